Background: an optimization exercise with open tools, aiming at small area, a short achievable clock period and few clock cycles. Do not read the settings as production practice. Where RTL was checked, it was by simulation tests only, not by an equivalence proof against the original. Runs are listed by start time; runs that overlapped did not see each other's results, and the first one shown may already differ from the original design. Some runs may be left out. An edit can pass the tests and still lose a function that they never use. No functional check of the RTL was part of run 3. Power is estimated from default activity; no workload was simulated.

[run.sh]
#!/bin/bash
# synth_recipe.tcl (not shown) runs the flow's synth.tcl, then flattens the netlist and writes it again
# the make line also repeats each setting of config.mk as NAME=value (left out here)
make -C /OpenROAD-flow-scripts/flow DESIGN_CONFIG=/design/flow/config.mk WORK_HOME=/design/flow/orfs CLKGATE_MAP_FILE= SYNTH_SCRIPT=/design/flow/synth_recipe.tcl finish
[config.mk]
export PLATFORM = sky130hd
export DESIGN_NAME = threshold_point_clustering
export DESIGN_NICKNAME = threshold_point_clustering
export VERILOG_FILES = /design/flow/design.v
export SDC_FILE = /design/flow/constraint.sdc
export NUM_CORES = 4
export LEC_CHECK = 0
export CAP_MARGIN = 20
export CORE_MARGIN = 2
export CORE_UTILIZATION = 45
export SLEW_MARGIN = 20
[constraint.sdc]
create_clock -name core_clock -period 9.0 [get_ports {aclk}]
set_input_delay 1.8000 -clock core_clock [delete_from_list [all_inputs] [get_ports {aclk}]]
set_output_delay 1.8000 -clock core_clock [all_outputs]
set_load 0.01 [all_outputs]
[design.v]
package tpc_pkg;
    localparam int MAX_POINTS_DEF = 64;
    localparam int COORD_BITS_DEF = 12;
    localparam int THR_W          = 12;
    localparam int THR_RESET      = 100;
    localparam int MEMBER_W       = 7;
    typedef struct packed {
        logic load;        
        logic start;       
        logic rd;          
        logic seed;        
        logic seed_ld;     
        logic latch_j;     
        logic absorb;      
        logic div_start;   
        logic emit;        
        logic clear;       
    } tpc_cmd_t;
    typedef struct packed {
        logic unassigned_bit;
        logic member_bit;
        logic near;
        logic div_done;
        logic out_busy;
    } tpc_status_t;
endpackage
module tpc_ram #(
    parameter int WIDTH = 24,
    parameter int DEPTH = 64
) (
    input  logic                     aclk,
    input  logic                     wr_en,
    input  logic [$clog2(DEPTH)-1:0] wr_addr,
    input  logic [WIDTH-1:0]         wr_data,
    input  logic                     rd_en,
    input  logic [$clog2(DEPTH)-1:0] rd_addr,
    output logic [WIDTH-1:0]         rd_data
);
    logic [WIDTH-1:0] mem [DEPTH];
    logic [WIDTH-1:0] rd_data_reg;
    always_ff @(posedge aclk) begin
        if (wr_en) begin
            mem[wr_addr] <= wr_data;
        end
        if (rd_en) begin
            rd_data_reg <= mem[rd_addr];
        end
    end
    assign rd_data = rd_data_reg;
endmodule
module tpc_divider #(
    parameter int NUM_W = 19,
    parameter int DEN_W = 7
) (
    input  logic             aclk,
    input  logic             aresetn,
    input  logic             start,
    input  logic [NUM_W-1:0] dividend,
    input  logic [DEN_W-1:0] divisor,
    output logic             done,
    output logic [NUM_W-1:0] quotient
);
    localparam int CNT_W = $clog2(NUM_W + 1);
    logic [NUM_W-1:0] quo_reg;
    logic [DEN_W-1:0] rem_reg;
    logic [DEN_W-1:0] den_reg;
    logic [CNT_W-1:0] cnt_reg;
    logic             done_reg;
    logic [DEN_W:0]   trial;
    logic             fits;
    assign trial = {rem_reg, quo_reg[NUM_W-1]};
    assign fits  = trial >= {1'b0, den_reg};
    always_ff @(posedge aclk) begin
        if (!aresetn) begin
            cnt_reg  <= '0;
            done_reg <= 1'b0;
        end else begin
            done_reg <= 1'b0;
            if (start) begin
                cnt_reg <= CNT_W'(NUM_W);
            end else if (cnt_reg != '0) begin
                cnt_reg <= cnt_reg - 1'b1;
                if (cnt_reg == CNT_W'(1)) begin
                    done_reg <= 1'b1;
                end
            end
        end
    end
    always_ff @(posedge aclk) begin
        if (start) begin
            quo_reg <= dividend;
            rem_reg <= '0;
            den_reg <= divisor;
        end else if (cnt_reg != '0) begin
            quo_reg <= {quo_reg[NUM_W-2:0], fits};
            rem_reg <= fits ? DEN_W'(trial - {1'b0, den_reg}) : trial[DEN_W-1:0];
        end
    end
    assign done     = done_reg;
    assign quotient = quo_reg;
endmodule
module tpc_datapath #(
    parameter int MAX_POINTS = 64,
    parameter int COORD_BITS = 12
) (
    input  logic                               aclk,
    input  logic                               aresetn,
    input  tpc_pkg::tpc_cmd_t                  cmd,
    input  logic [$clog2(MAX_POINTS+1)-1:0]    idx,
    output tpc_pkg::tpc_status_t               status,
    output logic [$clog2(MAX_POINTS+1)-1:0]    loaded_cnt,
    output logic [$clog2(MAX_POINTS+1)-1:0]    rem_cnt,
    input  logic                               cfg_valid,
    input  logic [tpc_pkg::THR_W-1:0]          cfg_data,
    input  logic [COORD_BITS-1:0]              s_point_x,
    input  logic [COORD_BITS-1:0]              s_point_y,
    output logic                               m_valid,
    input  logic                               m_ready,
    output logic [COORD_BITS-1:0]              m_centroid_x,
    output logic [COORD_BITS-1:0]              m_centroid_y,
    output logic [tpc_pkg::MEMBER_W-1:0]       m_member_count,
    output logic                               m_last_cluster,
    output logic                               m_overflow
);
    localparam int IDX_W   = $clog2(MAX_POINTS);
    localparam int CNT_W   = $clog2(MAX_POINTS + 1);
    localparam int SUM_W   = COORD_BITS + CNT_W;
    localparam int LIMIT_W = 2 * tpc_pkg::THR_W;
    localparam int SQ_W    = 2 * COORD_BITS;
    localparam int DIST_W  = (SQ_W + 1 > LIMIT_W) ? SQ_W + 1 : LIMIT_W;
    logic [CNT_W-1:0]        cnt_reg;
    logic                    ovf_reg;
    logic [MAX_POINTS-1:0]   unassigned_reg;
    logic [MAX_POINTS-1:0]   member_reg;
    logic [CNT_W-1:0]        rem_reg;
    logic [CNT_W-1:0]        members_reg;
    logic [SUM_W-1:0]        sx_reg;
    logic [SUM_W-1:0]        sy_reg;
    logic [COORD_BITS-1:0]   jx_reg;
    logic [COORD_BITS-1:0]   jy_reg;
    logic [SQ_W-1:0]         sqx_reg;
    logic [SQ_W-1:0]         sqy_reg;
    logic [LIMIT_W-1:0]      limit_reg;
    logic                    m_valid_reg;
    logic [COORD_BITS-1:0]   cx_reg;
    logic [COORD_BITS-1:0]   cy_reg;
    logic [tpc_pkg::MEMBER_W-1:0]     mc_reg;
    logic                    last_reg;
    logic                    movf_reg;
    logic [2*COORD_BITS-1:0] rd_data;
    logic [COORD_BITS-1:0]   rx;
    logic [COORD_BITS-1:0]   ry;
    logic [COORD_BITS-1:0]   dx;
    logic [COORD_BITS-1:0]   dy;
    logic [DIST_W-1:0]       dist_sum;
    logic [IDX_W-1:0]        addr;
    logic                    store_en;
    logic [SUM_W-1:0]        qx;
    logic [SUM_W-1:0]        qy;
    logic                    done_x;
    logic                    done_y;
    assign addr     = idx[IDX_W-1:0];
    assign store_en = cmd.load && (cnt_reg < CNT_W'(MAX_POINTS));
    tpc_ram #(.WIDTH(2 * COORD_BITS), .DEPTH(MAX_POINTS)) u_store (
        .aclk    (aclk),
        .wr_en   (store_en),
        .wr_addr (cnt_reg[IDX_W-1:0]),
        .wr_data ({s_point_y, s_point_x}),
        .rd_en   (cmd.rd),
        .rd_addr (addr),
        .rd_data (rd_data)
    );
    assign rx = rd_data[COORD_BITS-1:0];
    assign ry = rd_data[2*COORD_BITS-1:COORD_BITS];
    assign dx = (rx > jx_reg) ? rx - jx_reg : jx_reg - rx;
    assign dy = (ry > jy_reg) ? ry - jy_reg : jy_reg - ry;
    assign dist_sum = DIST_W'(sqx_reg) + DIST_W'(sqy_reg);
    tpc_divider #(.NUM_W(SUM_W), .DEN_W(CNT_W)) u_div_x (
        .aclk     (aclk),
        .aresetn  (aresetn),
        .start    (cmd.div_start),
        .dividend (sx_reg),
        .divisor  (members_reg),
        .done     (done_x),
        .quotient (qx)
    );
    tpc_divider #(.NUM_W(SUM_W), .DEN_W(CNT_W)) u_div_y (
        .aclk     (aclk),
        .aresetn  (aresetn),
        .start    (cmd.div_start),
        .dividend (sy_reg),
        .divisor  (members_reg),
        .done     (done_y),
        .quotient (qy)
    );
    always_ff @(posedge aclk) begin
        if (!aresetn) begin
            cnt_reg        <= '0;
            ovf_reg        <= 1'b0;
            unassigned_reg <= '0;
            member_reg     <= '0;
            rem_reg        <= '0;
            limit_reg      <= LIMIT_W'(tpc_pkg::THR_RESET * tpc_pkg::THR_RESET);
            m_valid_reg    <= 1'b0;
        end else begin
            if (cfg_valid) begin
                limit_reg <= LIMIT_W'(cfg_data) * LIMIT_W'(cfg_data);
            end
            if (cmd.load) begin
                if (store_en) begin
                    cnt_reg <= cnt_reg + 1'b1;
                end else begin
                    ovf_reg <= 1'b1;
                end
            end
            if (cmd.start) begin
                unassigned_reg <= ~({MAX_POINTS{1'b1}} << cnt_reg);
                member_reg     <= '0;
                rem_reg        <= cnt_reg;
            end
            if (cmd.seed) begin
                unassigned_reg[addr] <= 1'b0;
                member_reg           <= MAX_POINTS'(1) << addr;
                rem_reg              <= rem_reg - 1'b1;
            end
            if (cmd.absorb) begin
                unassigned_reg[addr] <= 1'b0;
                member_reg[addr]     <= 1'b1;
                rem_reg              <= rem_reg - 1'b1;
            end
            if (cmd.emit) begin
                m_valid_reg <= 1'b1;
            end else if (m_ready) begin
                m_valid_reg <= 1'b0;
            end
            if (cmd.clear) begin
                cnt_reg        <= '0;
                ovf_reg        <= 1'b0;
                unassigned_reg <= '0;
                member_reg     <= '0;
            end
        end
    end
    always_ff @(posedge aclk) begin
        sqx_reg <= dx * dx;
        sqy_reg <= dy * dy;
        if (cmd.seed_ld) begin
            sx_reg      <= SUM_W'(rx);
            sy_reg      <= SUM_W'(ry);
            members_reg <= CNT_W'(1);
        end
        if (cmd.latch_j) begin
            jx_reg <= rx;
            jy_reg <= ry;
        end
        if (cmd.absorb) begin
            sx_reg      <= sx_reg + SUM_W'(jx_reg);
            sy_reg      <= sy_reg + SUM_W'(jy_reg);
            members_reg <= members_reg + 1'b1;
        end
        if (cmd.emit) begin
            cx_reg   <= qx[COORD_BITS-1:0];
            cy_reg   <= qy[COORD_BITS-1:0];
            mc_reg   <= (tpc_pkg::MEMBER_W)'(members_reg);
            last_reg <= rem_reg == '0;
            movf_reg <= ovf_reg;
        end
    end
    assign status.unassigned_bit = unassigned_reg[addr];
    assign status.member_bit     = member_reg[addr];
    assign status.near           = dist_sum < DIST_W'(limit_reg);
    assign status.div_done       = done_x && done_y;
    assign status.out_busy       = m_valid_reg;
    assign loaded_cnt     = cnt_reg;
    assign rem_cnt        = rem_reg;
    assign m_valid        = m_valid_reg;
    assign m_centroid_x   = cx_reg;
    assign m_centroid_y   = cy_reg;
    assign m_member_count = mc_reg;
    assign m_last_cluster = last_reg;
    assign m_overflow     = movf_reg;
endmodule
module tpc_controller #(
    parameter int MAX_POINTS = 64
) (
    input  logic                            aclk,
    input  logic                            aresetn,
    input  logic                            s_valid,
    output logic                            s_ready,
    input  logic                            s_last_point,
    input  tpc_pkg::tpc_status_t            status,
    input  logic [$clog2(MAX_POINTS+1)-1:0] loaded_cnt,
    input  logic [$clog2(MAX_POINTS+1)-1:0] rem_cnt,
    output tpc_pkg::tpc_cmd_t               cmd,
    output logic [$clog2(MAX_POINTS+1)-1:0] idx
);
    localparam int CNT_W = $clog2(MAX_POINTS + 1);
    typedef enum logic [3:0] {
        LOAD, START, SEED, SEED_LD, SWEEP, J_CHK, J_LD,
        K_CHK, K_WAIT, K_CMP, DIV, DIV_WAIT, OUT_WAIT
    } state_t;
    state_t           state_reg, state_next;
    logic [CNT_W-1:0] j_reg, j_next;
    logic [CNT_W-1:0] k_reg, k_next;
    logic [CNT_W-1:0] s_reg, s_next;
    logic             grew_reg, grew_next;
    always_comb begin
        state_next = state_reg;
        j_next     = j_reg;
        k_next     = k_reg;
        s_next     = s_reg;
        grew_next  = grew_reg;
        cmd        = '0;
        idx        = j_reg;
        s_ready    = 1'b0;
        case (state_reg)
            LOAD: begin
                s_ready = 1'b1;
                if (s_valid) begin
                    cmd.load = 1'b1;
                    if (s_last_point) begin
                        state_next = START;
                    end
                end
            end
            START: begin
                cmd.start  = 1'b1;
                s_next     = '0;
                state_next = SEED;
            end
            SEED: begin
                idx = s_reg;
                if (status.unassigned_bit) begin
                    cmd.seed   = 1'b1;
                    cmd.rd     = 1'b1;
                    state_next = SEED_LD;
                end else begin
                    s_next = s_reg + 1'b1;
                end
            end
            SEED_LD: begin
                cmd.seed_ld = 1'b1;
                grew_next   = 1'b1;
                state_next  = SWEEP;
            end
            SWEEP: begin
                if (grew_reg && rem_cnt != '0) begin
                    grew_next  = 1'b0;
                    j_next     = '0;
                    state_next = J_CHK;
                end else begin
                    state_next = DIV;
                end
            end
            J_CHK: begin
                if (j_reg == loaded_cnt) begin
                    state_next = SWEEP;
                end else if (status.unassigned_bit) begin
                    cmd.rd     = 1'b1;
                    state_next = J_LD;
                end else begin
                    j_next = j_reg + 1'b1;
                end
            end
            J_LD: begin
                cmd.latch_j = 1'b1;
                k_next      = '0;
                state_next  = K_CHK;
            end
            K_CHK: begin
                idx = k_reg;
                if (k_reg == loaded_cnt) begin
                    j_next     = j_reg + 1'b1;
                    state_next = J_CHK;
                end else if (status.member_bit) begin
                    cmd.rd     = 1'b1;
                    state_next = K_WAIT;
                end else begin
                    k_next = k_reg + 1'b1;
                end
            end
            K_WAIT: begin
                state_next = K_CMP;
            end
            K_CMP: begin
                if (status.near) begin
                    cmd.absorb = 1'b1;
                    grew_next  = 1'b1;
                    j_next     = j_reg + 1'b1;
                    state_next = J_CHK;
                end else begin
                    k_next     = k_reg + 1'b1;
                    state_next = K_CHK;
                end
            end
            DIV: begin
                cmd.div_start = 1'b1;
                state_next    = DIV_WAIT;
            end
            DIV_WAIT: begin
                if (status.div_done) begin
                    cmd.emit   = 1'b1;
                    state_next = OUT_WAIT;
                end
            end
            OUT_WAIT: begin
                if (!status.out_busy) begin
                    if (rem_cnt == '0) begin
                        cmd.clear  = 1'b1;
                        state_next = LOAD;
                    end else begin
                        state_next = SEED;
                    end
                end
            end
            default: begin
                state_next = LOAD;
            end
        endcase
    end
    always_ff @(posedge aclk) begin
        if (!aresetn) begin
            state_reg <= LOAD;
            j_reg     <= '0;
            k_reg     <= '0;
            s_reg     <= '0;
            grew_reg  <= 1'b0;
        end else begin
            state_reg <= state_next;
            j_reg     <= j_next;
            k_reg     <= k_next;
            s_reg     <= s_next;
            grew_reg  <= grew_next;
        end
    end
endmodule
module threshold_point_clustering #(
    parameter int MAX_POINTS = tpc_pkg::MAX_POINTS_DEF,
    parameter int COORD_BITS = tpc_pkg::COORD_BITS_DEF
) (
    input  logic                         aclk,
    input  logic                         aresetn,
    input  logic                         cfg_valid,
    output logic                         cfg_ready,
    input  logic [tpc_pkg::THR_W-1:0]    cfg_data,
    input  logic                         s_valid,
    output logic                         s_ready,
    input  logic [COORD_BITS-1:0]        s_point_x,
    input  logic [COORD_BITS-1:0]        s_point_y,
    input  logic                         s_last_point,
    output logic                         m_valid,
    input  logic                         m_ready,
    output logic [COORD_BITS-1:0]        m_centroid_x,
    output logic [COORD_BITS-1:0]        m_centroid_y,
    output logic [tpc_pkg::MEMBER_W-1:0] m_member_count,
    output logic                         m_last_cluster,
    output logic                         m_overflow
);
    localparam int CNT_W = $clog2(MAX_POINTS + 1);
    tpc_pkg::tpc_cmd_t         cmd;
    tpc_pkg::tpc_status_t      status;
    logic [CNT_W-1:0] idx;
    logic [CNT_W-1:0] loaded_cnt;
    logic [CNT_W-1:0] rem_cnt;
    assign cfg_ready = 1'b1;
    tpc_controller #(.MAX_POINTS(MAX_POINTS)) u_ctrl (
        .aclk         (aclk),
        .aresetn      (aresetn),
        .s_valid      (s_valid),
        .s_ready      (s_ready),
        .s_last_point (s_last_point),
        .status       (status),
        .loaded_cnt   (loaded_cnt),
        .rem_cnt      (rem_cnt),
        .cmd          (cmd),
        .idx          (idx)
    );
    tpc_datapath #(.MAX_POINTS(MAX_POINTS), .COORD_BITS(COORD_BITS)) u_dp (
        .aclk           (aclk),
        .aresetn        (aresetn),
        .cmd            (cmd),
        .idx            (idx),
        .status         (status),
        .loaded_cnt     (loaded_cnt),
        .rem_cnt        (rem_cnt),
        .cfg_valid      (cfg_valid),
        .cfg_data       (cfg_data),
        .s_point_x      (s_point_x),
        .s_point_y      (s_point_y),
        .m_valid        (m_valid),
        .m_ready        (m_ready),
        .m_centroid_x   (m_centroid_x),
        .m_centroid_y   (m_centroid_y),
        .m_member_count (m_member_count),
        .m_last_cluster (m_last_cluster),
        .m_overflow     (m_overflow)
    );
endmodule
==> results of run 1 <==
## through the flow
step / utilization [%] / hold slack (ns) / TNS (ns) / area, µm²
floorplan: - / 0.409 / 0 / 96600
global placement: 47.0 / 0.438 / 0 / 101000
detailed placement: 47.1 / 0.441 / 0 / 101000
CTS: 50.2 / 0.454 / 0 / 107000
global route: 50.3 / 0.467 / -0.0196 / 108000
finish: 50.3 / 0.452 / 0 / 108000
## worst register-to-register path: cells and delay by family, from the launching register on
kind | cells | cell delay, ns
AND/OR/NAND/NOR | 4 | 0.98
flip-flops | 1 | 0.43
adder cells (fa/ha/maj) | 8 | 3.41
buffers and inverters | 9 | 0.70
XOR/XNOR | 2 | 0.26
AO/OA/AOI/OAI | 10 | 2.26
multiplexers | 1 | 0.37
## metal layers
metal | vias up | global-route usage, % | routed length (µm)
li1 | 30500 | - | -
met1 | 33800 | 35.3 | 118000
met2 | 2906 | 41.2 | 133000
met3 | 474 | 3.86 | 23100
met4 | 4 | 8.63 | 9720
met5 | - | 0 | 26
## synth_stat cells, types with 20 or more instances
library cell / number / share of area [%]
xnor2_1: 107 / 0.97
buf_1: 55 / 0.21
edfxtp_1: 1707 / 53
nor3_1: 190 / 0.98
and3_1: 121 / 0.78
nand2_1: 1809 / 7.0
ha_1: 321 / 4.2
o211ai_1: 53 / 0.41
nor2_1: 389 / 1.5
nor2b_1: 35 / 0.23
a311oi_1: 87 / 0.79
a21o_1: 51 / 0.40
buf_2: 172 / 0.89
nand4_1: 30 / 0.19
a211oi_1: 58 / 0.45
and2_1: 75 / 0.49
mux2i_1: 129 / 1.3
dfxtp_1: 264 / 5.5
a22oi_1: 77 / 0.60
o22ai_1: 39 / 0.25
xor2_1: 59 / 0.54
mux4_2: 26 / 0.61
a21oi_1: 463 / 2.4
fa_1: 242 / 5.0
or3_1: 39 / 0.25
o2111ai_1: 20 / 0.18
clkbuf_1: 267 / 1.0
o21ai_0: 218 / 1.1
o221ai_1: 28 / 0.25
nand2b_1: 39 / 0.25
a31oi_1: 83 / 0.54
a32oi_1: 51 / 0.46
inv_1: 463 / 1.8
nand3_1: 464 / 2.4
or2_2: 27 / 0.17
## power by group
part / total (W) / leakage [nW] / internal, W / switching [W]
clock network: 0.00853 / 3.28 / 0.00487 / 0.00367
logic: 0.0238 / 19.4 / 0.0100 / 0.0138
registers: 0.0113 / 17.6 / 0.0109 / 0.000343
total: 0.0436 / 40.3 / 0.0258 / 0.0178
## worst paths after layout
| check | startpoint | slack, ns | end | cells after the start |
|---|---|---|---|---|
| min | u_dp.u_div_y.quo_reg[10] | 0.45 | u_dp.cy_reg[10] | 0 |
| min reg2reg | u_dp.u_div_y.quo_reg[10] | 0.45 | u_dp.cy_reg[10] | 0 |
| max | u_dp.u_store.rd_data_reg[0] | 0.46 | u_dp.sqx_reg[22] | 34 |
| max reg2reg | u_dp.u_store.rd_data_reg[0] | 0.46 | u_dp.sqx_reg[22] | 34 |
## final cells by class
cell class,count,share of cell area (%)
clock buffers,244,4.89
inverters,470,1.66
clock inverters,133,1.35
diodes,2,0.00465
repair buffers,286,2.28
well taps,2838,3.30
flip-flops and latches,1971,52.6
multi-input cells,5590,33.9
## kinds of logic after synthesis
family                     synth area share (%)
and+or+nand+nor                            14.8
muxes                                      2.14
buffers and inverters                      4.13
other                                   0.00388
AOI/OAI and AO/OA                          9.63
DFF                                        58.5
adders and majority gates                  9.17
xor gates and xnor gates                   1.54
## what timing repair did
action | in CTS | in global routing
setup endpoints to repair | 0 | 8
gates resized for setup | 0 | 8
setup buffers | 0 | 2
==> results.cfg, run 1 <==
[pwr]
power.leakage_nw = 40.3
finalPower_w = 0.0436
vdd_drop_max_v = 0.00131
p_per_area_nw_per_um2 = 405

[setup_path]
endpoint_kind = flip-flop
arrival_ns = 9.23
critical_path_buf_inv_count = 9
crit_path_frequent_cell = inv_1
timing_worst_setup_path_type = reg -> reg
required_ns = 9.70
crit_path_top_delay_cell = fa_1
cpLargestDelayFamily = adder cells
cp_max_fo = 7
start_kind = flip-flop
worst_path_largest_cell_delay_ns = 0.53

[yosys]
synthArstFlopShare_pct = 0
synth_seq_area_share_pct = 58.5
syn_nets = 9148
syn_inst = 8543
syn_avg_cell_area_um2 = 11.3
synth_warnings = 4
ys.flop_type = edfxtp_1
synth.distinct_cells = 104
synth_edf_count = 1707
syn_area_um2 = 96600
ys_ff_latch = 1971

[grt]
grt_usage_pct = 25.5
antenna_found_initial = 14
grt_pass1_wl_um = 419000
grt_max_degree = 120
gr-total-overflow = 0
grt_pass1_vias = 65100

[cts]
htreeDepth = 4
cts_tree = built
cts.path.max_buffers = 3
clock_latency_ns = 0.88
clock_sinks = 1971
cts_root_buf = clkbuf_16
clkSlewWorstSetupHoldPaths_ns = 0.06
cts_made_buffers = 201
cts.hold.buffers_added = 0

[routing]
firstDrtPassIters = 8
wl_per_cell_um = 24.6
ant_nets = 0
viasPerCell = 5.86
routed_wl_um = 284000
drc_errors = 0
vias = 67600
drt_iter0_markers = 8374

[cells_and_area]
final_common_cell = nand2_1
fill_cells = 18800
layout-drive-gt1-share_pct = 8.70
layout.cells.non_filler = 11500
largest_reg_flops = 1536
area_growth_pct = 11.4
final_cell_mix = nand2_1, edfxtp_1, inv_1
regArea_um2 = 56500
final_nets = 9125
multiInputGateArea_um2 = 36500

[sta]
relSlewSlack_pct = 23.5
maxSlewViolCount = 0
min_period_ns = 8.54
fmax_mhz = 117
tightest_slew_ns = 1.14
finClkSkew_ns = 0.0836
period_share_pct = 94.9
final_hold_viol_count = 0
setup_violations = 0
worst_slack_ns = 0.463

[floorplan]
dieArea_um2 = 218000
fp-row-count = 170
start_util_pct = 45.1
die_h_um = 467
io_pins = 78
die-width_um = 467
core_um2 = 214000

[placement]
dp_worst_setup_slack_ns = 0.320
gp_congestion = 0.878
place_inst = 11200
dp.final_hpwl_um = 170000
io_buffers = 76

[min_path]
holdCritPathClass = reg -> reg

[status]
status = finished clean

[run]
cap_violations = 0
Testbench counts, summed over its fixed seeds: cycles 1,515,215.
==> inputs of run 2 (changes only) <==
==> design.v (replaced) <==
package tpc_pkg;
    localparam int MAX_POINTS_DEF = 64;
    localparam int COORD_BITS_DEF = 12;
    localparam int THR_W          = 12;
    localparam int THR_RESET      = 100;
    localparam int MEMBER_W       = 7;
endpackage
module tpc_divider #(
    parameter int RADIX_BITS = 2
) (
    input  logic        aclk,
    input  logic        aresetn,
    input  logic        start,       
    input  logic [17:0] sum_x,
    input  logic [17:0] sum_y,
    input  logic [6:0]  count,
    input  logic        last_in,
    input  logic        ovf_in,
    output logic        ready,       
    output logic        done,        
    input  logic        take,        
    output logic [11:0] q_x,
    output logic [11:0] q_y,
    output logic [6:0]  q_count,
    output logic        q_last,
    output logic        q_ovf
);
    localparam int STEPS = (12 + RADIX_BITS - 1) / RADIX_BITS;
    logic        busy;
    logic [3:0]  left;
    logic [5:0]  rem_x, rem_y;
    logic [11:0] qx, qy;
    logic [6:0]  den;
    logic        last_r, ovf_r;
    logic [5:0]  nrx, nry;
    logic [11:0] nqx, nqy;
    function automatic logic [17:0] step(input logic [5:0] r, input logic [11:0] q, input logic [6:0] d);
        logic [6:0] t;
        logic       fit;
        t   = {r, q[11]};
        fit = t >= d;
        step = {fit ? 6'(t - d) : t[5:0], q[10:0], fit};
    endfunction
    always_comb begin
        logic [17:0] vx, vy;
        vx = {rem_x, qx};
        vy = {rem_y, qy};
        for (int i = 0; i < RADIX_BITS; i++) begin
            vx = step(vx[17:12], vx[11:0], den);
            vy = step(vy[17:12], vy[11:0], den);
        end
        {nrx, nqx} = vx;
        {nry, nqy} = vy;
    end
    assign done  = busy && (left == '0);
    assign ready = !busy || (done && take);
    always_ff @(posedge aclk) begin
        if (!aresetn) begin
            busy <= 1'b0;
        end else if (start) begin
            busy <= 1'b1;
        end else if (done && take) begin
            busy <= 1'b0;
        end
    end
    always_ff @(posedge aclk) begin
        if (start) begin
            rem_x  <= sum_x[17:12];
            rem_y  <= sum_y[17:12];
            qx     <= sum_x[11:0];
            qy     <= sum_y[11:0];
            den    <= count;
            left   <= (count == 7'd1) ? 4'd0 : 4'(STEPS);
            last_r <= last_in;
            ovf_r  <= ovf_in;
        end else if (busy && left != '0) begin
            rem_x <= nrx;
            rem_y <= nry;
            qx    <= nqx;
            qy    <= nqy;
            left  <= left - 1'b1;
        end
    end
    assign q_x     = qx;
    assign q_y     = qy;
    assign q_count = den;
    assign q_last  = last_r;
    assign q_ovf   = ovf_r;
endmodule
module threshold_point_clustering #(
    parameter int MAX_POINTS = tpc_pkg::MAX_POINTS_DEF,
    parameter int COORD_BITS = tpc_pkg::COORD_BITS_DEF
) (
    input  logic                         aclk,
    input  logic                         aresetn,
    input  logic                         cfg_valid,
    output logic                         cfg_ready,
    input  logic [tpc_pkg::THR_W-1:0]    cfg_data,
    input  logic                         s_valid,
    output logic                         s_ready,
    input  logic [COORD_BITS-1:0]        s_point_x,
    input  logic [COORD_BITS-1:0]        s_point_y,
    input  logic                         s_last_point,
    output logic                         m_valid,
    input  logic                         m_ready,
    output logic [COORD_BITS-1:0]        m_centroid_x,
    output logic [COORD_BITS-1:0]        m_centroid_y,
    output logic [tpc_pkg::MEMBER_W-1:0] m_member_count,
    output logic                         m_last_cluster,
    output logic                         m_overflow
);
    localparam int N   = 64;
    localparam int CB  = 12;
    localparam int KS  = 5;           
    localparam int CW  = CB - KS;     
    logic [N-1:0][CB-1:0] rx, ry;
    logic [N-1:0]         U, F, C;
    logic [N-1:0]         Un, Fn, Cn;
    logic       proc;             
    logic [6:0] n_pts;            
    logic       ovf;              
    logic [5:0] dgap;             
    logic       rdy;
    logic [5:0] phi;              
    logic acc, ins;
    assign acc = s_valid && rdy;
    assign ins = acc && !n_pts[6];
    logic [23:0] lim;             
    logic [7:0]  tc;              
    logic        active;
    logic [CB-1:0] px, py;        
    logic [17:0] sx, sy;
    logic [6:0]  cnt;
    logic          a_v, a_tsq;
    logic [CB-1:0] a_x, a_y;
    logic [5:0]    a_tag;
    logic          b_v, b_tsq;
    logic [23:0]   b_sqx, b_sqy;
    logic [CB-1:0] b_x, b_y;
    logic [5:0]    b_tag;
    function automatic logic [N-1:0] lowbit(input logic [N-1:0] v);
        logic [N-1:0] p;    
        p = {v[N-2:0], 1'b0};
        for (int s = 1; s < N; s = s * 2) p = p | (p << s);
        lowbit = v & ~p;
    endfunction
    logic [N-1:0] cu, sel_chk, sel_pop, sel_seed, sel, circ_m, u_hi;
    logic         cu_any, f_any, u_any, u_hi_any, pipe_empty;
    logic         do_chk, do_pop, do_seed, do_done, idle;
    logic         div_ready;
    assign cu       = C & U;
    assign cu_any   = |cu;
    assign f_any    = |F;
    assign u_any    = |U;
    assign pipe_empty = !a_v && !b_v;
    always_comb begin
        for (int k = 0; k < N; k++) circ_m[k] = (6'(k) >= phi);
    end
    assign u_hi     = U & circ_m;
    assign u_hi_any = |u_hi;
    assign sel_chk  = lowbit(cu);
    assign sel_pop  = lowbit(F);
    assign sel_seed = u_hi_any ? lowbit(u_hi) : lowbit(U);
    assign do_chk  = proc && cu_any;
    assign do_pop  = proc && !cu_any && f_any && u_any;
    assign idle    = proc && !cu_any && !(f_any && u_any) && pipe_empty
                     && (!active || div_ready);
    assign do_seed = idle && u_any;
    assign do_done = idle && !u_any;      
    assign sel = do_chk ? sel_chk : (do_pop ? sel_pop : (do_seed ? sel_seed : '0));
    logic [CB-1:0] mux_x, mux_y;
    logic [5:0]    sel_idx;
    always_comb begin
        mux_x   = '0;
        mux_y   = '0;
        sel_idx = '0;
        for (int k = 0; k < N; k++) begin
            mux_x   = mux_x | (rx[k] & {CB{sel[k]}});
            mux_y   = mux_y | (ry[k] & {CB{sel[k]}});
            sel_idx = sel_idx | (6'(k) & {6{sel[k]}});
        end
    end
    logic [9:0] lo_x, hi_x, lo_y, hi_y;
    assign lo_x = {3'b010, mux_x[CB-1:KS]} - {2'b0, tc};
    assign hi_x = {3'b010, mux_x[CB-1:KS]} + {2'b0, tc};
    assign lo_y = {3'b010, mux_y[CB-1:KS]} - {2'b0, tc};
    assign hi_y = {3'b010, mux_y[CB-1:KS]} + {2'b0, tc};
    logic [N-1:0] box;
    always_comb begin
        for (int k = 0; k < N; k++) begin
            logic [9:0] cx, cy;
            cx = {3'b010, rx[k][CB-1:KS]};
            cy = {3'b010, ry[k][CB-1:KS]};
            box[k] = (cx > lo_x) && (cx < hi_x) && (cy > lo_y) && (cy < hi_y);
        end
    end
    logic [24:0]  dsum;
    logic         near, hit, hit_u;
    logic [N-1:0] hit_dec;
    assign dsum  = {1'b0, b_sqx} + {1'b0, b_sqy};
    assign near  = dsum < {1'b0, lim};
    assign hit   = b_v && !b_tsq && near;
    always_comb begin
        for (int k = 0; k < N; k++) hit_dec[k] = hit && (b_tag == 6'(k));
    end
    assign hit_u = |(hit_dec & U);
    logic clr_f;
    assign clr_f = idle;      
    always_comb begin
        for (int k = 0; k < N; k++) begin
            Un[k] = U[k] && !(do_seed && sel[k]) && !hit_dec[k];
            Fn[k] = !clr_f && ((F[k] && !(do_pop && sel[k])) || (hit_dec[k] && U[k]));
            if (do_pop || do_seed) Cn[k] = U[k] && !sel[k] && box[k];
            else                   Cn[k] = C[k] && !(do_chk && sel[k]);
        end
    end
    always_ff @(posedge aclk) begin
        for (int k = 0; k < N - 1; k++) begin
            rx[k] <= rx[k+1];
            ry[k] <= ry[k+1];
        end
        rx[N-1] <= ins ? s_point_x : rx[0];
        ry[N-1] <= ins ? s_point_y : ry[0];
    end
    always_ff @(posedge aclk) begin
        if (!aresetn) begin
            U <= '0;
            F <= '0;
        end else begin
            U <= {ins ? 1'b1 : Un[0], Un[N-1:1]};
            F <= {ins ? 1'b0 : Fn[0], Fn[N-1:1]};
        end
        C <= {ins ? 1'b0 : Cn[0], Cn[N-1:1]};
    end
    always_ff @(posedge aclk) begin
        if (!aresetn) begin
            proc  <= 1'b0;
            n_pts <= '0;
            ovf   <= 1'b0;
            dgap  <= '0;
            rdy   <= 1'b1;
            phi   <= '0;
        end else begin
            phi  <= (ins && n_pts == 7'd0) ? 6'd63 : phi - 1'b1;
            dgap <= ins ? 6'd0 : dgap - 1'b1;
            if (!proc) begin
                if (acc) begin
                    if (!n_pts[6]) n_pts <= n_pts + 1'b1;
                    else           ovf   <= 1'b1;
                    if (s_last_point) begin
                        proc <= 1'b1;
                        rdy  <= 1'b0;
                    end else begin
                        rdy <= 1'b1;
                    end
                end else begin
                    rdy <= (n_pts == 7'd0) || n_pts[6] || (dgap == 6'd1);
                end
            end else if (do_done) begin
                proc  <= 1'b0;
                n_pts <= '0;
                ovf   <= 1'b0;
                rdy   <= 1'b1;
            end
        end
    end
    logic [CB-1:0] t_m1;
    assign t_m1 = cfg_data - 1'b1;
    always_ff @(posedge aclk) begin
        if (!aresetn) begin
            tc <= 8'd5;
        end else if (cfg_valid) begin
            tc <= (cfg_data == '0) ? 8'd0 : 8'({1'b0, t_m1[CB-1:KS]} + (t_m1[KS-1:0] != '0) + 1'b1);
        end
    end
    always_ff @(posedge aclk) begin
        if (!aresetn) begin
            lim <= 24'(tpc_pkg::THR_RESET * tpc_pkg::THR_RESET);
        end else if (b_v && b_tsq) begin
            lim <= dsum[23:0];
        end
    end
    always_ff @(posedge aclk) begin
        if (cfg_valid) begin
            px <= '0;
            py <= '0;
        end else if (do_pop || do_seed) begin
            px <= mux_x;
            py <= mux_y;
        end
    end
    always_ff @(posedge aclk) begin
        if (!aresetn) begin
            a_v <= 1'b0;
            b_v <= 1'b0;
        end else begin
            a_v <= do_chk || cfg_valid;
            b_v <= a_v;
        end
    end
    logic [CB-1:0] dx, dy;
    assign dx = (a_x > px) ? a_x - px : px - a_x;
    assign dy = (a_y > py) ? a_y - py : py - a_y;
    always_ff @(posedge aclk) begin
        a_tsq <= cfg_valid;
        a_x   <= cfg_valid ? cfg_data : mux_x;
        a_y   <= cfg_valid ? '0 : mux_y;
        a_tag <= sel_idx - 1'b1;
        b_tsq <= a_tsq;
        b_sqx <= dx * dx;
        b_sqy <= dy * dy;
        b_x   <= a_x;
        b_y   <= a_y;
        b_tag <= a_tag - 1'b1;
    end
    logic [17:0] sx_n, sy_n;
    logic [6:0]  cnt_n;
    always_ff @(posedge aclk) begin
        if (!aresetn) begin
            active <= 1'b0;
        end else if (idle) begin
            active <= do_seed;
        end
    end
    always_ff @(posedge aclk) begin
        if (do_seed) begin
            sx  <= 18'(mux_x);
            sy  <= 18'(mux_y);
            cnt <= 7'd1;
        end else if (hit_u) begin
            sx  <= sx + 18'(b_x);
            sy  <= sy + 18'(b_y);
            cnt <= cnt + 1'b1;
        end
    end
    logic        d_done, d_take, d_start;
    logic [11:0] q_x, q_y;
    logic [6:0]  q_cnt;
    logic        q_last, q_ovf;
    logic        m_valid_r;
    assign d_start = idle && active;
    assign d_take  = d_done && (!m_valid_r || m_ready);
    tpc_divider #(.RADIX_BITS(2)) u_div (
        .aclk    (aclk),
        .aresetn (aresetn),
        .start   (d_start),
        .sum_x   (sx),
        .sum_y   (sy),
        .count   (cnt),
        .last_in (!u_any),
        .ovf_in  (ovf),
        .ready   (div_ready),
        .done    (d_done),
        .take    (d_take),
        .q_x     (q_x),
        .q_y     (q_y),
        .q_count (q_cnt),
        .q_last  (q_last),
        .q_ovf   (q_ovf)
    );
    logic [CB-1:0] mcx, mcy;
    logic [6:0]    mcnt;
    logic          mlast, movf;
    always_ff @(posedge aclk) begin
        if (!aresetn) begin
            m_valid_r <= 1'b0;
        end else if (d_take) begin
            m_valid_r <= 1'b1;
        end else if (m_ready) begin
            m_valid_r <= 1'b0;
        end
    end
    always_ff @(posedge aclk) begin
        if (d_take) begin
            mcx   <= q_x;
            mcy   <= q_y;
            mcnt  <= q_cnt;
            mlast <= q_last;
            movf  <= q_ovf;
        end
    end
    assign cfg_ready      = 1'b1;
    assign s_ready        = rdy;
    assign m_valid        = m_valid_r;
    assign m_centroid_x   = mcx;
    assign m_centroid_y   = mcy;
    assign m_member_count = mcnt;
    assign m_last_cluster = mlast;
    assign m_overflow     = movf;
endmodule
==> results.cfg, run 2 <==
[status]
status = finished with violations
so_faults = setup timing

[routing]
ant_nets = 0
viasPerCell = 6.93
routed_wl_um = 755000
firstDrtPassIters = 17
wl_per_cell_um = 42.0
drc_errors = 0
vias = 125000
drt_iter0_markers = 20600

[cts]
htreeDepth = 4
cts_tree = built
cts_made_buffers = 229
clock_latency_ns = 1.05
clkSlewWorstSetupHoldPaths_ns = 0.07
cts.path.max_buffers = 4
cts_root_buf = clkbuf_16
clock_sinks = 2044

[cells_and_area]
fill_cells = 21900
final_nets = 16500
area_growth_pct = 27.9
layout-drive-gt1-share_pct = 21.0
final_cell_mix = ha_1, dfxtp_1, buf_4
final_common_cell = ha_1

[yosys]
yosysTopAreaCellShare_pct = 33.0
ys.flop_type = dfxtp_1
syn_inst = 12300
yosysMostFrequentCell = ha_1
synthTopCellsByArea = dfxtp_1, ha_1, a21oi_1, o21ai_0, fa_1
synth_warnings = 2
syn_area_um2 = 118000
syn_avg_cell_area_um2 = 9.57
synthArstFlopShare_pct = 0
yosysTopAreaCell = dfxtp_1
synth_seq_area_share_pct = 35.7
synth_common_cells = ha_1, dfxtp_1, a21oi_1, o21ai_0, nand2_1
synth_edf_count = 106
ys_ff_latch = 2044
synth.distinct_cells = 118
syn_nets = 14500

[sta]
period_share_pct = 103
min_period_ns = 9.25
relSlewSlack_pct = 7.17
rsz0062_at_grt = yes
finClkSkew_ns = 0.175
maxSlewViolCount = 0
setup_violations = 41
fmax_mhz = 108
whs_ns = 0.293
final_hold_viol_count = 0
tightest_slew_ns = 1.39
worst_slack_ns = -0.245

[placement]
dp.final_hpwl_um = 595000
gp_congestion = 1.23
io_buffers = 76
dp_worst_setup_slack_ns = -1.77

[floorplan]
start_util_pct = 45.3
die_h_um = 515
io_pins = 78
dieArea_um2 = 265000
core_um2 = 260000
die-width_um = 515
fp-row-count = 187

[pwr]
power.leakage_nw = 68.7
switching_share_pct = 38.1
intPower_w = 0.0220
p_clk_share_pct = 28.2
p_per_area_nw_per_um2 = 237
p_switching_w = 0.0136
vdd_drop_max_v = 0.00131
seqPwrFrac_pct = 30.5
comb_power_share_pct = 41.3

[setup_path]
arrival_ns = 10.09
required_ns = 9.85
cp_max_fo = 11
path_depth = 42
rr_worst_depth = 42
cpLargestDelayFamily = compound AO/OA/AOI/OAI gates
worst_path_largest_cell_delay_ns = 1.19
crit_path_frequent_cell = buf_4
endpoint_kind = flip-flop
start_kind = flip-flop
critical_path_buf_inv_count = 15
crit_path_top_delay_cell = a222oi_1
timing_worst_setup_path_type = reg -> reg

[grt]
antenna_found_initial = 158
grt_usage_pct = 55.2
grt_max_degree = 64
gr-total-overflow = 0
grt_pass1_vias = 119000
grt_pass1_wl_um = 1000000

[min_path]
min_path_cells = 0
holdCritPathClass = reg -> reg

[run]
cap_violations = 0
## run 2: cell count changes after synthesis, moves of 147 or more
cell      change
nor2_1      +220
a21oi_1     +357
nor2b_1     +469
nand2b_1    +415
a22o_1      +147
a221oi_1    +147
o21ai_0     +508
nand4_1     +239
edfxtp_1   -1601
a22oi_1     +199
dfxtp_1    +1674
ha_1       +1707
nand2_1    -1126
## run 2: logic make-up after synthesis
family / count (synthesis) / synth area share, %
adder cells (fa/ha/maj): 2246 / 24.9
AO/OA/AOI/OAI: 3143 / 17.8
XOR/XNOR: 215 / 1.60
buffers and inverters: 1031 / 3.47
multiplexers: 59 / 0.542
other: 1 / 0.00319
flip-flops: 2044 / 35.7
AND/OR/NAND/NOR: 3546 / 16.0
## run 2: final timing paths
check	to	startpoint	slack, ns
worst max register to register	C[18]	U[32]	-0.25
worst max-delay path	C[18]	U[32]	-0.25
worst min-delay path	rx[432]	rx[444]	0.29
worst min register to register	rx[432]	rx[444]	0.29
## run 2: through the flow
step | TNS [ns] | instance area, µm² | power [W] | utilization, % | instances
after global placement | -87.41 | 140000 | 0.0241 | 53.9 | 17400
after CTS | -0.00916 | 148000 | 0.0347 | 57.1 | 17800
after floorplan | 0 | 118000 | 0.0195 | - | 12300
final | -3.31 | 150000 | 0.0356 | 57.9 | 18000
after detailed placement | -74.62 | 140000 | 0.0247 | 53.9 | 17400
after global routing | -1.48 | 150000 | 0.0372 | 57.8 | 17900
## run 2: timing repair
item                       in CTS  in global routing
hold buffers                    0                  0
resized for setup              77                315
setup buffers                  17                 37
pin swaps                      16                 84
setup endpoints to repair      68                 75
## run 2: area by class of cell
cell class,count,area [µm²],share of cell area (%)
inverter,577,2170,1.44
clock buffer,287,6340,4.22
tap,3402,4260,2.83
multi-input combinational,9210,74200,49.3
timing repair buffer,2212,19600,13.1
clock inverter,127,1470,0.975
antenna,123,308,0.205
sequential,2044,42000,27.9
## run 2: power by group through the flow
stage	Sequential (W)	Clock [W]	Combinational (W)
3_3_place_gp	0.0109	0	0.0132
3_5_place_dp	0.0109	0	0.0138
6_report	0.0109	0.0101	0.0147
5_1_grt	0.0108	0.0103	0.0161
2_1_floorplan	0.0103	0	0.00913
4_1_cts	0.0107	0.00995	0.0140
## run 2: routing by layer
layer  up-vias  share of wire, %  global-route usage (%)
li1      49500                 -                       -
met1     60000                34                    61.9
met2     11100                39                    75.5
met3      3933                15                    27.8
met4        62                12                    50.2
met5         -              0.12                    1.99
Testbench counts for the RTL of run 2, summed over its fixed seeds: cycles 10,985.
==> inputs of run 3 (changes only) <==
--- a/design.v
+++ b/design.v
@@ -113,4 +113,5 @@
     localparam int CB  = 12;
-    localparam int KS  = 5;           
+    localparam int KS  = 4;           
     localparam int CW  = CB - KS;     
+    localparam int RADIX = 4;         
     logic [N-1:0][CB-1:0] rx, ry;
@@ -128,3 +129,3 @@
     logic [23:0] lim;             
-    logic [7:0]  tc;              
+    logic [CW+1:0] tc;            
     logic        active;
@@ -134,3 +135,3 @@
     logic          a_v, a_tsq;
-    logic [CB-1:0] a_x, a_y;
+    logic [CB-1:0] a_x, a_y, a_dx, a_dy;
     logic [5:0]    a_tag;
@@ -149,3 +150,3 @@
     logic         do_chk, do_pop, do_seed, do_done, idle;
-    logic         div_ready;
+    logic         div_ready, r_free;
     assign cu       = C & U;
@@ -166,3 +167,3 @@
     assign idle    = proc && !cu_any && !(f_any && u_any) && pipe_empty
-                     && (!active || div_ready);
+                     && (!active || r_free);
     assign do_seed = idle && u_any;
@@ -182,7 +183,23 @@
     end
-    logic [9:0] lo_x, hi_x, lo_y, hi_y;
-    assign lo_x = {3'b010, mux_x[CB-1:KS]} - {2'b0, tc};
-    assign hi_x = {3'b010, mux_x[CB-1:KS]} + {2'b0, tc};
-    assign lo_y = {3'b010, mux_y[CB-1:KS]} - {2'b0, tc};
-    assign hi_y = {3'b010, mux_y[CB-1:KS]} + {2'b0, tc};
+    function automatic logic gt7(input logic [CW-1:0] a, input logic [CW-1:0] b);
+        logic g;
+        g = 1'b0;
+        for (int i = 0; i < CW; i++) g = (a[i] & ~b[i]) | ((a[i] | ~b[i]) & g);
+        gt7 = g;
+    endfunction
+    logic [CW+2:0] lo_x, hi_x, lo_y, hi_y;
+    logic [CW-1:0] lo_xc, hi_xc, lo_yc, hi_yc;
+    logic          lo_x_all, hi_x_all, lo_y_all, hi_y_all;
+    assign lo_x = {3'b010, mux_x[CB-1:KS]} - {1'b0, tc};
+    assign hi_x = {3'b010, mux_x[CB-1:KS]} + {1'b0, tc};
+    assign lo_y = {3'b010, mux_y[CB-1:KS]} - {1'b0, tc};
+    assign hi_y = {3'b010, mux_y[CB-1:KS]} + {1'b0, tc};
+    assign lo_x_all = !lo_x[CW+1];
+    assign lo_y_all = !lo_y[CW+1];
+    assign hi_x_all = hi_x[CW+2] || (hi_x[CW+1] && hi_x[CW]);
+    assign hi_y_all = hi_y[CW+2] || (hi_y[CW+1] && hi_y[CW]);
+    assign lo_xc = lo_x[CW-1:0];
+    assign hi_xc = hi_x[CW-1:0];
+    assign lo_yc = lo_y[CW-1:0];
+    assign hi_yc = hi_y[CW-1:0];
     logic [N-1:0] box;
@@ -190,6 +207,7 @@
         for (int k = 0; k < N; k++) begin
-            logic [9:0] cx, cy;
-            cx = {3'b010, rx[k][CB-1:KS]};
-            cy = {3'b010, ry[k][CB-1:KS]};
-            box[k] = (cx > lo_x) && (cx < hi_x) && (cy > lo_y) && (cy < hi_y);
+            logic [CW-1:0] cx, cy;
+            cx = rx[k][CB-1:KS];
+            cy = ry[k][CB-1:KS];
+            box[k] = (lo_x_all || gt7(cx, lo_xc)) && (hi_x_all || gt7(hi_xc, cx))
+                  && (lo_y_all || gt7(cy, lo_yc)) && (hi_y_all || gt7(hi_yc, cy));
         end
@@ -270,5 +288,5 @@
         if (!aresetn) begin
-            tc <= 8'd5;
+            tc <= (CW+2)'((tpc_pkg::THR_RESET - 2) / (1 << KS) + 2);
         end else if (cfg_valid) begin
-            tc <= (cfg_data == '0) ? 8'd0 : 8'({1'b0, t_m1[CB-1:KS]} + (t_m1[KS-1:0] != '0) + 1'b1);
+            tc <= (cfg_data == '0) ? '0 : (CW+2)'({1'b0, t_m1[CB-1:KS]} + (t_m1[KS-1:0] != '0) + 1'b1);
         end
@@ -283,6 +301,3 @@
     always_ff @(posedge aclk) begin
-        if (cfg_valid) begin
-            px <= '0;
-            py <= '0;
-        end else if (do_pop || do_seed) begin
+        if (do_pop || do_seed) begin
             px <= mux_x;
@@ -300,13 +315,27 @@
     end
+    function automatic logic [2*CB-1:0] sq(input logic [CB-1:0] a);
+        logic [2*CB-1:0] r;
+        r = '0;
+        for (int i = 0; i < CB; i++) begin
+            r = r + ((2*CB)'(a[i]) << (2 * i));
+            for (int j = i + 1; j < CB; j++) r = r + ((2*CB)'(a[i] & a[j]) << (i + j + 1));
+        end
+        sq = r;
+    endfunction
+    logic [CB:0]   ex, ey;
     logic [CB-1:0] dx, dy;
-    assign dx = (a_x > px) ? a_x - px : px - a_x;
-    assign dy = (a_y > py) ? a_y - py : py - a_y;
+    assign ex = {1'b0, mux_x} - {1'b0, px};
+    assign ey = {1'b0, mux_y} - {1'b0, py};
+    assign dx = ex[CB] ? CB'(-ex) : ex[CB-1:0];
+    assign dy = ey[CB] ? CB'(-ey) : ey[CB-1:0];
     always_ff @(posedge aclk) begin
         a_tsq <= cfg_valid;
-        a_x   <= cfg_valid ? cfg_data : mux_x;
-        a_y   <= cfg_valid ? '0 : mux_y;
+        a_dx  <= cfg_valid ? cfg_data : dx;
+        a_dy  <= cfg_valid ? '0 : dy;
+        a_x   <= mux_x;
+        a_y   <= mux_y;
         a_tag <= sel_idx - 1'b1;
         b_tsq <= a_tsq;
-        b_sqx <= dx * dx;
-        b_sqy <= dy * dy;
+        b_sqx <= sq(a_dx);
+        b_sqy <= sq(a_dy);
         b_x   <= a_x;
@@ -340,5 +369,27 @@
     logic        m_valid_r;
-    assign d_start = idle && active;
+    logic          r_v, r_last, r_ovf;
+    logic [17:0]   r_sx, r_sy;
+    logic [6:0]    r_cnt;
+    assign d_start = r_v && div_ready;
+    assign r_free  = !r_v || div_ready;
     assign d_take  = d_done && (!m_valid_r || m_ready);
-    tpc_divider #(.RADIX_BITS(2)) u_div (
+    always_ff @(posedge aclk) begin
+        if (!aresetn) begin
+            r_v <= 1'b0;
+        end else if (idle && active) begin
+            r_v <= 1'b1;
+        end else if (d_start) begin
+            r_v <= 1'b0;
+        end
+    end
+    always_ff @(posedge aclk) begin
+        if (idle && active) begin
+            r_sx   <= sx;
+            r_sy   <= sy;
+            r_cnt  <= cnt;
+            r_last <= !u_any;
+            r_ovf  <= ovf;
+        end
+    end
+    tpc_divider #(.RADIX_BITS(RADIX)) u_div (
         .aclk    (aclk),
@@ -346,7 +397,7 @@
         .start   (d_start),
-        .sum_x   (sx),
-        .sum_y   (sy),
-        .count   (cnt),
-        .last_in (!u_any),
-        .ovf_in  (ovf),
+        .sum_x   (r_sx),
+        .sum_y   (r_sy),
+        .count   (r_cnt),
+        .last_in (r_last),
+        .ovf_in  (r_ovf),
         .ready   (div_ready),
--- a/config.mk
+++ b/config.mk
@@ -7,5 +7,7 @@
 export LEC_CHECK = 0
+export ABC_CLOCK_PERIOD_IN_PS = 4000
 export CAP_MARGIN = 20
 export CORE_MARGIN = 2
-export CORE_UTILIZATION = 45
+export CORE_UTILIZATION = 50
+export SETUP_SLACK_MARGIN = 4.5
 export SLEW_MARGIN = 20
==> results.cfg, run 3 <==
[grt]
grt_usage_pct = 73.2
grt_pass1_vias = 120000
grt_pass1_wl_um = 1060000
gr-total-overflow = 56
grt_max_degree = 64

[yosys]
synth_warnings = 2
yosysMostFrequentCell = dfxtp_1
synthArstFlopShare_pct = 0
syn_inst = 10900
ys_ff_latch = 2115
synthTopCellsByArea = dfxtp_1, maj3_1, edfxtp_1, ha_1, nand2_1
synth_common_cells = dfxtp_1, maj3_1, nand2_1, nor2_1, a21oi_1
yosysTopAreaCell = dfxtp_1
synth_seq_area_share_pct = 43.1
syn_area_um2 = 102000
synth.distinct_cells = 99
syn_avg_cell_area_um2 = 9.43
syn_nets = 11300
synth_edf_count = 175
ys.flop_type = dfxtp_1
yosysTopAreaCellShare_pct = 38.0

[cts]
cts.hold.buffers_added = 0
cts_root_buf = clkbuf_16
cts.path.max_buffers = 3
clock_sinks = 2115
cts_made_buffers = 219
htreeDepth = 4

[floorplan]
die_h_um = 456
start_util_pct = 50.1
io_pins = 78
fp-row-count = 166
die-width_um = 456

[placement]
gp_congestion = 1.45
dp_worst_setup_slack_ns = -2.53
dp.final_hpwl_um = 572000
io_buffers = 76
place_area_um2 = 124000

[status]
status = stopped before the end
stop_stage = global routing (5_1_grt)
error = [ERROR GRT-0116] Global routing finished with congestion. Check the congestion regions in the DRC Viewer.
-- run 3: worst min path at each step --
| stage | to | cells past startpoint | startpoint | slack (ns) |
|---|---|---|---|---|
| after CTS | rx[37] | 0 | rx[49] | 0.30 |
| after global placement | b_x[0] | 0 | a_x[0] | 0.31 |
| after floorplan | b_tsq | 0 | a_tsq | 0.31 |
| after detailed placement | b_x[5] | 0 | a_x[5] | 0.31 |
-- run 3: repair_timing --
item | 4_1_cts
resized for setup | 1036
cloned | 8
endpoints found under the setup margin | 438
pin swaps | 662
hold endpoints to repair | 0
setup buffers | 135
-- run 3: cells by family after synthesis --
group	after synthesis	synth area share, %
xor+xnor	200	1.71
buf+inv	1016	3.82
flops	2115	43.1
compound gates	2842	19.1
fa+ha+maj	1570	17.0
other cells	1	0.00367
mux	64	0.695
simple gates	3042	14.5
-- run 3: power by group through the flow --
stage          sequential, W  clock, W  combinational (W)
2_1_floorplan         0.0106         0            0.00290
3_5_place_dp          0.0111         0            0.00509
3_3_place_gp          0.0111         0            0.00496
4_1_cts               0.0109    0.0100            0.00549
-- run 3: per-layer routing --
layer | overflow | track usage, %
met1 | 2 | 76.2
met2 | 29 | 87.3
met3 | 0 | 59.1
met4 | 25 | 67.7
met5 | 0 | 31.7
-- run 3: stage by stage --
step / setup TNS, ns / util (%) / hold WS, ns / instances / power (W)
4_1_cts: -1.16 / 67.1 / 0.305 / 15700 / 0.0264
2_1_floorplan: 0 / - / 0.310 / 10900 / 0.0135
3_3_place_gp: -119.65 / 61.0 / 0.311 / 15100 / 0.0160
3_5_place_dp: -130.53 / 61.0 / 0.312 / 15100 / 0.0162
==> inputs of run 4 (changes only) <==
--- a/design.v
+++ b/design.v
@@ -8,3 +8,3 @@
 module tpc_divider #(
-    parameter int RADIX_BITS = 2
+    parameter int RADIX_BITS = 3
 ) (
@@ -28,3 +28,3 @@
     localparam int STEPS = (12 + RADIX_BITS - 1) / RADIX_BITS;
-    logic        busy;
+    logic        busy, vld;
     logic [3:0]  left;
@@ -34,10 +34,10 @@
     logic        last_r, ovf_r;
-    logic [5:0]  nrx, nry;
-    logic [11:0] nqx, nqy;
+    logic [17:0] nvx, nvy;
+    logic [6:0]  d_src;
+    logic        idle_src;
+    assign idle_src = !busy || vld;
     function automatic logic [17:0] step(input logic [5:0] r, input logic [11:0] q, input logic [6:0] d);
-        logic [6:0] t;
-        logic       fit;
-        t   = {r, q[11]};
-        fit = t >= d;
-        step = {fit ? 6'(t - d) : t[5:0], q[10:0], fit};
+        logic [7:0] diff;
+        diff = {1'b0, r, q[11]} - {1'b0, d};
+        step = {diff[7] ? {r[4:0], q[11]} : diff[5:0], q[10:0], !diff[7]};
     endfunction
@@ -45,13 +45,14 @@
         logic [17:0] vx, vy;
-        vx = {rem_x, qx};
-        vy = {rem_y, qy};
+        vx    = idle_src ? sum_x : {rem_x, qx};
+        vy    = idle_src ? sum_y : {rem_y, qy};
+        d_src = idle_src ? count : den;
         for (int i = 0; i < RADIX_BITS; i++) begin
-            vx = step(vx[17:12], vx[11:0], den);
-            vy = step(vy[17:12], vy[11:0], den);
+            vx = step(vx[17:12], vx[11:0], d_src);
+            vy = step(vy[17:12], vy[11:0], d_src);
         end
-        {nrx, nqx} = vx;
-        {nry, nqy} = vy;
+        nvx = vx;
+        nvy = vy;
     end
-    assign done  = busy && (left == '0);
-    assign ready = !busy || (done && take);
+    assign done  = vld;
+    assign ready = !busy || (vld && take);
     always_ff @(posedge aclk) begin
@@ -59,6 +60,11 @@
             busy <= 1'b0;
+            vld  <= 1'b0;
         end else if (start) begin
             busy <= 1'b1;
-        end else if (done && take) begin
+            vld  <= (count == 7'd1) || (count == 7'd2) || (count == 7'd4) || (STEPS == 1);
+        end else if (vld && take) begin
             busy <= 1'b0;
+            vld  <= 1'b0;
+        end else if (busy && left == 4'd1) begin
+            vld  <= 1'b1;
         end
@@ -67,8 +73,20 @@
         if (start) begin
-            rem_x  <= sum_x[17:12];
-            rem_y  <= sum_y[17:12];
-            qx     <= sum_x[11:0];
-            qy     <= sum_y[11:0];
+            if (count == 7'd1) begin
+                {rem_x, qx} <= sum_x;
+                {rem_y, qy} <= sum_y;
+                left        <= 4'd0;
+            end else if (count == 7'd2) begin
+                {rem_x, qx} <= {1'b0, sum_x[17:1]};
+                {rem_y, qy} <= {1'b0, sum_y[17:1]};
+                left        <= 4'd0;
+            end else if (count == 7'd4) begin
+                {rem_x, qx} <= {2'b0, sum_x[17:2]};
+                {rem_y, qy} <= {2'b0, sum_y[17:2]};
+                left        <= 4'd0;
+            end else begin
+                {rem_x, qx} <= nvx;
+                {rem_y, qy} <= nvy;
+                left        <= 4'(STEPS - 1);
+            end
             den    <= count;
-            left   <= (count == 7'd1) ? 4'd0 : 4'(STEPS);
             last_r <= last_in;
@@ -76,7 +94,5 @@
         end else if (busy && left != '0) begin
-            rem_x <= nrx;
-            rem_y <= nry;
-            qx    <= nqx;
-            qy    <= nqy;
-            left  <= left - 1'b1;
+            {rem_x, qx} <= nvx;
+            {rem_y, qy} <= nvy;
+            left        <= left - 1'b1;
         end
@@ -89,2 +105,690 @@
 endmodule
+module tpc_dist_csa (
+    input  logic [11:0] dx,
+    input  logic [11:0] dy,
+    input  logic [25:0] addend,
+    output logic [25:0] s,
+    output logic [25:0] c
+);
+    logic t1;
+    logic t2;
+    logic t3;
+    logic t4;
+    logic t5;
+    logic t6;
+    logic t7;
+    logic t8;
+    logic t9;
+    logic t10;
+    logic t11;
+    logic t12;
+    logic t13;
+    logic t14;
+    logic t15;
+    logic t16;
+    logic t17;
+    logic t18;
+    logic t19;
+    logic t20;
+    logic t21;
+    logic t22;
+    logic t23;
+    logic t24;
+    logic t25;
+    logic t26;
+    logic t27;
+    logic t28;
+    logic t29;
+    logic t30;
+    logic t31;
+    logic t32;
+    logic t33;
+    logic t34;
+    logic t35;
+    logic t36;
+    logic t37;
+    logic t38;
+    logic t39;
+    logic t40;
+    logic t41;
+    logic t42;
+    logic t43;
+    logic t44;
+    logic t45;
+    logic t46;
+    logic t47;
+    logic t48;
+    logic t49;
+    logic t50;
+    logic t51;
+    logic t52;
+    logic t53;
+    logic t54;
+    logic t55;
+    logic t56;
+    logic t57;
+    logic t58;
+    logic t59;
+    logic t60;
+    logic t61;
+    logic t62;
+    logic t63;
+    logic t64;
+    logic t65;
+    logic t66;
+    logic t67;
+    logic t68;
+    logic t69;
+    logic t70;
+    logic t71;
+    logic t72;
+    logic t73;
+    logic t74;
+    logic t75;
+    logic t76;
+    logic t77;
+    logic t78;
+    logic t79;
+    logic t80;
+    logic t81;
+    logic t82;
+    logic t83;
+    logic t84;
+    logic t85;
+    logic t86;
+    logic t87;
+    logic t88;
+    logic t89;
+    logic t90;
+    logic t91;
+    logic t92;
+    logic t93;
+    logic t94;
+    logic t95;
+    logic t96;
+    logic t97;
+    logic t98;
+    logic t99;
+    logic t100;
+    logic t101;
+    logic t102;
+    logic t103;
+    logic t104;
+    logic t105;
+    logic t106;
+    logic t107;
+    logic t108;
+    logic t109;
+    logic t110;
+    logic t111;
+    logic t112;
+    logic t113;
+    logic t114;
+    logic t115;
+    logic t116;
+    logic t117;
+    logic t118;
+    logic t119;
+    logic t120;
+    logic t121;
+    logic t122;
+    logic t123;
+    logic t124;
+    logic t125;
+    logic t126;
+    logic t127;
+    logic t128;
+    logic t129;
+    logic t130;
+    logic t131;
+    logic t132;
+    logic t133;
+    logic t134;
+    logic t135;
+    logic t136;
+    logic t137;
+    logic t138;
+    logic t139;
+    logic t140;
+    logic t141;
+    logic t142;
+    logic t143;
+    logic t144;
+    logic t145;
+    logic t146;
+    logic t147;
+    logic t148;
+    logic t149;
+    logic t150;
+    logic t151;
+    logic t152;
+    logic t153;
+    logic t154;
+    logic t155;
+    logic t156;
+    logic t157;
+    logic t158;
+    logic t159;
+    logic t160;
+    logic t161;
+    logic t162;
+    logic t163;
+    logic t164;
+    logic t165;
+    logic t166;
+    logic t167;
+    logic t168;
+    logic t169;
+    logic t170;
+    logic t171;
+    logic t172;
+    logic t173;
+    logic t174;
+    logic t175;
+    logic t176;
+    logic t177;
+    logic t178;
+    logic t179;
+    logic t180;
+    logic t181;
+    logic t182;
+    logic t183;
+    logic t184;
+    logic t185;
+    logic t186;
+    logic t187;
+    logic t188;
+    logic t189;
+    logic t190;
+    logic t191;
+    logic t192;
+    logic t193;
+    logic t194;
+    logic t195;
+    logic t196;
+    logic t197;
+    logic t198;
+    logic t199;
+    logic t200;
+    logic t201;
+    logic t202;
+    logic t203;
+    logic t204;
+    logic t205;
+    logic t206;
+    logic t207;
+    logic t208;
+    logic t209;
+    logic t210;
+    logic t211;
+    logic t212;
+    logic t213;
+    logic t214;
+    logic t215;
+    logic t216;
+    logic t217;
+    logic t218;
+    logic t219;
+    logic t220;
+    logic t221;
+    logic t222;
+    logic t223;
+    logic t224;
+    logic t225;
+    logic t226;
+    logic t227;
+    logic t228;
+    logic t229;
+    logic t230;
+    logic t231;
+    logic t232;
+    logic t233;
+    logic t234;
+    logic t235;
+    logic t236;
+    logic t237;
+    logic t238;
+    logic t239;
+    logic t240;
+    logic t241;
+    logic t242;
+    logic t243;
+    logic t244;
+    logic t245;
+    logic t246;
+    logic t247;
+    logic t248;
+    logic t249;
+    logic t250;
+    logic t251;
+    logic t252;
+    logic t253;
+    logic t254;
+    logic t255;
+    logic t256;
+    logic t257;
+    logic t258;
+    logic t259;
+    logic t260;
+    logic t261;
+    logic t262;
+    logic t263;
+    logic t264;
+    logic t265;
+    logic t266;
+    logic t267;
+    logic t268;
+    logic t269;
+    logic t270;
+    logic t271;
+    logic t272;
+    logic t273;
+    logic t274;
+    logic t275;
+    logic t276;
+    logic t277;
+    logic t278;
+    logic t279;
+    logic t280;
+    logic t281;
+    logic t282;
+    logic t283;
+    logic t284;
+    logic t285;
+    logic t286;
+    logic t287;
+    logic t288;
+    logic t289;
+    logic t290;
+    logic t291;
+    logic t292;
+    logic t293;
+    logic t294;
+    logic t295;
+    logic t296;
+    logic t297;
+    logic t298;
+    logic t299;
+    logic t300;
+    logic t301;
+    logic t302;
+    logic t303;
+    logic t304;
+    logic t305;
+    logic t306;
+    logic t307;
+    logic t308;
+    logic t309;
+    logic t310;
+    logic t311;
+    logic t312;
+    logic t313;
+    logic t314;
+    assign t1 = dx[0] ^ dy[0] ^ addend[0];
+    assign t2 = (dx[0] & dy[0]) | (dx[0] & addend[0]) | (dy[0] & addend[0]);
+    assign t3 = (dx[0] & dx[1]) ^ dx[1] ^ (dy[0] & dy[1]);
+    assign t4 = ((dx[0] & dx[1]) & dx[1]) | ((dx[0] & dx[1]) & (dy[0] & dy[1])) | (dx[1] & (dy[0] & dy[1]));
+    assign t5 = dy[1] ^ addend[2];
+    assign t6 = dy[1] & addend[2];
+    assign t7 = (dx[0] & dx[2]) ^ (dy[0] & dy[2]) ^ addend[3];
+    assign t8 = ((dx[0] & dx[2]) & (dy[0] & dy[2])) | ((dx[0] & dx[2]) & addend[3]) | ((dy[0] & dy[2]) & addend[3]);
+    assign t9 = (dx[0] & dx[3]) ^ (dx[1] & dx[2]) ^ dx[2];
+    assign t10 = ((dx[0] & dx[3]) & (dx[1] & dx[2])) | ((dx[0] & dx[3]) & dx[2]) | ((dx[1] & dx[2]) & dx[2]);
+    assign t11 = (dy[0] & dy[3]) ^ (dy[1] & dy[2]) ^ dy[2];
+    assign t12 = ((dy[0] & dy[3]) & (dy[1] & dy[2])) | ((dy[0] & dy[3]) & dy[2]) | ((dy[1] & dy[2]) & dy[2]);
+    assign t13 = (dx[0] & dx[4]) ^ (dx[1] & dx[3]) ^ (dy[0] & dy[4]);
+    assign t14 = ((dx[0] & dx[4]) & (dx[1] & dx[3])) | ((dx[0] & dx[4]) & (dy[0] & dy[4])) | ((dx[1] & dx[3]) & (dy[0] & dy[4]));
+    assign t15 = (dy[1] & dy[3]) ^ addend[5];
+    assign t16 = (dy[1] & dy[3]) & addend[5];
+    assign t17 = (dx[0] & dx[5]) ^ (dx[1] & dx[4]) ^ (dx[2] & dx[3]);
+    assign t18 = ((dx[0] & dx[5]) & (dx[1] & dx[4])) | ((dx[0] & dx[5]) & (dx[2] & dx[3])) | ((dx[1] & dx[4]) & (dx[2] & dx[3]));
+    assign t19 = dx[3] ^ (dy[0] & dy[5]) ^ (dy[1] & dy[4]);
+    assign t20 = (dx[3] & (dy[0] & dy[5])) | (dx[3] & (dy[1] & dy[4])) | ((dy[0] & dy[5]) & (dy[1] & dy[4]));
+    assign t21 = (dy[2] & dy[3]) ^ dy[3] ^ addend[6];
+    assign t22 = ((dy[2] & dy[3]) & dy[3]) | ((dy[2] & dy[3]) & addend[6]) | (dy[3] & addend[6]);
+    assign t23 = (dx[0] & dx[6]) ^ (dx[1] & dx[5]) ^ (dx[2] & dx[4]);
+    assign t24 = ((dx[0] & dx[6]) & (dx[1] & dx[5])) | ((dx[0] & dx[6]) & (dx[2] & dx[4])) | ((dx[1] & dx[5]) & (dx[2] & dx[4]));
+    assign t25 = (dy[0] & dy[6]) ^ (dy[1] & dy[5]) ^ (dy[2] & dy[4]);
+    assign t26 = ((dy[0] & dy[6]) & (dy[1] & dy[5])) | ((dy[0] & dy[6]) & (dy[2] & dy[4])) | ((dy[1] & dy[5]) & (dy[2] & dy[4]));
+    assign t27 = (dx[0] & dx[7]) ^ (dx[1] & dx[6]) ^ (dx[2] & dx[5]);
+    assign t28 = ((dx[0] & dx[7]) & (dx[1] & dx[6])) | ((dx[0] & dx[7]) & (dx[2] & dx[5])) | ((dx[1] & dx[6]) & (dx[2] & dx[5]));
+    assign t29 = (dx[3] & dx[4]) ^ dx[4] ^ (dy[0] & dy[7]);
+    assign t30 = ((dx[3] & dx[4]) & dx[4]) | ((dx[3] & dx[4]) & (dy[0] & dy[7])) | (dx[4] & (dy[0] & dy[7]));
+    assign t31 = (dy[1] & dy[6]) ^ (dy[2] & dy[5]) ^ (dy[3] & dy[4]);
+    assign t32 = ((dy[1] & dy[6]) & (dy[2] & dy[5])) | ((dy[1] & dy[6]) & (dy[3] & dy[4])) | ((dy[2] & dy[5]) & (dy[3] & dy[4]));
+    assign t33 = dy[4] ^ addend[8];
+    assign t34 = dy[4] & addend[8];
+    assign t35 = (dx[0] & dx[8]) ^ (dx[1] & dx[7]) ^ (dx[2] & dx[6]);
+    assign t36 = ((dx[0] & dx[8]) & (dx[1] & dx[7])) | ((dx[0] & dx[8]) & (dx[2] & dx[6])) | ((dx[1] & dx[7]) & (dx[2] & dx[6]));
+    assign t37 = (dx[3] & dx[5]) ^ (dy[0] & dy[8]) ^ (dy[1] & dy[7]);
+    assign t38 = ((dx[3] & dx[5]) & (dy[0] & dy[8])) | ((dx[3] & dx[5]) & (dy[1] & dy[7])) | ((dy[0] & dy[8]) & (dy[1] & dy[7]));
+    assign t39 = (dy[2] & dy[6]) ^ (dy[3] & dy[5]) ^ addend[9];
+    assign t40 = ((dy[2] & dy[6]) & (dy[3] & dy[5])) | ((dy[2] & dy[6]) & addend[9]) | ((dy[3] & dy[5]) & addend[9]);
+    assign t41 = (dx[0] & dx[9]) ^ (dx[1] & dx[8]) ^ (dx[2] & dx[7]);
+    assign t42 = ((dx[0] & dx[9]) & (dx[1] & dx[8])) | ((dx[0] & dx[9]) & (dx[2] & dx[7])) | ((dx[1] & dx[8]) & (dx[2] & dx[7]));
+    assign t43 = (dx[3] & dx[6]) ^ (dx[4] & dx[5]) ^ dx[5];
+    assign t44 = ((dx[3] & dx[6]) & (dx[4] & dx[5])) | ((dx[3] & dx[6]) & dx[5]) | ((dx[4] & dx[5]) & dx[5]);
+    assign t45 = (dy[0] & dy[9]) ^ (dy[1] & dy[8]) ^ (dy[2] & dy[7]);
+    assign t46 = ((dy[0] & dy[9]) & (dy[1] & dy[8])) | ((dy[0] & dy[9]) & (dy[2] & dy[7])) | ((dy[1] & dy[8]) & (dy[2] & dy[7]));
+    assign t47 = (dy[3] & dy[6]) ^ (dy[4] & dy[5]) ^ dy[5];
+    assign t48 = ((dy[3] & dy[6]) & (dy[4] & dy[5])) | ((dy[3] & dy[6]) & dy[5]) | ((dy[4] & dy[5]) & dy[5]);
+    assign t49 = (dx[0] & dx[10]) ^ (dx[1] & dx[9]) ^ (dx[2] & dx[8]);
+    assign t50 = ((dx[0] & dx[10]) & (dx[1] & dx[9])) | ((dx[0] & dx[10]) & (dx[2] & dx[8])) | ((dx[1] & dx[9]) & (dx[2] & dx[8]));
+    assign t51 = (dx[3] & dx[7]) ^ (dx[4] & dx[6]) ^ (dy[0] & dy[10]);
+    assign t52 = ((dx[3] & dx[7]) & (dx[4] & dx[6])) | ((dx[3] & dx[7]) & (dy[0] & dy[10])) | ((dx[4] & dx[6]) & (dy[0] & dy[10]));
+    assign t53 = (dy[1] & dy[9]) ^ (dy[2] & dy[8]) ^ (dy[3] & dy[7]);
+    assign t54 = ((dy[1] & dy[9]) & (dy[2] & dy[8])) | ((dy[1] & dy[9]) & (dy[3] & dy[7])) | ((dy[2] & dy[8]) & (dy[3] & dy[7]));
+    assign t55 = (dy[4] & dy[6]) ^ addend[11];
+    assign t56 = (dy[4] & dy[6]) & addend[11];
+    assign t57 = (dx[0] & dx[11]) ^ (dx[1] & dx[10]) ^ (dx[2] & dx[9]);
+    assign t58 = ((dx[0] & dx[11]) & (dx[1] & dx[10])) | ((dx[0] & dx[11]) & (dx[2] & dx[9])) | ((dx[1] & dx[10]) & (dx[2] & dx[9]));
+    assign t59 = (dx[3] & dx[8]) ^ (dx[4] & dx[7]) ^ (dx[5] & dx[6]);
+    assign t60 = ((dx[3] & dx[8]) & (dx[4] & dx[7])) | ((dx[3] & dx[8]) & (dx[5] & dx[6])) | ((dx[4] & dx[7]) & (dx[5] & dx[6]));
+    assign t61 = dx[6] ^ (dy[0] & dy[11]) ^ (dy[1] & dy[10]);
+    assign t62 = (dx[6] & (dy[0] & dy[11])) | (dx[6] & (dy[1] & dy[10])) | ((dy[0] & dy[11]) & (dy[1] & dy[10]));
+    assign t63 = (dy[2] & dy[9]) ^ (dy[3] & dy[8]) ^ (dy[4] & dy[7]);
+    assign t64 = ((dy[2] & dy[9]) & (dy[3] & dy[8])) | ((dy[2] & dy[9]) & (dy[4] & dy[7])) | ((dy[3] & dy[8]) & (dy[4] & dy[7]));
+    assign t65 = (dy[5] & dy[6]) ^ dy[6] ^ addend[12];
+    assign t66 = ((dy[5] & dy[6]) & dy[6]) | ((dy[5] & dy[6]) & addend[12]) | (dy[6] & addend[12]);
+    assign t67 = (dx[1] & dx[11]) ^ (dx[2] & dx[10]) ^ (dx[3] & dx[9]);
+    assign t68 = ((dx[1] & dx[11]) & (dx[2] & dx[10])) | ((dx[1] & dx[11]) & (dx[3] & dx[9])) | ((dx[2] & dx[10]) & (dx[3] & dx[9]));
+    assign t69 = (dx[4] & dx[8]) ^ (dx[5] & dx[7]) ^ (dy[1] & dy[11]);
+    assign t70 = ((dx[4] & dx[8]) & (dx[5] & dx[7])) | ((dx[4] & dx[8]) & (dy[1] & dy[11])) | ((dx[5] & dx[7]) & (dy[1] & dy[11]));
+    assign t71 = (dy[2] & dy[10]) ^ (dy[3] & dy[9]) ^ (dy[4] & dy[8]);
+    assign t72 = ((dy[2] & dy[10]) & (dy[3] & dy[9])) | ((dy[2] & dy[10]) & (dy[4] & dy[8])) | ((dy[3] & dy[9]) & (dy[4] & dy[8]));
+    assign t73 = (dy[5] & dy[7]) ^ addend[13];
+    assign t74 = (dy[5] & dy[7]) & addend[13];
+    assign t75 = (dx[2] & dx[11]) ^ (dx[3] & dx[10]) ^ (dx[4] & dx[9]);
+    assign t76 = ((dx[2] & dx[11]) & (dx[3] & dx[10])) | ((dx[2] & dx[11]) & (dx[4] & dx[9])) | ((dx[3] & dx[10]) & (dx[4] & dx[9]));
+    assign t77 = (dx[5] & dx[8]) ^ (dx[6] & dx[7]) ^ dx[7];
+    assign t78 = ((dx[5] & dx[8]) & (dx[6] & dx[7])) | ((dx[5] & dx[8]) & dx[7]) | ((dx[6] & dx[7]) & dx[7]);
+    assign t79 = (dy[2] & dy[11]) ^ (dy[3] & dy[10]) ^ (dy[4] & dy[9]);
+    assign t80 = ((dy[2] & dy[11]) & (dy[3] & dy[10])) | ((dy[2] & dy[11]) & (dy[4] & dy[9])) | ((dy[3] & dy[10]) & (dy[4] & dy[9]));
+    assign t81 = (dy[5] & dy[8]) ^ (dy[6] & dy[7]) ^ dy[7];
+    assign t82 = ((dy[5] & dy[8]) & (dy[6] & dy[7])) | ((dy[5] & dy[8]) & dy[7]) | ((dy[6] & dy[7]) & dy[7]);
+    assign t83 = (dx[3] & dx[11]) ^ (dx[4] & dx[10]) ^ (dx[5] & dx[9]);
+    assign t84 = ((dx[3] & dx[11]) & (dx[4] & dx[10])) | ((dx[3] & dx[11]) & (dx[5] & dx[9])) | ((dx[4] & dx[10]) & (dx[5] & dx[9]));
+    assign t85 = (dx[6] & dx[8]) ^ (dy[3] & dy[11]) ^ (dy[4] & dy[10]);
+    assign t86 = ((dx[6] & dx[8]) & (dy[3] & dy[11])) | ((dx[6] & dx[8]) & (dy[4] & dy[10])) | ((dy[3] & dy[11]) & (dy[4] & dy[10]));
+    assign t87 = (dy[5] & dy[9]) ^ (dy[6] & dy[8]) ^ addend[15];
+    assign t88 = ((dy[5] & dy[9]) & (dy[6] & dy[8])) | ((dy[5] & dy[9]) & addend[15]) | ((dy[6] & dy[8]) & addend[15]);
+    assign t89 = (dx[4] & dx[11]) ^ (dx[5] & dx[10]) ^ (dx[6] & dx[9]);
+    assign t90 = ((dx[4] & dx[11]) & (dx[5] & dx[10])) | ((dx[4] & dx[11]) & (dx[6] & dx[9])) | ((dx[5] & dx[10]) & (dx[6] & dx[9]));
+    assign t91 = (dx[7] & dx[8]) ^ dx[8] ^ (dy[4] & dy[11]);
+    assign t92 = ((dx[7] & dx[8]) & dx[8]) | ((dx[7] & dx[8]) & (dy[4] & dy[11])) | (dx[8] & (dy[4] & dy[11]));
+    assign t93 = (dy[5] & dy[10]) ^ (dy[6] & dy[9]) ^ (dy[7] & dy[8]);
+    assign t94 = ((dy[5] & dy[10]) & (dy[6] & dy[9])) | ((dy[5] & dy[10]) & (dy[7] & dy[8])) | ((dy[6] & dy[9]) & (dy[7] & dy[8]));
+    assign t95 = dy[8] ^ addend[16];
+    assign t96 = dy[8] & addend[16];
+    assign t97 = (dx[5] & dx[11]) ^ (dx[6] & dx[10]) ^ (dx[7] & dx[9]);
+    assign t98 = ((dx[5] & dx[11]) & (dx[6] & dx[10])) | ((dx[5] & dx[11]) & (dx[7] & dx[9])) | ((dx[6] & dx[10]) & (dx[7] & dx[9]));
+    assign t99 = (dy[5] & dy[11]) ^ (dy[6] & dy[10]) ^ (dy[7] & dy[9]);
+    assign t100 = ((dy[5] & dy[11]) & (dy[6] & dy[10])) | ((dy[5] & dy[11]) & (dy[7] & dy[9])) | ((dy[6] & dy[10]) & (dy[7] & dy[9]));
+    assign t101 = (dx[6] & dx[11]) ^ (dx[7] & dx[10]) ^ (dx[8] & dx[9]);
+    assign t102 = ((dx[6] & dx[11]) & (dx[7] & dx[10])) | ((dx[6] & dx[11]) & (dx[8] & dx[9])) | ((dx[7] & dx[10]) & (dx[8] & dx[9]));
+    assign t103 = dx[9] ^ (dy[6] & dy[11]) ^ (dy[7] & dy[10]);
+    assign t104 = (dx[9] & (dy[6] & dy[11])) | (dx[9] & (dy[7] & dy[10])) | ((dy[6] & dy[11]) & (dy[7] & dy[10]));
+    assign t105 = (dy[8] & dy[9]) ^ dy[9] ^ addend[18];
+    assign t106 = ((dy[8] & dy[9]) & dy[9]) | ((dy[8] & dy[9]) & addend[18]) | (dy[9] & addend[18]);
+    assign t107 = (dx[7] & dx[11]) ^ (dx[8] & dx[10]) ^ (dy[7] & dy[11]);
+    assign t108 = ((dx[7] & dx[11]) & (dx[8] & dx[10])) | ((dx[7] & dx[11]) & (dy[7] & dy[11])) | ((dx[8] & dx[10]) & (dy[7] & dy[11]));
+    assign t109 = (dy[8] & dy[10]) ^ addend[19];
+    assign t110 = (dy[8] & dy[10]) & addend[19];
+    assign t111 = (dx[8] & dx[11]) ^ (dx[9] & dx[10]) ^ dx[10];
+    assign t112 = ((dx[8] & dx[11]) & (dx[9] & dx[10])) | ((dx[8] & dx[11]) & dx[10]) | ((dx[9] & dx[10]) & dx[10]);
+    assign t113 = (dy[8] & dy[11]) ^ (dy[9] & dy[10]) ^ dy[10];
+    assign t114 = ((dy[8] & dy[11]) & (dy[9] & dy[10])) | ((dy[8] & dy[11]) & dy[10]) | ((dy[9] & dy[10]) & dy[10]);
+    assign t115 = (dx[9] & dx[11]) ^ (dy[9] & dy[11]) ^ addend[21];
+    assign t116 = ((dx[9] & dx[11]) & (dy[9] & dy[11])) | ((dx[9] & dx[11]) & addend[21]) | ((dy[9] & dy[11]) & addend[21]);
+    assign t117 = (dx[10] & dx[11]) ^ dx[11] ^ (dy[10] & dy[11]);
+    assign t118 = ((dx[10] & dx[11]) & dx[11]) | ((dx[10] & dx[11]) & (dy[10] & dy[11])) | (dx[11] & (dy[10] & dy[11]));
+    assign t119 = dy[11] ^ addend[22];
+    assign t120 = dy[11] & addend[22];
+    assign t121 = t4 ^ t6 ^ t7;
+    assign t122 = (t4 & t6) | (t4 & t7) | (t6 & t7);
+    assign t123 = t8 ^ t9 ^ t11;
+    assign t124 = (t8 & t9) | (t8 & t11) | (t9 & t11);
+    assign t125 = t10 ^ t12 ^ t13;
+    assign t126 = (t10 & t12) | (t10 & t13) | (t12 & t13);
+    assign t127 = t14 ^ t16 ^ t17;
+    assign t128 = (t14 & t16) | (t14 & t17) | (t16 & t17);
+    assign t129 = t19 ^ t21;
+    assign t130 = t19 & t21;
+    assign t131 = t18 ^ t20 ^ t22;
+    assign t132 = (t18 & t20) | (t18 & t22) | (t20 & t22);
+    assign t133 = t23 ^ t25 ^ addend[7];
+    assign t134 = (t23 & t25) | (t23 & addend[7]) | (t25 & addend[7]);
+    assign t135 = t24 ^ t26 ^ t27;
+    assign t136 = (t24 & t26) | (t24 & t27) | (t26 & t27);
+    assign t137 = t29 ^ t31 ^ t33;
+    assign t138 = (t29 & t31) | (t29 & t33) | (t31 & t33);
+    assign t139 = t28 ^ t30 ^ t32;
+    assign t140 = (t28 & t30) | (t28 & t32) | (t30 & t32);
+    assign t141 = t34 ^ t35 ^ t37;
+    assign t142 = (t34 & t35) | (t34 & t37) | (t35 & t37);
+    assign t143 = t36 ^ t38 ^ t40;
+    assign t144 = (t36 & t38) | (t36 & t40) | (t38 & t40);
+    assign t145 = t41 ^ t43 ^ t45;
+    assign t146 = (t41 & t43) | (t41 & t45) | (t43 & t45);
+    assign t147 = t47 ^ addend[10];
+    assign t148 = t47 & addend[10];
+    assign t149 = t42 ^ t44 ^ t46;
+    assign t150 = (t42 & t44) | (t42 & t46) | (t44 & t46);
+    assign t151 = t48 ^ t49 ^ t51;
+    assign t152 = (t48 & t49) | (t48 & t51) | (t49 & t51);
+    assign t153 = t53 ^ t55;
+    assign t154 = t53 & t55;
+    assign t155 = t50 ^ t52 ^ t54;
+    assign t156 = (t50 & t52) | (t50 & t54) | (t52 & t54);
+    assign t157 = t56 ^ t57 ^ t59;
+    assign t158 = (t56 & t57) | (t56 & t59) | (t57 & t59);
+    assign t159 = t61 ^ t63 ^ t65;
+    assign t160 = (t61 & t63) | (t61 & t65) | (t63 & t65);
+    assign t161 = t58 ^ t60 ^ t62;
+    assign t162 = (t58 & t60) | (t58 & t62) | (t60 & t62);
+    assign t163 = t64 ^ t66 ^ t67;
+    assign t164 = (t64 & t66) | (t64 & t67) | (t66 & t67);
+    assign t165 = t69 ^ t71 ^ t73;
+    assign t166 = (t69 & t71) | (t69 & t73) | (t71 & t73);
+    assign t167 = t68 ^ t70 ^ t72;
+    assign t168 = (t68 & t70) | (t68 & t72) | (t70 & t72);
+    assign t169 = t74 ^ t75 ^ t77;
+    assign t170 = (t74 & t75) | (t74 & t77) | (t75 & t77);
+    assign t171 = t79 ^ t81 ^ addend[14];
+    assign t172 = (t79 & t81) | (t79 & addend[14]) | (t81 & addend[14]);
+    assign t173 = t76 ^ t78 ^ t80;
+    assign t174 = (t76 & t78) | (t76 & t80) | (t78 & t80);
+    assign t175 = t82 ^ t83 ^ t85;
+    assign t176 = (t82 & t83) | (t82 & t85) | (t83 & t85);
+    assign t177 = t84 ^ t86 ^ t88;
+    assign t178 = (t84 & t86) | (t84 & t88) | (t86 & t88);
+    assign t179 = t89 ^ t91 ^ t93;
+    assign t180 = (t89 & t91) | (t89 & t93) | (t91 & t93);
+    assign t181 = t90 ^ t92 ^ t94;
+    assign t182 = (t90 & t92) | (t90 & t94) | (t92 & t94);
+    assign t183 = t96 ^ t97 ^ t99;
+    assign t184 = (t96 & t97) | (t96 & t99) | (t97 & t99);
+    assign t185 = t98 ^ t100 ^ t101;
+    assign t186 = (t98 & t100) | (t98 & t101) | (t100 & t101);
+    assign t187 = t103 ^ t105;
+    assign t188 = t103 & t105;
+    assign t189 = t102 ^ t104 ^ t106;
+    assign t190 = (t102 & t104) | (t102 & t106) | (t104 & t106);
+    assign t191 = t107 ^ t109;
+    assign t192 = t107 & t109;
+    assign t193 = t108 ^ t110 ^ t111;
+    assign t194 = (t108 & t110) | (t108 & t111) | (t110 & t111);
+    assign t195 = t113 ^ addend[20];
+    assign t196 = t113 & addend[20];
+    assign t197 = t112 ^ t114 ^ t115;
+    assign t198 = (t112 & t114) | (t112 & t115) | (t114 & t115);
+    assign t199 = t116 ^ t117 ^ t119;
+    assign t200 = (t116 & t117) | (t116 & t119) | (t117 & t119);
+    assign t201 = t118 ^ t120 ^ addend[23];
+    assign t202 = (t118 & t120) | (t118 & addend[23]) | (t120 & addend[23]);
+    assign t203 = t122 ^ t123 ^ addend[4];
+    assign t204 = (t122 & t123) | (t122 & addend[4]) | (t123 & addend[4]);
+    assign t205 = t124 ^ t125 ^ t15;
+    assign t206 = (t124 & t125) | (t124 & t15) | (t125 & t15);
+    assign t207 = t126 ^ t127 ^ t129;
+    assign t208 = (t126 & t127) | (t126 & t129) | (t127 & t129);
+    assign t209 = t128 ^ t130 ^ t131;
+    assign t210 = (t128 & t130) | (t128 & t131) | (t130 & t131);
+    assign t211 = t132 ^ t134 ^ t135;
+    assign t212 = (t132 & t134) | (t132 & t135) | (t134 & t135);
+    assign t213 = t136 ^ t138 ^ t139;
+    assign t214 = (t136 & t138) | (t136 & t139) | (t138 & t139);
+    assign t215 = t141 ^ t39;
+    assign t216 = t141 & t39;
+    assign t217 = t140 ^ t142 ^ t143;
+    assign t218 = (t140 & t142) | (t140 & t143) | (t142 & t143);
+    assign t219 = t145 ^ t147;
+    assign t220 = t145 & t147;
+    assign t221 = t144 ^ t146 ^ t148;
+    assign t222 = (t144 & t146) | (t144 & t148) | (t146 & t148);
+    assign t223 = t149 ^ t151 ^ t153;
+    assign t224 = (t149 & t151) | (t149 & t153) | (t151 & t153);
+    assign t225 = t150 ^ t152 ^ t154;
+    assign t226 = (t150 & t152) | (t150 & t154) | (t152 & t154);
+    assign t227 = t155 ^ t157 ^ t159;
+    assign t228 = (t155 & t157) | (t155 & t159) | (t157 & t159);
+    assign t229 = t156 ^ t158 ^ t160;
+    assign t230 = (t156 & t158) | (t156 & t160) | (t158 & t160);
+    assign t231 = t161 ^ t163 ^ t165;
+    assign t232 = (t161 & t163) | (t161 & t165) | (t163 & t165);
+    assign t233 = t162 ^ t164 ^ t166;
+    assign t234 = (t162 & t164) | (t162 & t166) | (t164 & t166);
+    assign t235 = t167 ^ t169 ^ t171;
+    assign t236 = (t167 & t169) | (t167 & t171) | (t169 & t171);
+    assign t237 = t168 ^ t170 ^ t172;
+    assign t238 = (t168 & t170) | (t168 & t172) | (t170 & t172);
+    assign t239 = t173 ^ t175 ^ t87;
+    assign t240 = (t173 & t175) | (t173 & t87) | (t175 & t87);
+    assign t241 = t174 ^ t176 ^ t177;
+    assign t242 = (t174 & t176) | (t174 & t177) | (t176 & t177);
+    assign t243 = t179 ^ t95;
+    assign t244 = t179 & t95;
+    assign t245 = t178 ^ t180 ^ t181;
+    assign t246 = (t178 & t180) | (t178 & t181) | (t180 & t181);
+    assign t247 = t183 ^ addend[17];
+    assign t248 = t183 & addend[17];
+    assign t249 = t182 ^ t184 ^ t185;
+    assign t250 = (t182 & t184) | (t182 & t185) | (t184 & t185);
+    assign t251 = t186 ^ t188 ^ t189;
+    assign t252 = (t186 & t188) | (t186 & t189) | (t188 & t189);
+    assign t253 = t190 ^ t192 ^ t193;
+    assign t254 = (t190 & t192) | (t190 & t193) | (t192 & t193);
+    assign t255 = t194 ^ t196 ^ t197;
+    assign t256 = (t194 & t196) | (t194 & t197) | (t196 & t197);
+    assign t257 = t208 ^ t209 ^ t133;
+    assign t258 = (t208 & t209) | (t208 & t133) | (t209 & t133);
+    assign t259 = t210 ^ t211 ^ t137;
+    assign t260 = (t210 & t211) | (t210 & t137) | (t211 & t137);
+    assign t261 = t212 ^ t213 ^ t215;
+    assign t262 = (t212 & t213) | (t212 & t215) | (t213 & t215);
+    assign t263 = t214 ^ t216 ^ t217;
+    assign t264 = (t214 & t216) | (t214 & t217) | (t216 & t217);
+    assign t265 = t218 ^ t220 ^ t221;
+    assign t266 = (t218 & t220) | (t218 & t221) | (t220 & t221);
+    assign t267 = t222 ^ t224 ^ t225;
+    assign t268 = (t222 & t224) | (t222 & t225) | (t224 & t225);
+    assign t269 = t226 ^ t228 ^ t229;
+    assign t270 = (t226 & t228) | (t226 & t229) | (t228 & t229);
+    assign t271 = t230 ^ t232 ^ t233;
+    assign t272 = (t230 & t232) | (t230 & t233) | (t232 & t233);
+    assign t273 = t234 ^ t236 ^ t237;
+    assign t274 = (t234 & t236) | (t234 & t237) | (t236 & t237);
+    assign t275 = t238 ^ t240 ^ t241;
+    assign t276 = (t238 & t240) | (t238 & t241) | (t240 & t241);
+    assign t277 = t242 ^ t244 ^ t245;
+    assign t278 = (t242 & t244) | (t242 & t245) | (t244 & t245);
+    assign t279 = t246 ^ t248 ^ t249;
+    assign t280 = (t246 & t248) | (t246 & t249) | (t248 & t249);
+    assign t281 = t250 ^ t251 ^ t191;
+    assign t282 = (t250 & t251) | (t250 & t191) | (t251 & t191);
+    assign t283 = t252 ^ t253 ^ t195;
+    assign t284 = (t252 & t253) | (t252 & t195) | (t253 & t195);
+    assign t285 = t256 ^ t198 ^ t199;
+    assign t286 = (t256 & t198) | (t256 & t199) | (t198 & t199);
+    assign t287 = t262 ^ t263 ^ t219;
+    assign t288 = (t262 & t263) | (t262 & t219) | (t263 & t219);
+    assign t289 = t264 ^ t265 ^ t223;
+    assign t290 = (t264 & t265) | (t264 & t223) | (t265 & t223);
+    assign t291 = t266 ^ t267 ^ t227;
+    assign t292 = (t266 & t267) | (t266 & t227) | (t267 & t227);
+    assign t293 = t268 ^ t269 ^ t231;
+    assign t294 = (t268 & t269) | (t268 & t231) | (t269 & t231);
+    assign t295 = t270 ^ t271 ^ t235;
+    assign t296 = (t270 & t271) | (t270 & t235) | (t271 & t235);
+    assign t297 = t272 ^ t273 ^ t239;
+    assign t298 = (t272 & t273) | (t272 & t239) | (t273 & t239);
+    assign t299 = t274 ^ t275 ^ t243;
+    assign t300 = (t274 & t275) | (t274 & t243) | (t275 & t243);
+    assign t301 = t276 ^ t277 ^ t247;
+    assign t302 = (t276 & t277) | (t276 & t247) | (t277 & t247);
+    assign t303 = t278 ^ t279 ^ t187;
+    assign t304 = (t278 & t279) | (t278 & t187) | (t279 & t187);
+    assign t305 = t284 ^ t254 ^ t255;
+    assign t306 = (t284 & t254) | (t284 & t255) | (t254 & t255);
+    assign t307 = t286 ^ t200 ^ t201;
+    assign t308 = (t286 & t200) | (t286 & t201) | (t200 & t201);
+    assign t309 = t304 ^ t280 ^ t281;
+    assign t310 = (t304 & t280) | (t304 & t281) | (t280 & t281);
+    assign t311 = t308 ^ t202 ^ addend[24];
+    assign t312 = (t308 & t202) | (t308 & addend[24]) | (t202 & addend[24]);
+    assign t313 = t310 ^ t282 ^ t283;
+    assign t314 = (t310 & t282) | (t310 & t283) | (t282 & t283);
+    assign s[0] = t1;
+    assign c[0] = 1'b0;
+    assign s[1] = t2;
+    assign c[1] = addend[1];
+    assign s[2] = t3;
+    assign c[2] = t5;
+    assign s[3] = t121;
+    assign c[3] = 1'b0;
+    assign s[4] = t203;
+    assign c[4] = 1'b0;
+    assign s[5] = t204;
+    assign c[5] = t205;
+    assign s[6] = t206;
+    assign c[6] = t207;
+    assign s[7] = t257;
+    assign c[7] = 1'b0;
+    assign s[8] = t258;
+    assign c[8] = t259;
+    assign s[9] = t260;
+    assign c[9] = t261;
+    assign s[10] = t287;
+    assign c[10] = 1'b0;
+    assign s[11] = t288;
+    assign c[11] = t289;
+    assign s[12] = t290;
+    assign c[12] = t291;
+    assign s[13] = t292;
+    assign c[13] = t293;
+    assign s[14] = t294;
+    assign c[14] = t295;
+    assign s[15] = t296;
+    assign c[15] = t297;
+    assign s[16] = t298;
+    assign c[16] = t299;
+    assign s[17] = t300;
+    assign c[17] = t301;
+    assign s[18] = t302;
+    assign c[18] = t303;
+    assign s[19] = t309;
+    assign c[19] = 1'b0;
+    assign s[20] = t313;
+    assign c[20] = 1'b0;
+    assign s[21] = t314;
+    assign c[21] = t305;
+    assign s[22] = t306;
+    assign c[22] = t285;
+    assign s[23] = t307;
+    assign c[23] = 1'b0;
+    assign s[24] = t311;
+    assign c[24] = 1'b0;
+    assign s[25] = t312;
+    assign c[25] = addend[25];
+endmodule
 module threshold_point_clustering #(
@@ -115,3 +819,3 @@
     localparam int CW  = CB - KS;     
-    localparam int RADIX = 4;         
+    localparam int RADIX = 2;         
     logic [N-1:0][CB-1:0] rx, ry;
@@ -128,3 +832,3 @@
     assign ins = acc && !n_pts[6];
-    logic [23:0] lim;             
+    logic [25:0] limm1;           
     logic [CW+1:0] tc;            
@@ -137,6 +841,2 @@
     logic [5:0]    a_tag;
-    logic          b_v, b_tsq;
-    logic [23:0]   b_sqx, b_sqy;
-    logic [CB-1:0] b_x, b_y;
-    logic [5:0]    b_tag;
     function automatic logic [N-1:0] lowbit(input logic [N-1:0] v);
@@ -147,4 +847,12 @@
     endfunction
-    logic [N-1:0] cu, sel_chk, sel_pop, sel_seed, sel, circ_m, u_hi;
-    logic         cu_any, f_any, u_any, u_hi_any, pipe_empty;
+    function automatic logic [N-1:0] circ_lowbit(input logic [N-1:0] v, input logic [5:0] ph);
+        logic [N-1:0] m, hi;
+        for (int k = 0; k < N; k++) m[k] = (6'(k) >= ph);
+        hi = v & m;
+        circ_lowbit = (|hi) ? lowbit(hi) : lowbit(v);
+    endfunction
+    logic [N-1:0] cu, sel_chk, sel;
+    logic [N-1:0] popsel;         
+    logic [N-1:0] seedsel;        
+    logic         cu_any, f_any, u_any, pipe_empty;   
     logic         do_chk, do_pop, do_seed, do_done, idle;
@@ -153,13 +861,4 @@
     assign cu_any   = |cu;
-    assign f_any    = |F;
-    assign u_any    = |U;
-    assign pipe_empty = !a_v && !b_v;
-    always_comb begin
-        for (int k = 0; k < N; k++) circ_m[k] = (6'(k) >= phi);
-    end
-    assign u_hi     = U & circ_m;
-    assign u_hi_any = |u_hi;
+    assign pipe_empty = !a_v;
     assign sel_chk  = lowbit(cu);
-    assign sel_pop  = lowbit(F);
-    assign sel_seed = u_hi_any ? lowbit(u_hi) : lowbit(U);
     assign do_chk  = proc && cu_any;
@@ -170,3 +869,3 @@
     assign do_done = idle && !u_any;      
-    assign sel = do_chk ? sel_chk : (do_pop ? sel_pop : (do_seed ? sel_seed : '0));
+    assign sel = cu_any ? sel_chk : (f_any ? popsel : seedsel);
     logic [CB-1:0] mux_x, mux_y;
@@ -214,12 +913,32 @@
     end
-    logic [24:0]  dsum;
-    logic         near, hit, hit_u;
+    logic [25:0]  csa_s, csa_c, addend, vsum;
+    logic         carry25, near, hit, hit_u;
     logic [N-1:0] hit_dec;
-    assign dsum  = {1'b0, b_sqx} + {1'b0, b_sqy};
-    assign near  = dsum < {1'b0, lim};
-    assign hit   = b_v && !b_tsq && near;
+    assign addend = a_tsq ? '1 : ~limm1;
+    tpc_dist_csa u_csa (
+        .dx     (a_dx),
+        .dy     (a_dy),
+        .addend (addend),
+        .s      (csa_s),
+        .c      (csa_c)
+    );
     always_comb begin
-        for (int k = 0; k < N; k++) hit_dec[k] = hit && (b_tag == 6'(k));
+        logic [24:0] g, p;
+        g = csa_s[24:0] & csa_c[24:0];
+        p = csa_s[24:0] | csa_c[24:0];
+        for (int s = 1; s < 25; s = s * 2) begin
+            for (int i = 24; i >= s; i--) begin
+                g[i] = g[i] | (p[i] & g[i-s]);
+                p[i] = p[i] & p[i-s];
+            end
+        end
+        carry25 = g[24];
+    end
+    assign near  = csa_s[25] ^ csa_c[25] ^ carry25;
+    assign vsum  = csa_s + csa_c;
+    assign hit   = a_v && !a_tsq && near;
+    always_comb begin
+        for (int k = 0; k < N; k++) hit_dec[k] = hit && (a_tag == 6'(k));
     end
-    assign hit_u = |(hit_dec & U);
+    assign hit_u = hit;
     logic clr_f;
@@ -242,11 +961,29 @@
     end
+    logic [N-1:0] U_nx, F_nx, seed_cur, Fw, Fw_nx, hit_nx, pop_lb;
+    logic         fw_any;
+    assign U_nx     = {ins ? 1'b1 : Un[0], Un[N-1:1]};
+    assign F_nx     = {ins ? 1'b0 : Fn[0], Fn[N-1:1]};
+    assign seed_cur = circ_lowbit(U & ~({N{do_seed}} & sel), phi);
+    always_comb begin
+        for (int k = 0; k < N; k++) Fw[k] = !clr_f && F[k] && !(do_pop && sel[k]);
+    end
+    assign Fw_nx  = {Fw[0], Fw[N-1:1]};
+    assign hit_nx = {hit_dec[0], hit_dec[N-1:1]};
+    assign fw_any = |Fw;
+    assign pop_lb = lowbit(Fw_nx);
     always_ff @(posedge aclk) begin
         if (!aresetn) begin
-            U <= '0;
-            F <= '0;
+            U     <= '0;
+            F     <= '0;
+            f_any <= 1'b0;
+            u_any <= 1'b0;
         end else begin
-            U <= {ins ? 1'b1 : Un[0], Un[N-1:1]};
-            F <= {ins ? 1'b0 : Fn[0], Fn[N-1:1]};
+            U     <= U_nx;
+            F     <= F_nx;
+            f_any <= fw_any || (hit && !clr_f);
+            u_any <= ins || (|(U & ~({N{do_seed}} & sel)));
         end
-        C <= {ins ? 1'b0 : Cn[0], Cn[N-1:1]};
+        C       <= {ins ? 1'b0 : Cn[0], Cn[N-1:1]};
+        popsel  <= fw_any ? pop_lb : hit_nx;
+        seedsel <= (ins && n_pts == 7'd0) ? {1'b1, {(N-1){1'b0}}} : {seed_cur[0], seed_cur[N-1:1]};
     end
@@ -295,5 +1032,5 @@
         if (!aresetn) begin
-            lim <= 24'(tpc_pkg::THR_RESET * tpc_pkg::THR_RESET);
-        end else if (b_v && b_tsq) begin
-            lim <= dsum[23:0];
+            limm1 <= 26'(tpc_pkg::THR_RESET * tpc_pkg::THR_RESET - 1);
+        end else if (a_v && a_tsq) begin
+            limm1 <= vsum;
         end
@@ -309,17 +1046,6 @@
             a_v <= 1'b0;
-            b_v <= 1'b0;
         end else begin
             a_v <= do_chk || cfg_valid;
-            b_v <= a_v;
         end
     end
-    function automatic logic [2*CB-1:0] sq(input logic [CB-1:0] a);
-        logic [2*CB-1:0] r;
-        r = '0;
-        for (int i = 0; i < CB; i++) begin
-            r = r + ((2*CB)'(a[i]) << (2 * i));
-            for (int j = i + 1; j < CB; j++) r = r + ((2*CB)'(a[i] & a[j]) << (i + j + 1));
-        end
-        sq = r;
-    endfunction
     logic [CB:0]   ex, ey;
@@ -337,8 +1063,2 @@
         a_tag <= sel_idx - 1'b1;
-        b_tsq <= a_tsq;
-        b_sqx <= sq(a_dx);
-        b_sqy <= sq(a_dy);
-        b_x   <= a_x;
-        b_y   <= a_y;
-        b_tag <= a_tag - 1'b1;
     end
@@ -359,4 +1079,4 @@
         end else if (hit_u) begin
-            sx  <= sx + 18'(b_x);
-            sy  <= sy + 18'(b_y);
+            sx  <= sx + 18'(a_x);
+            sy  <= sy + 18'(a_y);
             cnt <= cnt + 1'b1;
@@ -368,16 +1088,18 @@
     logic        q_last, q_ovf;
-    logic        m_valid_r;
-    logic          r_v, r_last, r_ovf;
-    logic [17:0]   r_sx, r_sy;
-    logic [6:0]    r_cnt;
+    logic          r_v, r_last, r_ovf, r1_v, r1_last, r1_ovf, push;
+    logic [17:0]   r_sx, r_sy, r1_sx, r1_sy;
+    logic [6:0]    r_cnt, r1_cnt;
+    assign push    = idle && active;
     assign d_start = r_v && div_ready;
-    assign r_free  = !r_v || div_ready;
-    assign d_take  = d_done && (!m_valid_r || m_ready);
+    assign r_free  = !r1_v;
+    assign d_take  = m_ready;
     always_ff @(posedge aclk) begin
         if (!aresetn) begin
-            r_v <= 1'b0;
-        end else if (idle && active) begin
-            r_v <= 1'b1;
-        end else if (d_start) begin
-            r_v <= 1'b0;
+            r_v  <= 1'b0;
+            r1_v <= 1'b0;
+        end else if (!r_v || d_start) begin
+            r_v  <= r1_v || push;
+            r1_v <= r1_v && push;
+        end else begin
+            r1_v <= r1_v || push;
         end
@@ -385,8 +1107,23 @@
     always_ff @(posedge aclk) begin
-        if (idle && active) begin
-            r_sx   <= sx;
-            r_sy   <= sy;
-            r_cnt  <= cnt;
-            r_last <= !u_any;
-            r_ovf  <= ovf;
+        if (!r_v || d_start) begin
+            if (r1_v) begin
+                r_sx   <= r1_sx;
+                r_sy   <= r1_sy;
+                r_cnt  <= r1_cnt;
+                r_last <= r1_last;
+                r_ovf  <= r1_ovf;
+            end else if (push) begin
+                r_sx   <= sx;
+                r_sy   <= sy;
+                r_cnt  <= cnt;
+                r_last <= !u_any;
+                r_ovf  <= ovf;
+            end
+        end
+        if (push && (r1_v || (r_v && !d_start))) begin
+            r1_sx   <= sx;
+            r1_sy   <= sy;
+            r1_cnt  <= cnt;
+            r1_last <= !u_any;
+            r1_ovf  <= ovf;
         end
@@ -411,31 +1148,10 @@
     );
-    logic [CB-1:0] mcx, mcy;
-    logic [6:0]    mcnt;
-    logic          mlast, movf;
-    always_ff @(posedge aclk) begin
-        if (!aresetn) begin
-            m_valid_r <= 1'b0;
-        end else if (d_take) begin
-            m_valid_r <= 1'b1;
-        end else if (m_ready) begin
-            m_valid_r <= 1'b0;
-        end
-    end
-    always_ff @(posedge aclk) begin
-        if (d_take) begin
-            mcx   <= q_x;
-            mcy   <= q_y;
-            mcnt  <= q_cnt;
-            mlast <= q_last;
-            movf  <= q_ovf;
-        end
-    end
     assign cfg_ready      = 1'b1;
     assign s_ready        = rdy;
-    assign m_valid        = m_valid_r;
-    assign m_centroid_x   = mcx;
-    assign m_centroid_y   = mcy;
-    assign m_member_count = mcnt;
-    assign m_last_cluster = mlast;
-    assign m_overflow     = movf;
+    assign m_valid        = d_done;
+    assign m_centroid_x   = q_x;
+    assign m_centroid_y   = q_y;
+    assign m_member_count = q_cnt;
+    assign m_last_cluster = q_last;
+    assign m_overflow     = q_ovf;
 endmodule
--- a/config.mk
+++ b/config.mk
@@ -7,7 +7,9 @@
 export LEC_CHECK = 0
-export ABC_CLOCK_PERIOD_IN_PS = 4000
 export CAP_MARGIN = 20
+export CELL_PAD_IN_SITES_DETAIL_PLACEMENT = 1
+export CELL_PAD_IN_SITES_GLOBAL_PLACEMENT = 2
 export CORE_MARGIN = 2
-export CORE_UTILIZATION = 50
-export SETUP_SLACK_MARGIN = 4.5
+export CORE_UTILIZATION = 35
+export PLACE_DENSITY = 0.45
+export SETUP_SLACK_MARGIN = 1.0
 export SLEW_MARGIN = 20
==> results.cfg, run 4 <==
[pwr]
p_per_area_nw_per_um2 = 345
p_clk_share_pct = 26.1
seqPwrFrac_pct = 26.3
p_switching_w = 0.0193
comb_power_share_pct = 47.7
intPower_w = 0.0249
switching_share_pct = 43.7
vdd_drop_max_v = 0.000695
power.leakage_nw = 48.9

[sta]
setup_violations = 0
fmax_mhz = 123
min_period_ns = 8.12
relSlewSlack_pct = 22.1
worst_slack_ns = 0.878
finClkSkew_ns = 0.114
period_share_pct = 90.2
final_hold_viol_count = 0
tightest_slew_ns = 1.17
maxSlewViolCount = 0
rsz0062_at_grt = yes

[yosys]
synth_common_cells = dfxtp_1, nand2_1, o21ai_0, a21oi_1, nor2_1
yosysTopAreaCell = dfxtp_1
syn_area_um2 = 103000
synthTopCellsByArea = dfxtp_1, edfxtp_1, maj3_1, o21ai_0, a21oi_1
syn_avg_cell_area_um2 = 9.29
synth_edf_count = 187
syn_nets = 11400
yosysTopAreaCellShare_pct = 38.8
synth_warnings = 2
ys.flop_type = dfxtp_1
ys_ff_latch = 2182
syn_inst = 11100
synth_seq_area_share_pct = 44.3
synthArstFlopShare_pct = 0
synth.distinct_cells = 101
yosysMostFrequentCell = dfxtp_1

[setup_path]
timing_worst_setup_path_type = reg -> reg
crit_path_top_delay_cell = or4_1
cp_max_fo = 36
required_ns = 9.74
rr_startpoint = C[4]
crit_path_frequent_cell = buf_4
endpoint_kind = flip-flop
start_kind = flip-flop
cp-startpoint = C[4]
worst_path_largest_cell_delay_ns = 0.56
arrival_ns = 8.86

[cells_and_area]
fill_cells = 32700
layout.cells.non_filler = 16000
fin_util_pct = 43.6
area_growth_pct = 24.3
final_nets = 12200
layout-drive-gt1-share_pct = 17.2
final_common_cell = dfxtp_1
final_cell_mix = dfxtp_1, buf_4, nand2_1

[cts]
clkSlewWorstSetupHoldPaths_ns = 0.07
htreeDepth = 5
cts.path.max_buffers = 4
clock_sinks = 2182
clock_latency_ns = 0.97
cts_tree = built
cts_made_buffers = 267
cts_root_buf = clkbuf_16

[placement]
dp_worst_setup_slack_ns = -0.679
dp.final_hpwl_um = 550000
io_buffers = 76
gp_congestion = 1.10
place_inst = 15400

[grt]
antenna_found_initial = 100
grt_max_degree = 66
grt_usage_pct = 46.1
grt_pass1_wl_um = 951000
grt_pass1_vias = 108000
gr-total-overflow = 0

[floorplan]
fp-row-count = 199
dieArea_um2 = 298000
die-width_um = 546
io_pins = 78
core_um2 = 293000
die_h_um = 546
start_util_pct = 35.1

[status]
status = finished clean

[routing]
firstDrtPassIters = 10
wl_per_cell_um = 44.6
drc_errors = 0
ant_nets = 0
vias = 108000
viasPerCell = 6.77
drt_iter0_markers = 15400
routed_wl_um = 714000

[min_path]
min_from = rx[639]
holdCritPathClass = reg -> reg

[run]
cap_violations = 0
## run 4: cell count changes after synthesis, moves of 103 or more
cell and delta:
maj3_1 -615, a22oi_1 -104, nand2b_1 -103, o21ai_0 +355
ha_1 -133, a221oi_1 +194
## run 4: logic make-up (layout without fill, tap and decap cells)
| logic type | Yosys count | in the layout | synth area share, % |
|---|---|---|---|
| AO/OA/AOI/OAI | 3731 | 3731 | 24.9 |
| AND/OR/NAND/NOR | 2845 | 2845 | 13.2 |
| flip-flops | 2182 | 2182 | 44.3 |
| buffers and inverters | 1093 | 2087 | 4.02 |
| adder cells (fa/ha/maj) | 868 | 868 | 10.2 |
| multiplexers | 195 | 195 | 2.02 |
| XOR/XNOR | 157 | 157 | 1.34 |
| other | 1 | 37 | 0.00365 |
## run 4: area by class of cell
class	instances	area [µm²]	share of cell area [%]
multi-input combinational	7797	55200	43.2
clock inverter	112	1530	1.20
clock buffer	363	7590	5.94
antenna	36	90.1	0.0705
timing repair buffer	1286	11700	9.17
sequential	2182	45600	35.6
inverter	326	1230	0.959
tap	3919	4900	3.83
## run 4: path summary, 6_finish.rpt
| check | cells past startpoint | endpoint | slack (ns) |
|---|---|---|---|
| worst max-delay path | 29 | C[43] | 0.88 |
| worst max register to register | 29 | C[43] | 0.88 |
| worst min register to register | 0 | rx[627] | 0.33 |
| worst min-delay path | 0 | rx[627] | 0.33 |
## run 4: repair_timing
item | CTS | global route
setup endpoints to repair | 107 | 116
pin swaps | 46 | 46
setup buffers | 54 | 30
hold buffers | 0 | 0
cloned | 2 | 1
resized for setup | 135 | 132
## run 4: through the flow
step | setup TNS (ns) | total power, W | hold WS [ns] | instance area, µm²
after floorplan | 0 | 0.0226 | 0.327 | 103000
after global placement | -74.59 | 0.0314 | 0.335 | 117000
after detailed placement | -7.54 | 0.0318 | 0.338 | 117000
after CTS | 0 | 0.0434 | 0.315 | 127000
after global routing | 0 | 0.0458 | 0.329 | 128000
final | 0 | 0.0441 | 0.328 | 128000
## run 4: power groups by stage
stage | Clock [W] | Combinational [W] | Sequential, W
after floorplan | 0 | 0.0115 | 0.0111
after global placement | 0 | 0.0198 | 0.0117
after detailed placement | 0 | 0.0201 | 0.0117
after CTS | 0.0115 | 0.0203 | 0.0115
after global routing | 0.0119 | 0.0223 | 0.0116
final | 0.0115 | 0.0210 | 0.0116
## run 4: per-layer routing
| layer | GRT usage (%) | share of wire [%] | up-vias |
|---|---|---|---|
| li1 | - | - | 43600 |
| met1 | 55.3 | 37 | 55300 |
| met2 | 70.2 | 43 | 7280 |
| met3 | 14.0 | 11 | 2225 |
| met4 | 32.8 | 8.7 | 50 |
| met5 | 0 | 0.074 | - |
## run 4: worst max-delay path, delay by kind of cell, from the launching register on
family,cells,cell delay (ns)
compound gates,9,1.74
fa+ha+maj,5,2.19
buf+inv,8,1.68
flops,1,0.43
simple gates,7,1.82
Testbench counts for the RTL of run 4, summed over its fixed seeds: cycles 8,730.
==> inputs of run 5 (changes only) <==
--- a/config.mk
+++ b/config.mk
@@ -8,8 +8,8 @@
 export CAP_MARGIN = 20
-export CELL_PAD_IN_SITES_DETAIL_PLACEMENT = 1
+export CELL_PAD_IN_SITES_DETAIL_PLACEMENT = 2
 export CELL_PAD_IN_SITES_GLOBAL_PLACEMENT = 2
 export CORE_MARGIN = 2
-export CORE_UTILIZATION = 35
-export PLACE_DENSITY = 0.45
-export SETUP_SLACK_MARGIN = 1.0
+export CORE_UTILIZATION = 30
+export PLACE_DENSITY = 0.4
+export SETUP_SLACK_MARGIN = 1.5
 export SLEW_MARGIN = 20
==> results.cfg, run 5 <==
[yosys]
synthTopCellsByArea = dfxtp_1, edfxtp_1, maj3_1, o21ai_0, a21oi_1
syn_area_um2 = 103000
synth_common_cells = dfxtp_1, nand2_1, o21ai_0, a21oi_1, nor2_1
synth_edf_count = 187
synth_fa_ha_area_share_pct = 10.2
synth_seq_area_share_pct = 44.3
synth_xor_area_share_pct = 1.34
yosysTopAreaCell = dfxtp_1
synth_mux_area_share_pct = 2.02
syn_avg_cell_area_um2 = 9.29
ys.flop_type = dfxtp_1
synth_comb_area_leader = compound AO/OA/AOI/OAI gates
synthArstFlopShare_pct = 0
synth.distinct_cells = 101
syn_inst = 11100
ys_ff_latch = 2182
yosys.area_share.simple_pct = 13.2
yosysTopAreaCellShare_pct = 38.8
syn_nets = 11400
synth_warnings = 2
synth_compound_area_share_pct = 24.9
yosysMostFrequentCell = dfxtp_1

[pwr]
intPower_w = 0.0258
comb_power_share_pct = 48.3
p_switching_w = 0.0205
vdd_drop_max_v = 0.000487
power.leakage_nw = 50.7
switching_share_pct = 44.2
p_clk_share_pct = 26.4
p_per_area_nw_per_um2 = 348
seqPwrFrac_pct = 25.2

[run]
cap_violations = 0

[grt]
grt_usage_pct = 43.2
grt_pass1_wl_um = 1030000
gr-total-overflow = 0
grt_max_degree = 76
grt_pass1_vias = 112000
antenna_found_initial = 101

[floorplan]
die-width_um = 590
io_pins = 78
die_h_um = 590
fp-row-count = 215
dieArea_um2 = 348000
core_um2 = 342000
start_util_pct = 30.1

[cells_and_area]
area_growth_pct = 29.3
final_nets = 12300
fin_util_pct = 38.9
layout.cells.non_filler = 16800
final_common_cell = dfxtp_1
final_cell_mix = dfxtp_1, buf_4, nand2_1
fill_cells = 36500
layout-drive-gt1-share_pct = 21.3
fin_area_um2 = 133000

[setup_path]
cp_max_fo = 7
critical_path_buf_inv_count = 7
crit_path_top_delay_cell = o21ai_4
worst_path_largest_cell_delay_ns = 0.57
endpoint_kind = flip-flop
timing_worst_setup_path_type = reg -> reg
cpLargestDelayFamily = adder cells
path_depth = 29
rr_worst_depth = 29
arrival_ns = 8.65
required_ns = 9.84
start_kind = flip-flop

[routing]
vias = 109000
firstDrtPassIters = 9
ant_nets = 0
wl_per_cell_um = 46.6
routed_wl_um = 781000
drc_errors = 0
viasPerCell = 6.53
drt_iter0_markers = 13700

[cts]
cts_made_buffers = 277
clock_latency_ns = 0.99
cts.path.max_buffers = 4
cts_root_buf = clkbuf_16
clkSlewWorstSetupHoldPaths_ns = 0.06
clock_sinks = 2182
htreeDepth = 5
cts_tree = built

[sta]
whs_ns = 0.338
rsz0062_at_grt = yes
tightest_slew_ns = 1.37
relSlewSlack_pct = 8.41
finClkSkew_ns = 0.0755
maxSlewViolCount = 0
setup_violations = 0
fmax_mhz = 128
worst_slack_ns = 1.19
min_period_ns = 7.81
period_share_pct = 86.8
final_hold_viol_count = 0

[placement]
place_area_um2 = 117000
place_inst = 16000
dp.final_hpwl_um = 597000
io_buffers = 76
dp_worst_setup_slack_ns = -0.695
gp_congestion = 1.06

[min_path]
holdCritPathClass = reg -> reg
min_path_cells = 0

[status]
status = finished clean
==> run 5: layout make-up <==
| class | instances | area [µm²] | share of cell area (%) |
|---|---|---|---|
| Multi-Input combinational cell | 7799 | 57200 | 43.0 |
| Tap cell | 4557 | 5700 | 4.29 |
| Clock buffer | 379 | 7920 | 5.96 |
| Timing Repair Buffer | 1360 | 13500 | 10.2 |
| Sequential cell | 2182 | 45600 | 34.3 |
| Antenna cell | 36 | 90.1 | 0.0677 |
| Inverter | 326 | 1230 | 0.927 |
| Clock inverter | 117 | 1760 | 1.32 |
==> run 5: kinds of logic (layout without fill, tap and decap cells) <==
family                     Yosys count  count (layout)
other                                1              37
xor gates and xnor gates           157             158
DFF                               2182            2182
and+or+nand+nor                   2845            2846
adders and majority gates          868             868
muxes                              195             195
buffers and inverters             1093            2182
AOI/OAI and AO/OA                 3731            3731
==> run 5: final timing paths <==
check                           slack, ns     from       to
worst max-delay path                 1.19    C[44]    C[13]
worst min-delay path                 0.34  rx[723]  rx[711]
worst max register to register       1.19    C[44]    C[13]
worst min register to register       0.34  rx[723]  rx[711]
==> run 5: power groups by stage <==
stage	Combinational, W	Clock [W]	Sequential, W
floorplan	0.0115	0	0.0111
global placement	0.0200	0	0.0118
detailed placement	0.0205	0	0.0118
CTS	0.0212	0.0123	0.0116
global route	0.0236	0.0127	0.0117
finish	0.0224	0.0122	0.0117
==> run 5: metrics by stage <==
stage	total power (W)	TNS, ns
after detailed placement	0.0323	-15.34
after CTS	0.0451	0
final	0.0463	0
after global placement	0.0318	-13.38
after global routing	0.0480	0
after floorplan	0.0226	0
==> run 5: routing by layer <==
layer | track usage [%] | wire (µm)
met1 | 52.0 | 301000
met2 | 67.7 | 345000
met3 | 11.3 | 72200
met4 | 28.8 | 62800
met5 | 0.315 | 453
==> run 5: repair_timing <==
item | in CTS | in global routing
hold buffers | 0 | 0
resized for setup | 457 | 555
pin swaps | 141 | 152
setup buffers | 139 | 109
hold endpoints to repair | 0 | 0
endpoints found under the setup margin | 133 | 174
gates cloned | 10 | 12
==> inputs of run 6 (changes only) <==
--- a/config.mk
+++ b/config.mk
@@ -13,3 +13,3 @@
 export PLACE_DENSITY = 0.4
-export SETUP_SLACK_MARGIN = 1.5
+export SETUP_SLACK_MARGIN = 2.5
 export SLEW_MARGIN = 20
==> results.cfg, run 6 <==
[pwr]
power.leakage_nw = 52.2
p_per_area_nw_per_um2 = 345
vdd_drop_max_v = 0.000619

[routing]
vias = 110000
firstDrtPassIters = 8
wl_per_cell_um = 46.1
ant_nets = 0
viasPerCell = 6.48
drc_errors = 0
drt_iter0_markers = 12900
routed_wl_um = 781000

[cts]
clock_sinks = 2182
cts.hold.buffers_added = 0
cts_tree = built
clock_latency_ns = 0.98
clkSlewWorstSetupHoldPaths_ns = 0.07
cts.path.max_buffers = 4
cts_root_buf = clkbuf_16
htreeDepth = 5
cts_made_buffers = 275

[yosys]
syn_area_um2 = 103000
synth_edf_count = 187
yosysMostFrequentCell = dfxtp_1
yosysTopAreaCellShare_pct = 38.8
ys_ff_latch = 2182
synth_seq_area_share_pct = 44.3
synth_warnings = 2
yosysTopAreaCell = dfxtp_1
syn_inst = 11100
ys.flop_type = dfxtp_1
syn_avg_cell_area_um2 = 9.29
syn_nets = 11400
synthArstFlopShare_pct = 0
synthTopCellsByArea = dfxtp_1, edfxtp_1, maj3_1, o21ai_0, a21oi_1
synth_common_cells = dfxtp_1, nand2_1, o21ai_0, a21oi_1, nor2_1
synth.distinct_cells = 101

[run]
cap_violations = 0

[grt]
grt_pass1_wl_um = 1020000
grt_usage_pct = 42.9
grt_pass1_vias = 111000
grt_max_degree = 66
antenna_found_initial = 90
gr-total-overflow = 0

[floorplan]
die_h_um = 590
start_util_pct = 30.1
io_pins = 78
die-width_um = 590
dieArea_um2 = 348000
core_um2 = 342000
fp-row-count = 215

[sta]
relSlewSlack_pct = 15.0
maxSlewViolCount = 0
period_share_pct = 91.3
rsz0062_at_grt = yes
setup_violations = 0
fmax_mhz = 122
tightest_slew_ns = 1.27
final_hold_viol_count = 0
min_period_ns = 8.22
tns_ns = 0
finClkSkew_ns = 0.0673
whs_ns = 0.343

[placement]
io_buffers = 76
dp.final_hpwl_um = 588000
place_area_um2 = 118000
gp_congestion = 1.09

[setup_path]
required_ns = 9.84
crit_path_top_delay_cell = fa_2
worst_path_largest_cell_delay_ns = 0.57
start_kind = flip-flop
cp_max_fo = 6
timing_worst_setup_path_type = reg -> reg
crit_path_frequent_cell = maj3_2
endpoint_kind = flip-flop
arrival_ns = 9.06

[cells_and_area]
final_nets = 12500
area_growth_pct = 33.2
fin_area_um2 = 137000
final_cell_mix = dfxtp_1, buf_4, nand2_1
layout-drive-gt1-share_pct = 26.6
final_common_cell = dfxtp_1

[min_path]
holdCritPathClass = reg -> reg

[status]
status = finished clean
==> run 6: cell counts after synthesis <==
No cell type changed its count.
==> run 6: final cells by class <==
| type | instances | area [µm²] |
|---|---|---|
| diodes | 32 | 80.1 |
| fillers | 36200 | 205000 |
| flip-flops and latches | 2182 | 45700 |
| multi-input cells | 7801 | 59500 |
| well taps | 4557 | 5700 |
| inverters | 326 | 1240 |
| clock inverters | 117 | 1550 |
| clock buffers | 378 | 7800 |
| repair buffers | 1526 | 15400 |
==> run 6: final timing paths <==
path	start	to	slack, ns	cells past startpoint
setup reg to reg	C[5]	C[0]	0.78	31
setup / recovery	C[5]	C[0]	0.78	31
hold / removal	ry[264]	ry[252]	0.34	0
hold reg to reg	ry[264]	ry[252]	0.34	0
==> run 6: metrics by stage <==
stage	util [%]	setup slack, ns	power [W]	instances
final	40.0	0.783	0.0473	16900
after global routing	40.0	0.880	0.0491	16900
after CTS	38.0	1.11	0.0451	16600
after detailed placement	34.4	-0.860	0.0327	16000
after global placement	34.4	-2.25	0.0323	16000
after floorplan	-	2.37	0.0228	11100
==> run 6: where the power goes <==
part,switching (W),internal [W]
Sequential,0.00113,0.0105
Combinational,0.0150,0.00891
Clock,0.00503,0.00678
==> run 6: cells by family after synthesis <==
logic type	synth area share, %
compound gates	24.9
simple gates	13.2
flops	44.3
buf+inv	4.02
fa+ha+maj	10.2
mux	2.02
xor+xnor	1.34
other cells	0.00365
==> run 6: repair_timing <==
item,in CTS,in global routing
gates cloned,10,17
endpoints found under the hold margin,0,0
pin swaps,151,502
resized for setup,427,1206
setup endpoints to repair,350,376
setup buffers,129,246
==> run 6: critical path, delay by kind of cell (launching register included) <==
family          cells  cell delay [ns]
compound gates      8             2.01
fa+ha+maj           7             2.47
buf+inv             8             1.19
flops               1             0.39
simple gates        8             1.93
==> run 6: layer usage <==
layer	up-vias	routed length, µm	track usage, %
li1	44100	-	-
met1	57600	301000	51.7
met5	-	584	0
met2	5932	348000	67.9
met3	1940	71300	11.2
met4	48	59300	27.1
==> inputs of run 7 (changes only) <==
--- a/config.mk
+++ b/config.mk
@@ -8,8 +8,8 @@
 export CAP_MARGIN = 20
-export CELL_PAD_IN_SITES_DETAIL_PLACEMENT = 2
+export CELL_PAD_IN_SITES_DETAIL_PLACEMENT = 1
 export CELL_PAD_IN_SITES_GLOBAL_PLACEMENT = 2
 export CORE_MARGIN = 2
-export CORE_UTILIZATION = 30
-export PLACE_DENSITY = 0.4
-export SETUP_SLACK_MARGIN = 2.5
+export CORE_UTILIZATION = 35
+export PLACE_DENSITY = 0.45
+export SETUP_SLACK_MARGIN = 1.5
 export SLEW_MARGIN = 20
==> results.cfg, run 7 <==
[status]
status = finished clean

[pwr]
p_switching_w = 0.0204
switching_share_pct = 44.1
vdd_drop_max_v = 0.000620
power.leakage_nw = 51.5
intPower_w = 0.0259
comb_power_share_pct = 49.5
p_clk_share_pct = 25.4
p_per_area_nw_per_um2 = 346
seqPwrFrac_pct = 25.2
finalPower_w = 0.0463

[sta]
min_period_ns = 7.84
tns_ns = 0
rsz0062_at_grt = yes
fmax_mhz = 128
maxSlewViolCount = 0
relSlewSlack_pct = 15.9
final_hold_viol_count = 0
tightest_slew_ns = 1.26
worst_slack_ns = 1.16
setup_violations = 0
finClkSkew_ns = 0.0967
period_share_pct = 87.1

[grt]
grt_usage_pct = 47.4
grt_pass1_vias = 109000
antenna_found_initial = 91
grt_max_degree = 65
grt_pass1_wl_um = 974000
gr-total-overflow = 0

[setup_path]
worst_path_largest_cell_delay_ns = 0.68
rr_worst_depth = 35
crit_path_frequent_cell = buf_12
arrival_ns = 8.68
cp_max_fo = 7
cpLargestDelayFamily = compound AO/OA/AOI/OAI gates
r2r_slack_ns = 1.16
start_kind = flip-flop
endpoint_kind = flip-flop
required_ns = 9.84
rr_startpoint = U[35]
reg2reg_to = C[7]
timing_worst_setup_path_type = reg -> reg
critical_path_buf_inv_count = 13
crit_path_top_delay_cell = o211ai_1

[min_path]
whs_endpoint = ry[13]
min_path_cells = 0
holdCritPathClass = reg -> reg
min_from = ry[25]

[yosys]
synthTopCellsByArea = dfxtp_1, edfxtp_1, maj3_1, o21ai_0, a21oi_1
syn_avg_cell_area_um2 = 9.29
synth.distinct_cells = 101
syn_nets = 11400
yosys.area_share.simple_pct = 13.2
synth_mux_area_share_pct = 2.02
synth_compound_area_share_pct = 24.9
synth_edf_count = 187
synth_common_cells = dfxtp_1, nand2_1, o21ai_0, a21oi_1, nor2_1
synth_xor_area_share_pct = 1.34
syn_area_um2 = 103000
yosysTopAreaCellShare_pct = 38.8
synth_seq_area_share_pct = 44.3
synth_comb_area_leader = compound AO/OA/AOI/OAI gates
yosysMostFrequentCell = dfxtp_1
synth_warnings = 2
yosysTopAreaCell = dfxtp_1
synthArstFlopShare_pct = 0
ys_ff_latch = 2182
ys.flop_type = dfxtp_1
synth_fa_ha_area_share_pct = 10.2
syn_inst = 11100

[cts]
cts_root_buf = clkbuf_16
cts_tree = built
cts_made_buffers = 264
clock_latency_ns = 0.95
cts.path.max_buffers = 4
htreeDepth = 5
clkSlewWorstSetupHoldPaths_ns = 0.07
cts.hold.buffers_added = 0
clock_sinks = 2182

[routing]
ant_nets = 0
routed_wl_um = 739000
drc_errors = 0
firstDrtPassIters = 9
vias = 112000
drt_iter0_markers = 15800
wl_per_cell_um = 45.5
viasPerCell = 6.89

[floorplan]
die_h_um = 546
io_pins = 78
die-width_um = 546
fp-row-count = 199
core_um2 = 293000
start_util_pct = 35.1
dieArea_um2 = 298000

[cells_and_area]
fill_cells = 32200
final_nets = 12400
multiInputGateArea_um2 = 58300
regArea_um2 = 45700
fin_area_um2 = 134000
area_growth_pct = 30.2
layout-drive-gt1-share_pct = 24.7
final_cell_mix = dfxtp_1, buf_4, nand2_1
final_common_cell = dfxtp_1
fin_util_pct = 45.7

[placement]
dp_worst_setup_slack_ns = -0.598
dp.final_hpwl_um = 558000
place_area_um2 = 117000
gp_congestion = 1.11
io_buffers = 76

[run]
cap_violations = 0
[run 7: cell counts after synthesis]
No cell type changed its count.
[run 7: timing repair]
| item | 4_1_cts | 5_1_grt |
|---|---|---|
| pin swaps | 213 | 360 |
| endpoints found under the hold margin | 0 | 0 |
| resized for setup | 634 | 838 |
| gates cloned | 11 | 8 |
| setup buffers | 158 | 135 |
| endpoints found under the setup margin | 145 | 145 |
[run 7: kinds of logic after synthesis]
logic type	count (synthesis)
compound gates	3731
xor+xnor	157
mux	195
simple gates	2845
buf+inv	1093
fa+ha+maj	868
other cells	1
flops	2182
[run 7: per-stage QoR]
stage | instances | hold WS [ns]
finish | 16200 | 0.313
global route | 16200 | 0.298
CTS | 16000 | 0.304
detailed placement | 15400 | 0.337
global placement | 15400 | 0.333
floorplan | 11100 | 0.327
[run 7: layout make-up]
type                    instances  area share (%)
inverters                     326           0.930
repair buffers               1482            10.8
diodes                         68           0.127
clock buffers                 377            5.82
flip-flops and latches       2182            34.1
well taps                    3919            3.66
clock inverters                92            1.14
multi-input cells            7799            43.5
[run 7: power groups by stage]
stage	registers, W	logic, W	clock network (W)
floorplan	0.0111	0.0115	0
global placement	0.0117	0.0201	0
detailed placement	0.0117	0.0205	0
CTS	0.0115	0.0213	0.0117
global route	0.0116	0.0240	0.0121
finish	0.0117	0.0229	0.0117
[run 7: layer usage]
layer	GRT usage [%]	up-vias	share of wire, %
met5	0.144	-	0.083
met4	36.7	46	9.7
met3	15.0	2743	11
met2	71.0	8074	42
met1	56.2	57100	37
li1	-	44000	-
[run 7: how the worst max path moves through the flow]
stage	slack, ns	endpoint	start	cells past startpoint
floorplan	1.54	C[13]	U[3]	30
global placement	-1.73	C[26]	U[35]	33
detailed placement	-0.60	C[47]	U[33]	29
CTS	1.39	C[47]	U[1]	36
global route	1.23	C[7]	U[1]	37
finish	1.16	C[7]	U[35]	35
[run 7: worst register-to-register path, delay by kind of cell, from the launching register on]
kind	cells	cell delay, ns
DFF	1	0.37
AOI/OAI and AO/OA	11	2.55
and+or+nand+nor	7	1.74
buffers and inverters	13	1.79
adders and majority gates	4	1.33
==> inputs of run 8 (changes only) <==
--- a/config.mk
+++ b/config.mk
@@ -8,7 +8,9 @@
 export CAP_MARGIN = 20
-export CELL_PAD_IN_SITES_DETAIL_PLACEMENT = 1
+export CELL_PAD_IN_SITES_DETAIL_PLACEMENT = 2
 export CELL_PAD_IN_SITES_GLOBAL_PLACEMENT = 2
 export CORE_MARGIN = 2
-export CORE_UTILIZATION = 35
-export PLACE_DENSITY = 0.45
+export CORE_UTILIZATION = 30
+export CTS_CLUSTER_DIAMETER = 100
+export CTS_CLUSTER_SIZE = 20
+export PLACE_DENSITY = 0.4
 export SETUP_SLACK_MARGIN = 1.5
==> results.cfg, run 8 <==
[min_path]
holdCritPathClass = reg -> reg
whs_endpoint = rx[732]
min_path_cells = 0
min_from = rx[744]

[placement]
place_area_um2 = 117000
io_buffers = 76
dp.final_hpwl_um = 597000
gp_congestion = 1.06

[yosys]
syn_avg_cell_area_um2 = 9.29
syn_inst = 11100
synth.distinct_cells = 101
syn_area_um2 = 103000
synthArstFlopShare_pct = 0
synth_warnings = 2
yosysTopAreaCell = dfxtp_1
synth_edf_count = 187
yosysTopAreaCellShare_pct = 38.8
synth_common_cells = dfxtp_1, nand2_1, o21ai_0, a21oi_1, nor2_1
yosysMostFrequentCell = dfxtp_1
synth_seq_area_share_pct = 44.3
ys_ff_latch = 2182
ys.flop_type = dfxtp_1
syn_nets = 11400
synthTopCellsByArea = dfxtp_1, edfxtp_1, maj3_1, o21ai_0, a21oi_1

[sta]
setup_violations = 0
final_hold_viol_count = 0
relSlewSlack_pct = 16.5
period_share_pct = 85.0
whs_ns = 0.321
min_period_ns = 7.65
finClkSkew_ns = 0.123
rsz0062_at_grt = yes
tns_ns = 0
tightest_slew_ns = 1.25
fmax_mhz = 131
maxSlewViolCount = 0

[routing]
wl_per_cell_um = 47.0
firstDrtPassIters = 9
drt_iter0_markers = 13100
ant_nets = 0
vias = 108000
viasPerCell = 6.55
routed_wl_um = 775000
drc_errors = 0

[setup_path]
worst_path_largest_cell_delay_ns = 0.54
crit_path_frequent_cell = buf_4
endpoint_kind = flip-flop
r2r_slack_ns = 1.35
rr_worst_depth = 32
arrival_ns = 8.47
reg2reg_to = C[52]
crit_path_top_delay_cell = or4_4
rr_startpoint = C[15]
start_kind = flip-flop
cp_max_fo = 8
required_ns = 9.82
timing_worst_setup_path_type = reg -> reg

[grt]
globalRoute.busiestLayer = met2
grt_pass1_vias = 111000
use_met2_pct = 67.5
grt_use_met3_pct = 11.3
grt_max_degree = 76
grt_usage_pct = 43.0
gr-total-overflow = 0
antenna_found_initial = 103
grt_pass1_wl_um = 1020000
met1_usage_pct = 52.0

[cts]
clock_latency_ns = 1.01
clock_sinks = 2182
cts.path.max_buffers = 4
cts_made_buffers = 159
cts.hold.buffers_added = 0
cts_root_buf = clkbuf_16
cts_tree = built
htreeDepth = 4
clkSlewWorstSetupHoldPaths_ns = 0.09

[run]
cap_violations = 0

[floorplan]
io_pins = 78
core_um2 = 342000
dieArea_um2 = 348000
die-width_um = 590
fp-row-count = 215
start_util_pct = 30.1
die_h_um = 590

[pwr]
power.leakage_nw = 48.4
p_per_area_nw_per_um2 = 326
vdd_drop_max_v = 0.000482

[cells_and_area]
layout-drive-gt1-share_pct = 20.3
area_growth_pct = 24.8
fin_area_um2 = 128000
fin_util_pct = 37.5
final_common_cell = dfxtp_1
final_cell_mix = dfxtp_1, buf_4, nand2_1
final_nets = 12200

[status]
status = finished clean
## run 8: cell counts after synthesis
Identical to the previous run, type by type.
## run 8: what timing repair did
item	4_1_cts	5_1_grt
pin swaps	127	216
cloned	12	6
setup buffers	150	91
endpoints found under the setup margin	116	174
gates resized for setup	471	585
## run 8: layout make-up
class                           count  area [µm²]
Fill cell                       36800      214000
Inverter                          326        1230
Timing Repair Buffer             1349       13300
Sequential cell                  2182       45600
Antenna cell                       45         113
Tap cell                         4557        5700
Multi-Input combinational cell   7799       57300
Clock buffer                      180        4230
Clock inverter                     71         862
## run 8: power breakdown
| group | internal [W] | switching [W] |
|---|---|---|
| Clock | 0.00366 | 0.00431 |
| Sequential | 0.0105 | 0.00118 |
| Combinational | 0.00803 | 0.0142 |
| Total | 0.0222 | 0.0197 |
## run 8: logic make-up (layout without fill, tap and decap cells)
kind of cell / Yosys count / count (layout) / share of synthesized area [%]
compound gates: 3731 / 3731 / 24.9
mux: 195 / 195 / 2.02
other cells: 1 / 46 / 0.00365
simple gates: 2845 / 2846 / 13.2
buf+inv: 1093 / 1926 / 4.02
fa+ha+maj: 868 / 868 / 10.2
flops: 2182 / 2182 / 44.3
xor+xnor: 157 / 158 / 1.34
## run 8: how the worst max path moves through the flow
stage	depth (start not counted)	from	slack (ns)	endpoint
2_1_floorplan	30	U[3]	1.54	C[13]
3_3_place_gp	29	C[17]	-0.96	C[31]
3_5_place_dp	29	C[8]	-0.69	C[52]
4_1_cts	30	U[7]	1.40	C[52]
5_1_grt	35	C[0]	1.27	C[45]
6_report	32	C[15]	1.35	C[52]
## run 8: per-layer routing
metal / vias to the layer above / share of wire, %
met5: - / 0.10
li1: 43400 / -
met2: 5932 / 44
met4: 54 / 7.9
met3: 2057 / 9.4
met1: 56800 / 38
## run 8: metrics by stage
| stage | cells | worst slack [ns] | total power (W) |
|---|---|---|---|
| after CTS | 16400 | 1.40 | 0.0407 |
| after detailed placement | 16000 | -0.695 | 0.0323 |
| after global routing | 16500 | 1.27 | 0.0436 |
| after global placement | 16000 | -0.959 | 0.0318 |
| after floorplan | 11100 | 1.54 | 0.0226 |
| final | 16500 | 1.35 | 0.0419 |
## run 8: critical path, delay by kind of cell, from the launching register on
kind            cells  cell delay (ns)
compound gates     10             2.31
xor+xnor            1             0.20
fa+ha+maj           2             0.62
buf+inv            11             1.98
flops               1             0.41
simple gates        8             1.93

-- static timing again, ports no longer ideal --
How much do the figures lean on ideal ports? The routed layouts below were timed once more, with nothing changed but the port constraints.
Step 1 sets driving cells, clkbuf_16 on the clock port and buf_2 on the other inputs (assumed; they add their load-dependent delay and slew).
Step 2 times the ports against the registers' clock, not the clock port: input delays grow and output delays shrink by t, the midpoint of the rising clock arrivals with the driver on.
Three values: no drivers, after step 1, after step 2; two values: the first two.
| run | t, ns | slack for setup (ns) | hold slack, ns | cell pins on the clock port's net |
|---|---|---|---|---|
| run 1 | 0.932 | 0.463 / 0.463 / 0.463 | 0.452 / 0.452 / 0.452 | 1 |
| run 2 | 1.074 | -0.245 / -0.245 / -0.957 | 0.293 / 0.293 / 0.293 | 1 |
| run 4 | 1.022 | 0.878 / 0.878 / 0.878 | 0.328 / 0.328 / 0.328 | 1 |
| run 5 | 1.053 | 1.190 / 1.190 / 1.190 | 0.338 / 0.338 / 0.338 | 1 |
| run 6 | 1.057 | 0.783 / 0.783 / 0.783 | 0.343 / 0.343 / 0.343 | 1 |
| run 7 | 1.032 | 1.158 / 1.158 / 1.158 | 0.313 / 0.313 / 0.313 | 1 |
| run 8 | 1.062 | 1.351 / 1.351 / 1.351 | 0.321 / 0.321 / 0.321 | 1 |
For run 2, which loses most, drivers alone change the setup slack by 0.000 ns; drivers and shift together by -0.712 ns.
